This is an optimization exercise on Yosys and OpenROAD, whose aim is small area, not a production implementation.
The RTL was checked by simulation tests, not by an equivalence proof against the original design.
Order is by start time. A run may have started before the one above it ended, and the first run may already hold edits.
The series may have gaps, and a smaller design here may also do less where the tests do not look.
The clock port is modelled as an ideal driver; clocking choices that lean on that would not hold on a real chip.

**flow/run.sh**
```bash
#!/bin/bash
# synth_recipe.tcl (not shown) runs the flow's synth.tcl, then flattens the netlist and writes it again
# the make line also repeats each setting of config.mk as NAME=value (left out here)
make -C /OpenROAD-flow-scripts/flow DESIGN_CONFIG=/design/flow/config.mk WORK_HOME=/design/flow/orfs CLKGATE_MAP_FILE= SYNTH_SCRIPT=/design/flow/synth_recipe.tcl finish
```
**flow/config.mk**
```make
export PLATFORM = sky130hd
export DESIGN_NAME = cam_top
export DESIGN_NICKNAME = cam_top
export VERILOG_FILES = /design/flow/design.v
export SDC_FILE = /design/flow/constraint.sdc
export NUM_CORES = 4
export LEC_CHECK = 0
export CAP_MARGIN = 20
export CORE_MARGIN = 2
export CORE_UTILIZATION = 30
export PLACE_DENSITY = 0.42
export SLEW_MARGIN = 20
```
**flow/constraint.sdc**
```tcl
create_clock -name core_clock -period 10.0 [get_ports {clk}]
set_input_delay 2.0000 -clock core_clock [delete_from_list [all_inputs] [get_ports {clk}]]
set_output_delay 2.0000 -clock core_clock [all_outputs]
set_load 0.01 [all_outputs]
```
**flow/design.v**
```verilog
package cam_pkg;
  typedef logic [20-1:0] cam_data_t;
  typedef logic [15-1:0] cam_key_t;
  typedef logic [7-1:0] cam_loc_t;
  typedef logic [100-1:0] cam_valid_t;
  typedef logic [100*20-1:0] cam_entries_t;
endpackage
`timescale 1ns/1ps
module cam_free_list
(
  input  logic     clk,
  input  logic     rst_an,
  input  logic     push,
  input  cam_pkg::cam_loc_t push_loc,
  input  logic     pop,
  output cam_pkg::cam_loc_t pop_loc,
  output logic     not_empty
);
  cam_pkg::cam_loc_t             mem [100];
  cam_pkg::cam_loc_t             wr_ptr;
  cam_pkg::cam_loc_t             rd_ptr;
  logic [7:0]  fill_cnt;
  always_ff @(posedge clk) begin
    if (push) begin
      mem[wr_ptr] <= push_loc;
    end
  end
  assign pop_loc   = mem[rd_ptr];
  assign not_empty = (fill_cnt != '0);
  always_ff @(posedge clk or negedge rst_an) begin
    if (!rst_an) begin
      wr_ptr <= '0;
    end else if (push) begin
      if (wr_ptr == cam_pkg::cam_loc_t'(100 - 1)) begin
        wr_ptr <= '0;
      end else begin
        wr_ptr <= wr_ptr + 1'b1;
      end
    end
  end
  always_ff @(posedge clk or negedge rst_an) begin
    if (!rst_an) begin
      rd_ptr <= '0;
    end else if (pop) begin
      if (rd_ptr == cam_pkg::cam_loc_t'(100 - 1)) begin
        rd_ptr <= '0;
      end else begin
        rd_ptr <= rd_ptr + 1'b1;
      end
    end
  end
  always_ff @(posedge clk or negedge rst_an) begin
    if (!rst_an) begin
      fill_cnt <= '0;
    end else begin
      case ({push, pop})
        2'b10:   fill_cnt <= fill_cnt + 1'b1;
        2'b01:   fill_cnt <= fill_cnt - 1'b1;
        default: fill_cnt <= fill_cnt;
      endcase
    end
  end
endmodule
`timescale 1ns/1ps
module cam_alloc
(
  input  logic     clk,
  input  logic     rst_an,
  input  logic     write_valid,
  output logic     wr_en,
  output cam_pkg::cam_loc_t wr_loc,
  input  logic     free_en,
  input  cam_pkg::cam_loc_t free_loc,
  output logic     wcredit
);
  cam_pkg::cam_loc_t fresh_cnt;
  logic     exhausted;
  logic     pop;
  cam_pkg::cam_loc_t pop_loc;
  logic     not_empty;
  always_ff @(posedge clk or negedge rst_an) begin
    if (!rst_an) begin
      fresh_cnt <= '0;
      exhausted <= 1'b0;
    end else if (write_valid && !exhausted) begin
      if (fresh_cnt == cam_pkg::cam_loc_t'(100 - 1)) begin
        exhausted <= 1'b1;
      end else begin
        fresh_cnt <= fresh_cnt + 1'b1;
      end
    end
  end
  assign pop = write_valid && exhausted && not_empty;
  cam_free_list cam_free_list_inst (
    .clk       (clk),
    .rst_an    (rst_an),
    .push      (free_en),
    .push_loc  (free_loc),
    .pop       (pop),
    .pop_loc   (pop_loc),
    .not_empty (not_empty)
  );
  assign wr_en  = write_valid && (!exhausted || not_empty);
  assign wr_loc = exhausted ? pop_loc : fresh_cnt;
  always_ff @(posedge clk or negedge rst_an) begin
    if (!rst_an) begin
      wcredit <= 1'b0;
    end else begin
      wcredit <= free_en;
    end
  end
endmodule
`timescale 1ns/1ps
module cam_array
(
  input  logic         clk,
  input  logic         rst_an,
  input  logic         wr_en,
  input  cam_pkg::cam_loc_t     wr_loc,
  input  cam_pkg::cam_data_t    wr_data,
  input  logic         free_en,
  input  cam_pkg::cam_loc_t     free_loc,
  output cam_pkg::cam_entries_t entries,
  output cam_pkg::cam_valid_t   valid
);
  cam_pkg::cam_data_t mem [100];
  always_ff @(posedge clk) begin
    if (wr_en) begin
      mem[wr_loc] <= wr_data;
    end
  end
  always_comb begin
    for (int i = 0; i < 100; i++) begin
      entries[i*20 +: 20] = mem[i];
    end
  end
  always_ff @(posedge clk or negedge rst_an) begin
    if (!rst_an) begin
      valid <= '0;
    end else begin
      if (free_en) begin
        valid[free_loc] <= 1'b0;
      end
      if (wr_en) begin
        valid[wr_loc] <= 1'b1;
      end
    end
  end
endmodule
`timescale 1ns/1ps
module cam_search
(
  input  logic         clk,
  input  logic         rst_an,
  input  logic         search_valid,
  input  cam_pkg::cam_key_t     search_key,
  input  cam_pkg::cam_entries_t entries,
  input  cam_pkg::cam_valid_t   valid,
  output logic         hit_valid,
  output logic         hit,
  output cam_pkg::cam_data_t    hit_data,
  output logic         free_en,
  output cam_pkg::cam_loc_t     free_loc
);
  cam_pkg::cam_valid_t pend_mask;
  cam_pkg::cam_valid_t live;
  cam_pkg::cam_valid_t match;
  logic       found;
  cam_pkg::cam_loc_t   sel_loc;
  cam_pkg::cam_data_t  sel_data;
  logic       hit_q;
  assign pend_mask = free_en ? (cam_pkg::cam_valid_t'(1) << free_loc) : '0;
  assign live      = valid & ~pend_mask;
  always_comb begin
    for (int i = 0; i < 100; i++) begin
      match[i] = live[i] &&
                 (entries[i*20 +: 15] == search_key);
    end
  end
  always_comb begin
    found    = 1'b0;
    sel_loc  = '0;
    sel_data = '0;
    for (int i = 100 - 1; i >= 0; i--) begin
      if (match[i]) begin
        found    = 1'b1;
        sel_loc  = cam_pkg::cam_loc_t'(i);
        sel_data = entries[i*20 +: 20];
      end
    end
  end
  always_ff @(posedge clk or negedge rst_an) begin
    if (!rst_an) begin
      hit_valid <= 1'b0;
      hit_q     <= 1'b0;
    end else begin
      hit_valid <= search_valid;
      hit_q     <= search_valid && found;
    end
  end
  always_ff @(posedge clk) begin
    if (search_valid) begin
      hit_data <= sel_data;
      free_loc <= sel_loc;
    end
  end
  assign hit     = hit_q;
  assign free_en = hit_q;
endmodule
`timescale 1ns/1ps
module cam_top
(
  input  logic      clk,
  input  logic      rst_an,
  input  logic      write_valid,
  input  cam_pkg::cam_data_t write_data,
  output logic      wcredit,
  input  logic      search_valid,
  input  cam_pkg::cam_key_t  search_key,
  output logic      hit_valid,
  output logic      hit,
  output cam_pkg::cam_data_t hit_data
);
  logic         wr_en;
  cam_pkg::cam_loc_t     wr_loc;
  logic         free_en;
  cam_pkg::cam_loc_t     free_loc;
  cam_pkg::cam_entries_t entries;
  cam_pkg::cam_valid_t   valid;
  cam_alloc cam_alloc_inst (
    .clk         (clk),
    .rst_an      (rst_an),
    .write_valid (write_valid),
    .wr_en       (wr_en),
    .wr_loc      (wr_loc),
    .free_en     (free_en),
    .free_loc    (free_loc),
    .wcredit     (wcredit)
  );
  cam_array cam_array_inst (
    .clk      (clk),
    .rst_an   (rst_an),
    .wr_en    (wr_en),
    .wr_loc   (wr_loc),
    .wr_data  (write_data),
    .free_en  (free_en),
    .free_loc (free_loc),
    .entries  (entries),
    .valid    (valid)
  );
  cam_search cam_search_inst (
    .clk          (clk),
    .rst_an       (rst_an),
    .search_valid (search_valid),
    .search_key   (search_key),
    .entries      (entries),
    .valid        (valid),
    .hit_valid    (hit_valid),
    .hit          (hit),
    .hit_data     (hit_data),
    .free_en      (free_en),
    .free_loc     (free_loc)
  );
endmodule
```
==> impl_metrics.toml, run 1 <==
[sta]
worstMarginPinSlew_ps = 1327
setup_violations = 0
slew_headroom = 0.1100
period_share = 0.9206
rsz0062_at_grt = "no"
skew_ps = 81.49
period_needed_ps = 9206
report.final.slew_viol_count = 0
tns_ps = 0
fmax_mhz = 108.6
hold_viol = 0

[floorplan]
die_w_um = 673.6
dieArea_mm2 = 0.4537
start_util = 0.3018
rows = 245
coreArea_mm2 = 0.4457
dieHeight_um = 673.6
io_pins = 62

[setup_path]
worstSetupEndpointType = "flop"
rr_startpoint = "cam_search_inst.free_loc[0]$_SDFFCE_PP0P_"
reg2reg_setup_slack_ps = 790
cp_max_fo = 23
crit_required_ps = 10630
worst_r2r_path_depth = 15
crit_arrival_ps = 9830
worst_setup_path_start_kind = "flop"
timing.rr.end = "cam_search_inst.hit_data[17]$_DFFE_PP_"
setup.worst_path.start = "cam_search_inst.free_loc[0]$_SDFFCE_PP0P_"
crit_path_end = "cam_search_inst.hit_data[17]$_DFFE_PP_"
crit_type = "reg2reg"

[synth]
synthTopCellsByCount = "2727 x edfxtp_1, 1408 x xnor2_1, 628 x nand2_1"
synth_area_leaders = "edfxtp_1 61%, xnor2_1 9.2%, mux4_2 2.6%"
synth_most_common_cell = "edfxtp_1"
synth.top_cell.area_share = 0.6088
seq_area_frac_synth = 0.6336
netlist_area_mm2 = 0.1345
synthArstFlopShare = 0.04650
synth_cells = 10030
synth_seq_cells = 2860
avgSynthCellArea_um2 = 13.41
synthFlopType = "edfxtp_1"
synthesis.nets = 10090
yosysUniqueCellTypes = 112
synth_warnings = 4
yosys.area.top_type = "edfxtp_1"
synth_edf_count = 2727

[min_path]
hp-class = "reg2reg"

[clock_network]
cts_setup_buffers = 0
cts_root_buf = "clkbuf_16"
insertion_delay_ps = 990
tritoncts = "done"
ctsHoldBuffers = 0
cts_sinks = 2860
cts_resized = 0
cts.clk_slew.worst_paths_ps = 60
htreeDepth = 5
numCtsBuffers = 338
cts_buffer_depth = 4

[placement]
port_buffers = 61
hpwl_um = 441800
place.gp.congestion = 1.008

[status]
outcome = "no timing/DRC/antenna violations"

[global_routing]
grt_max_degree = 100
track_usage = 0.2744
grt_pass1_wl_um = 851400
antenna_found_initial = 68
grt_pass1_vias = 92680
grt-ovfl-total = 0

[drt]
vias = 95460
dr.pass1.iters = 6
drc = 0
drt_iter0_markers = 14130
finalWirelength_um = 641000
vias_per_cell = 5.805
ant_nets = 0
wl_per_cell_um = 38.97

[finish]
nets = 10280
drive_gt1_frac = 0.1344
syn_to_final_growth_pct = 14.67

[flow_run]
drv_cap = 0
stage by stage:
step	hold slack [ps]	cell area, um2	utilization	instances	setup slack, ps
3_3_place_gp	459.5	142900	0.3207	15800	-623.8
6_report	473.2	154200	0.3460	16450	794.0
3_5_place_dp	467.4	143300	0.3214	15810	1160
4_1_cts	478.2	154100	0.3456	16420	1243
5_1_grt	500.7	154200	0.3459	16430	1257
2_1_floorplan	443.4	134500	-	10030	4734
per-layer routing:
metal / GRT usage / routed length, um / vias to the layer above
met5: 0 / 301 / -
met2: 0.4295 / 288300 / 5457
met3: 0.04880 / 52520 / 1231
met1: 0.3613 / 258100 / 49900
met4: 0.1491 / 41670 / 20
li1: - / - / 38860
cells by family after synthesis:
family	synth area share
adders and majority gates	0.001730
buffers and inverters	0.03213
muxes	0.03696
xor gates and xnor gates	0.09982
AOI/OAI and AO/OA	0.1104
DFF	0.6336
and+or+nand+nor	0.08537
area by class of cell:
| cell class | instances | area (um2) |
|---|---|---|
| Tap cell | 5928 | 7417 |
| Clock inverter | 187 | 1863 |
| Multi-Input combinational cell | 6340 | 45780 |
| Sequential cell | 2860 | 85230 |
| Fill cell | 43630 | 291500 |
| Timing Repair Buffer | 477 | 4156 |
| Inverter | 210 | 788.3 |
| Antenna cell | 26 | 65.06 |
| Clock buffer | 418 | 8937 |
placed cells by master (no fill, tap or decap), types with 40 or more instances in the layout:
master,count
nor4_1,134
nor2_1,495
a221oi_1,172
buf_4,384
edfxtp_1,2727
xor2_1,125
o2111ai_1,46
clkinv_2,59
mux2_2,43
mux2i_1,95
xnor2_1,1408
o211ai_1,84
a22oi_1,125
mux4_2,157
nand2b_1,98
nand2_1,626
dfrtp_1,129
inv_1,204
clkbuf_16,345
nor2_4,46
o221ai_1,138
nand4_1,394
nand3_1,151
clkbuf_1,70
a21oi_1,360
o21ai_1,56
o22ai_1,61
o21a_1,74
or2_2,40
nor2_2,57
clkinv_1,70
o21ai_0,587
flip-flops by register name, summed over array words and instances (netlist names), 7 cells and up:
signal	count
cam_alloc_inst.cam_free_list_inst.mem	700
cam_array_inst.valid	100
cam_alloc_inst.cam_free_list_inst.rd_ptr	7
cam_search_inst.hit_data	20
cam_alloc_inst.cam_free_list_inst.wr_ptr	7
cam_alloc_inst.cam_free_list_inst.fill_cnt	8
cam_alloc_inst.fresh_cnt	7
cam_array_inst.mem	2000
cam_search_inst.free_loc	7
worst min-delay path by stage:
stage                     slack (ps)                                                       from                                                         to  cells after the start
final                            470  cam_alloc_inst.cam_free_list_inst.fill_cnt[7]$_DFFE_PN0P_  cam_alloc_inst.cam_free_list_inst.fill_cnt[7]$_DFFE_PN0P_                      1
after CTS                        480  cam_alloc_inst.cam_free_list_inst.fill_cnt[7]$_DFFE_PN0P_  cam_alloc_inst.cam_free_list_inst.fill_cnt[7]$_DFFE_PN0P_                      1
after floorplan                  440  cam_alloc_inst.cam_free_list_inst.fill_cnt[7]$_DFFE_PN0P_  cam_alloc_inst.cam_free_list_inst.fill_cnt[7]$_DFFE_PN0P_                      1
after global placement           460  cam_alloc_inst.cam_free_list_inst.fill_cnt[7]$_DFFE_PN0P_  cam_alloc_inst.cam_free_list_inst.fill_cnt[7]$_DFFE_PN0P_                      1
after detailed placement         470  cam_alloc_inst.cam_free_list_inst.fill_cnt[7]$_DFFE_PN0P_  cam_alloc_inst.cam_free_list_inst.fill_cnt[7]$_DFFE_PN0P_                      1
after global routing             500  cam_alloc_inst.cam_free_list_inst.fill_cnt[7]$_DFFE_PN0P_  cam_alloc_inst.cam_free_list_inst.fill_cnt[7]$_DFFE_PN0P_                      1
critical path, cell delays in order, from the launching register on:
cell and delay (ps):
edfxtp_1 1110, ha_1 390, buf_4 360, inv_1 350, nor3_2 820, buf_4 460, nand2_1 250, nand2_1 810
nand2_1 530, a221o_1 420, o21ai_0 170, o2111ai_1 390, a41oi_1 960, o21ai_1 320, a221oi_1 1090, o22ai_1 340
Power of run 1 is not shown: the default activity estimate is doubtful for this run.
==> inputs of run 2 (changes only) <==
==> flow/design.v (replaced) <==
package cam_pkg;
  typedef logic [20-1:0] cam_data_t;
  typedef logic [15-1:0] cam_key_t;
  typedef logic [7-1:0] cam_loc_t;
  typedef logic [100-1:0] cam_valid_t;
  typedef logic [100*20-1:0] cam_entries_t;
endpackage
`timescale 1ns/1ps
module cam_top
(
  input  logic      clk,
  input  logic      rst_an,
  input  logic      write_valid,
  input  cam_pkg::cam_data_t write_data,
  output logic      wcredit,
  input  logic      search_valid,
  input  cam_pkg::cam_key_t  search_key,
  output logic      hit_valid,
  output logic      hit,
  output cam_pkg::cam_data_t hit_data
);
  localparam int D  = 100;
  localparam int LW = 7;
  localparam int KW = 15;
  localparam int UW = 20 - 15;
  logic [KW-1:0] key [D];
  logic [UW-1:0] up  [D];
  logic [D-1:0]  valid;
  logic [LW-1:0] fresh_cnt;
  logic          exhausted;
  logic [LW-1:0] head, tail;
  logic          lnz;
  logic [LW-1:0] loc_q;
  logic [KW-1:0] key_q;
  logic          hit_q;
  logic          push, pop, single, wr_en;
  logic [LW-1:0] wr_loc, link_head;
  assign push   = hit_q;
  assign pop    = write_valid && exhausted && lnz;
  assign single = (head == tail);
  assign wr_en  = write_valid && (!exhausted || lnz);
  assign wr_loc = exhausted ? head : fresh_cnt;
  always_comb begin
    link_head = '0;
    for (int i = 0; i < D; i++) begin
      if (head == LW'(i)) link_head = key[i][LW-1:0];
    end
  end
  always_ff @(posedge clk or negedge rst_an) begin
    if (!rst_an) begin
      fresh_cnt <= '0;
      exhausted <= 1'b0;
    end else if (write_valid && !exhausted) begin
      if (fresh_cnt == LW'(D - 1)) begin
        exhausted <= 1'b1;
      end else begin
        fresh_cnt <= fresh_cnt + 1'b1;
      end
    end
  end
  always_ff @(posedge clk or negedge rst_an) begin
    if (!rst_an) begin
      lnz <= 1'b0;
    end else begin
      lnz <= push || (lnz && !(pop && single));
    end
  end
  always_ff @(posedge clk) begin
    if (pop) begin
      head <= single ? loc_q : link_head;
    end else if (!lnz) begin
      head <= loc_q;
    end
    if (push) begin
      tail <= loc_q;
    end
  end
  always_ff @(posedge clk) begin
    for (int i = 0; i < D; i++) begin
      if (wr_en && wr_loc == LW'(i)) begin
        key[i] <= write_data[KW-1:0];
        up[i]  <= write_data[20-1:KW];
      end else if (push && lnz && tail == LW'(i)) begin
        key[i][LW-1:0] <= loc_q;
      end
    end
  end
  logic [D-1:0]  match;
  logic          found;
  logic [LW-1:0] sel_loc;
  always_comb begin
    for (int i = 0; i < D; i++) begin
      match[i] = valid[i] && (key[i] == search_key);
    end
  end
  always_comb begin
    found   = 1'b0;
    sel_loc = '0;
    for (int i = D - 1; i >= 0; i--) begin
      if (match[i]) begin
        found   = 1'b1;
        sel_loc = LW'(i);
      end
    end
  end
  always_ff @(posedge clk or negedge rst_an) begin
    if (!rst_an) begin
      valid <= '0;
    end else begin
      for (int i = 0; i < D; i++) begin
        if (wr_en && wr_loc == LW'(i)) begin
          valid[i] <= 1'b1;
        end else if (search_valid && found && sel_loc == LW'(i)) begin
          valid[i] <= 1'b0;
        end
      end
    end
  end
  always_ff @(posedge clk or negedge rst_an) begin
    if (!rst_an) begin
      hit_valid <= 1'b0;
      hit_q     <= 1'b0;
      wcredit   <= 1'b0;
    end else begin
      hit_valid <= search_valid;
      hit_q     <= search_valid && found;
      wcredit   <= hit_q;
    end
  end
  always_ff @(posedge clk) begin
    loc_q <= sel_loc;
    key_q <= search_key;
  end
  logic [UW-1:0] up_sel;
  always_comb begin
    up_sel = '0;
    for (int i = 0; i < D; i++) begin
      if (loc_q == LW'(i)) up_sel = up[i];
    end
  end
  assign hit      = hit_q;
  assign hit_data = {up_sel, key_q};
endmodule
--- a/flow/config.mk
+++ b/flow/config.mk
@@ -5,8 +5,9 @@
 export SDC_FILE = /design/flow/constraint.sdc
 export NUM_CORES = 4
 export LEC_CHECK = 0
+export ABC_AREA = 1
 export CAP_MARGIN = 20
 export CORE_MARGIN = 2
-export CORE_UTILIZATION = 30
-export PLACE_DENSITY = 0.42
+export CORE_UTILIZATION = 50
+export PLACE_DENSITY = 0.6
 export SLEW_MARGIN = 20
==> run 2 against run 1 <==
  * Now fails the layout checks on negative setup slack
  * Maximum frequency is 13% lower
  * Cell count fell by 15%
  * Sequential share of layout area is 1.8 points lower
  * Count of clock-buffer cells in the layout fell by 129
  * First-iteration DRC count up 28%
  * Critical path type is now reg2out
==> impl_metrics.toml, run 2 <==
[status]
outcome = "complete, but fails checks"
so.violations = "negative setup slack"

[placement]
port_buffers = 61
hpwl_um = 320700
place_ws_ps = -816.0
place.gp.congestion = 1.040
placed_area_mm2 = 0.1111

[synth]
synthTopCellsByCount = "2754 x nand2_1, 2014 x edfxtp_1, 1313 x o21ai_0"
avgSynthCellArea_um2 = 9.823
synthFlopType = "edfxtp_1"
synth.top_cell.area_share = 0.5809
netlist_area_mm2 = 0.1041
yosys.area.top_type = "edfxtp_1"
synthArstFlopShare = 0.05214
synth_warnings = 3
synth_most_common_cell = "nand2_1"
synth_edf_count = 2014
synthesis.nets = 10640
yosysUniqueCellTypes = 60
synth_seq_cells = 2148
synth_area_leaders = "edfxtp_1 58%, nand2_1 9.9%, o21ai_0 6.3%"
synth_cells = 10600
seq_area_frac_synth = 0.6121

[drt]
wl_per_cell_um = 35.08
drt_iter0_markers = 18100
drc = 0
vias = 92250
ant_nets = 0
finalWirelength_um = 489000
dr.pass1.iters = 8
vias_per_cell = 6.618

[setup_path]
crit_family = "simple AND/OR/NAND/NOR gates"
path_common_cell = "nand4_1"
crit_arrival_ps = 8590
crit_required_ps = 8000
crit_buf_inv = 7
worstSetupEndpointType = "output pin"
crit_slowest_cell = "dfxtp_2"
reg2reg_setup_slack_ps = -20
cp_max_fo = 4
worst_setup_path_start_kind = "flop"
timing.rr.end = "head[4]$_DFFE_PP_"
worst_r2r_path_depth = 57
rr_startpoint = "head[4]$_DFFE_PP_"
crit_type = "reg2out"
max_stage_delay_ps = 360

[finish]
reg_top3 = "key (1500), up (500), valid (100)"
fin_util = 0.5759
syn_to_final_growth_pct = 14.55
final_common_cell = "nand2_1"
final_cell_area_mm2 = 0.1193
nets = 10970
largest_reg_flops = 1500
drive_gt1_frac = 0.1215
layout_common_cells = "2719 x nand2_1, 2014 x edfxtp_1, 1215 x o21ai_0"
top_register = "key"

[sta]
skew_ps = 38.93
hold_viol = 0
fmax_mhz = 94.42
worstMarginPinSlew_ps = 1353
report.final.slew_viol_count = 0
period_share = 1.059
period_needed_ps = 10590
setup_violations = 6
holdWs_ps = 474.1
slew_headroom = 0.09599
fin_ws_ps = -591.4
rsz0062_at_grt = "yes"

[flow_run]
drv_cap = 0

[floorplan]
rows = 167
die_w_um = 460.3
start_util = 0.5028
coreArea_mm2 = 0.2071
dieArea_mm2 = 0.2119
dieHeight_um = 460.3
io_pins = 62

[min_path]
hp-class = "reg2reg"
holdPathEnd = "valid[20]$_DFFE_PN0P_"
min_from = "valid[20]$_DFFE_PN0P_"
min_path_cells = 2

[clock_network]
ctsHoldBuffers = 0
cts_root_buf = "clkbuf_16"
cts_buffer_depth = 3
cts_sinks = 2148
cts.clk_slew.worst_paths_ps = 60
tritoncts = "done"
insertion_delay_ps = 900
htreeDepth = 4
numCtsBuffers = 227

[global_routing]
antenna_found_initial = 48
grt_pass1_wl_um = 666700
grt-ovfl-total = 0
grt_max_degree = 69
grt_pass1_vias = 84080
track_usage = 0.4537
==> run 2: cell type report <==
type | count | area [um2]
Fill cell | 17690 | 87820
Sequential cell | 2148 | 63730
Multi-Input combinational cell | 7037 | 35820
Clock buffer | 289 | 6150
Timing Repair Buffer | 687 | 5533
Tap cell | 2788 | 3488
Inverter | 826 | 3203
Clock inverter | 125 | 1234
Antenna cell | 38 | 95.09
==> run 2: cell families after synthesis <==
kind of cell,count (synthesis),synth area share
buf+inv,1413,0.05265
simple gates,4337,0.1730
compound gates,2367,0.1341
xor+xnor,326,0.02743
fa+ha+maj,1,0.0001202
mux,6,0.0005889
flops,2148,0.6121
==> run 2: tightest hold or removal path: stages (launching register included) <==
cell and delay (ps):
dfrtp_1 340, nand2_1 50, nand2_1 50
==> run 2: worst max-delay path by stage <==
stage	startpoint	cells after the start	slack, ps	endpoint
final	loc_q[6]$_DFF_P_	65	-590	hit_data[19]
after detailed placement	loc_q[0]$_DFF_P_	61	-820	hit_data[17]
after CTS	loc_q[6]$_DFF_P_	65	-690	hit_data[19]
after global placement	loc_q[0]$_DFF_P_	61	-860	hit_data[17]
after floorplan	search_key[8]	97	2300	valid[24]$_DFFE_PN0P_
after global routing	loc_q[6]$_DFF_P_	65	-1170	hit_data[19]
==> run 2: stage by stage <==
stage | instances | TNS (ps)
3_5_place_dp | 13480 | -6240
5_1_grt | 13910 | -4634
3_3_place_gp | 13480 | -42510
4_1_cts | 13900 | -2694
6_report | 13940 | -1806
2_1_floorplan | 10600 | 0
==> run 2: timing repair <==
| action | CTS | global route |
|---|---|---|
| endpoints found under the setup margin | 5 | 112 |
| pin swaps | 77 | 67 |
| resized for setup | 127 | 122 |
| setup buffers | 3 | 2 |
| cloned | 0 | 0 |
==> run 2: per-layer routing <==
layer / global-route usage / part of all wire
met5: 0 / 0.00032
met4: 0.2899 / 0.077
met3: 0.1229 / 0.14
met2: 0.6620 / 0.42
met1: 0.5984 / 0.36
Power of run 2 is not shown: the default activity estimate is doubtful for this run.
==> inputs of run 3 (changes only) <==
--- a/flow/design.v
+++ b/flow/design.v
@@ -33,17 +33,30 @@
   logic [LW-1:0] loc_q;
   logic [KW-1:0] key_q;
   logic          hit_q;
-  logic          push, pop, single, wr_en;
+  logic          push, pop, single, wr_en, link_we;
   logic [LW-1:0] wr_loc, link_head;
-  assign push   = hit_q;
-  assign pop    = write_valid && exhausted && lnz;
-  assign single = (head == tail);
-  assign wr_en  = write_valid && (!exhausted || lnz);
-  assign wr_loc = exhausted ? head : fresh_cnt;
+  logic [D-1:0]  d_wr, d_tail, d_loc;
+  logic [D-1:0]  wsel, lsel, pend;
+  assign push    = hit_q;
+  assign pop     = write_valid && exhausted && lnz;
+  assign single  = (head == tail);
+  assign wr_en   = write_valid && (!exhausted || lnz);
+  assign wr_loc  = exhausted ? head : fresh_cnt;
+  assign link_we = push && lnz && !(pop && single);
+  always_comb begin
+    for (int i = 0; i < D; i++) begin
+      d_wr[i]   = (wr_loc == LW'(i));
+      d_tail[i] = (tail == LW'(i));
+      d_loc[i]  = (loc_q == LW'(i));
+    end
+  end
+  assign wsel = wr_en   ? d_wr   : '0;
+  assign lsel = link_we ? d_tail : '0;
+  assign pend = hit_q   ? d_loc  : '0;
   always_comb begin
     link_head = '0;
     for (int i = 0; i < D; i++) begin
-      if (head == LW'(i)) link_head = key[i][LW-1:0];
+      link_head = link_head | (d_wr[i] ? key[i][LW-1:0] : '0);
     end
   end
   always_ff @(posedge clk or negedge rst_an) begin
@@ -77,29 +90,13 @@
   end
   always_ff @(posedge clk) begin
     for (int i = 0; i < D; i++) begin
-      if (wr_en && wr_loc == LW'(i)) begin
-        key[i] <= write_data[KW-1:0];
-        up[i]  <= write_data[20-1:KW];
-      end else if (push && lnz && tail == LW'(i)) begin
-        key[i][LW-1:0] <= loc_q;
+      if (wsel[i] || lsel[i]) begin
+        key[i][LW-1:0] <= ({LW{wsel[i]}} & write_data[LW-1:0]) |
+                          ({LW{lsel[i]}} & loc_q);
       end
-    end
-  end
-  logic [D-1:0]  match;
-  logic          found;
-  logic [LW-1:0] sel_loc;
-  always_comb begin
-    for (int i = 0; i < D; i++) begin
-      match[i] = valid[i] && (key[i] == search_key);
-    end
-  end
-  always_comb begin
-    found   = 1'b0;
-    sel_loc = '0;
-    for (int i = D - 1; i >= 0; i--) begin
-      if (match[i]) begin
-        found   = 1'b1;
-        sel_loc = LW'(i);
+      if (wsel[i]) begin
+        key[i][KW-1:LW] <= write_data[KW-1:LW];
+        up[i]           <= write_data[20-1:KW];
       end
     end
   end
@@ -107,14 +104,34 @@
     if (!rst_an) begin
       valid <= '0;
     end else begin
-      for (int i = 0; i < D; i++) begin
-        if (wr_en && wr_loc == LW'(i)) begin
-          valid[i] <= 1'b1;
-        end else if (search_valid && found && sel_loc == LW'(i)) begin
-          valid[i] <= 1'b0;
-        end
+      valid <= wsel | (valid & ~pend);
+    end
+  end
+  localparam int P = 128;
+  logic [P-1:0]  match;
+  logic [P-1:0]  tv [8];
+  logic [LW-1:0] ti [8][P];
+  logic          found;
+  logic [LW-1:0] sel_loc;
+  always_comb begin
+    match = '0;
+    for (int i = 0; i < D; i++) begin
+      match[i] = valid[i] && !pend[i] && (key[i] == search_key);
+    end
+  end
+  always_comb begin
+    tv[0] = match;
+    for (int j = 0; j < P; j++) ti[0][j] = '0;
+    for (int l = 1; l < 8; l++) begin
+      tv[l] = '0;
+      for (int j = 0; j < P; j++) ti[l][j] = '0;
+      for (int j = 0; j < (P >> l); j++) begin
+        tv[l][j] = tv[l-1][2*j] | tv[l-1][2*j+1];
+        ti[l][j] = tv[l-1][2*j] ? ti[l-1][2*j] : (ti[l-1][2*j+1] | LW'(1 << (l-1)));
       end
     end
+    found   = tv[7][0];
+    sel_loc = ti[7][0];
   end
   always_ff @(posedge clk or negedge rst_an) begin
     if (!rst_an) begin
@@ -135,7 +152,7 @@
   always_comb begin
     up_sel = '0;
     for (int i = 0; i < D; i++) begin
-      if (loc_q == LW'(i)) up_sel = up[i];
+      up_sel = up_sel | (d_loc[i] ? up[i] : '0);
     end
   end
   assign hit      = hit_q;
==> flow/config.mk (replaced) <==
export PLATFORM = sky130hd
export DESIGN_NAME = cam_top
export DESIGN_NICKNAME = cam_top
export VERILOG_FILES = /design/flow/design.v
export SDC_FILE = /design/flow/constraint.sdc
export NUM_CORES = 4
export LEC_CHECK = 0
export CAP_MARGIN = 5
export CORE_MARGIN = 2
export CORE_UTILIZATION = 40
export CTS_CLUSTER_DIAMETER = 60
export CTS_CLUSTER_SIZE = 30
export PLACE_DENSITY = 0.5
export SLEW_MARGIN = 5
==> run 3 against run 2 <==
  * Fails layout checks on max-capacitance violations, max-slew violations
  * Clock skew rose by 62 ps
  * Highest routed layer unchanged
  * Worst setup slack improved by 2800 ps
  * Wire length rose by 26%
  * Area after synthesis fell by 3.1%
  * Sequential cell count did not move
  * Hold slack improved by 13 ps
  * Core utilization fell by 12 points
  * Count of clock-buffer cells in the layout fell by 95
  * Die area rose by 21%
==> impl_metrics.toml, run 3 <==
[status]
so.violations = "max-capacitance violations, max-slew violations"
outcome = "complete, but fails checks"

[finish]
syn_to_final_growth_pct = 13.40
drive_gt1_frac = 0.1576
top_register = "key"
fillers = 22600
nets = 7478
final_common_cell = "edfxtp_1"
layout_common_cells = "2014 x edfxtp_1, 1005 x xor2_1, 851 x a22o_1"
reg_top3 = "key (1500), up (500), valid (100)"
largest_reg_flops = 1500

[clock_network]
cts_sinks = 2148
cts_resized = 0
numCtsBuffers = 179
cts_setup_buffers = 0
cts_root_buf = "clkbuf_16"
tritoncts = "done"
insertion_delay_ps = 910
cts_buffer_depth = 3
ctsHoldBuffers = 0
cts.clk_slew.worst_paths_ps = 70
htreeDepth = 4

[floorplan]
start_util = 0.4018
die_w_um = 506.1
dieHeight_um = 506.1
rows = 184
coreArea_mm2 = 0.2509
io_pins = 62
dieArea_mm2 = 0.2561

[sta]
worstMarginPinSlew_ps = 1509
period_needed_ps = 7758
fmax_mhz = 128.9
slew_headroom = -0.01146
setup_violations = 0
tns_ps = 0
hold_viol = 0
rsz0062_at_grt = "no"
report.final.slew_viol_count = 8
skew_ps = 100.6
period_share = 0.7758

[setup_path]
crit_type = "reg2out"
setup.worst_path.start = "loc_q[3]$_DFF_P_"
max_stage_delay_ps = 730
cp_cell_sequence = "buf_4, and2b_1, nand2_2, buf_4, nor2_1, a32oi_1, nand4_1, or4_1, nor4_1, nand4_1, clkdlybuf4s50_1"
crit_arrival_ps = 5760
crit_family = "simple AND/OR/NAND/NOR gates"
crit_buf_inv = 3
crit_required_ps = 8000
cp_max_fo = 34
worst_setup_path_start_kind = "flop"
worstSetupEndpointType = "output pin"
rr_startpoint = "exhausted$_DFFE_PN0P_"
crit_slowest_cell = "nor4_1"

[min_path]
min_from = "valid[61]$_DFF_PN0_"
hp-class = "reg2reg"

[synth]
synthArstFlopShare = 0.05214
yosysUniqueCellTypes = 89
synth_warnings = 5
synth.top_cell.area_share = 0.5998
avgSynthCellArea_um2 = 14.03
yosys.area.top_type = "edfxtp_1"
synth_area_leaders = "edfxtp_1 60%, xor2_1 8.7%, a22o_1 7.4%"
synth_seq_cells = 2148
synthesis.nets = 7226
synthTopCellsByCount = "2014 x edfxtp_1, 1005 x xor2_1, 851 x a22o_1"
synth_most_common_cell = "edfxtp_1"
synthFlopType = "edfxtp_1"
netlist_area_mm2 = 0.1008
synth_cells = 7186
synth_edf_count = 2014
seq_area_frac_synth = 0.6320

[flow_run]
drv_cap = 3

[global_routing]
grt_max_degree = 101
grt_pass1_wl_um = 779800
grt-ovfl-total = 0
antenna_found_initial = 103
track_usage = 0.4721
grt_pass1_vias = 69710

[drt]
vias = 78260
drt_iter0_markers = 15520
finalWirelength_um = 618200
dr.pass1.iters = 6
wl_per_cell_um = 56.26
vias_per_cell = 7.122
ant_nets = 0
drc = 0

[placement]
hpwl_um = 440900
place.gp.congestion = 1.098
port_buffers = 61
==> run 3: changes by cell type in the layout (fill, tap and decap cells not counted), sizes merged, moves of 177 or more <==
cell,previous run,this run
xnor2,148,508
inv,813,70
o21ai,1336,114
nor2,834,294
xor2,178,1005
a22o,28,851
a21oi,222,40
buf,667,490
a22oi,0,232
nand2,2758,97
nor4,91,285
o22ai,353,74
==> run 3: kinds of logic after synthesis <==
logic type | after synthesis | synth area share
xor+xnor | 1513 | 0.1314
mux | 10 | 0.001055
simple gates | 1461 | 0.08035
compound gates | 1587 | 0.1274
buf+inv | 466 | 0.02766
flops | 2148 | 0.6320
fa+ha+maj | 1 | 0.0001241
==> run 3: worst paths after layout <==
path                                  endpoint  slack (ps)  cells past startpoint
setup / recovery                  hit_data[15]        2240                     11
hold reg to reg            valid[61]$_DFF_PN0_         490                      1
max in group asynchronous  valid[63]$_DFF_PN0_        7200                      2
hold / removal             valid[61]$_DFF_PN0_         490                      1
min in group asynchronous  valid[79]$_DFF_PN0_        1050                      1
setup reg to reg             head[6]$_DFFE_PP_        3060                     11
==> run 3: cell type report <==
cell class	instances	area, um2	area share
Clock buffer	194	4596	0.04019
Clock inverter	145	1906	0.01667
Sequential cell	2148	63750	0.5575
Tap cell	3348	4189	0.03664
Timing Repair Buffer	522	4349	0.03804
Multi-Input combinational cell	4572	35380	0.3095
Inverter	15	56.30	0.0004924
Antenna cell	45	112.6	0.0009849
==> run 3: per-stage QoR <==
stage | area, um2 | setup slack, ps | hold WS (ps) | utilization | cells
6_report | 114300 | 2242 | 486.8 | 0.4556 | 10990
3_5_place_dp | 107700 | 3466 | 469.9 | 0.4291 | 10600
3_3_place_gp | 107600 | 3166 | 462.1 | 0.4289 | 10600
4_1_cts | 114200 | 2539 | 485.2 | 0.4550 | 10940
2_1_floorplan | 100800 | 5426 | 430.9 | - | 7186
5_1_grt | 114200 | 2529 | 520.6 | 0.4552 | 10950
==> run 3: metal layers <==
layer | wire [um] | vias up | GRT usage
met5 | 367 | - | 0
met4 | 60310 | 54 | 0.3693
met3 | 76290 | 1774 | 0.1462
met2 | 257500 | 7172 | 0.6727
met1 | 223700 | 40550 | 0.5955
li1 | - | 28720 | -
Power of run 3 is not shown: the default activity estimate is doubtful for this run.
==> inputs of run 4 (changes only) <==
==> flow/flow/run.sh (new file) <==
#!/bin/bash
# The standard layout, with clock tree synthesis told not to add
# dummy loads (balancing inverters that only add area here).
set -euo pipefail
export CTS_ARGS="-sink_clustering_enable -repair_clock_nets -dont_use_dummy_load -sink_clustering_size 30 -sink_clustering_max_diameter 60"
bash standard.sh > standard.log 2>&1
==> flow/standard.sh (new file) <==
#!/bin/bash
# synth_recipe.tcl (not shown) runs the flow's synth.tcl, then flattens the netlist and writes it again
# the make line also repeats each setting of config.mk as NAME=value (left out here)
make -C /OpenROAD-flow-scripts/flow DESIGN_CONFIG=/design/flow/config.mk WORK_HOME=/design/flow/orfs CLKGATE_MAP_FILE= SYNTH_SCRIPT=/design/flow/synth_recipe.tcl "${@:-finish}"
removed: flow/run.sh
==> run 4 against run 3 <==
  * The layout still fails its checks (max-capacitance violations, max-slew violations)
  * Design area down 1.8%
  * Worst setup slack better by 190 ps
  * Count of clock-buffer cells in the layout is 15 lower
  * Sequential cell count is the same
  * Global-route usage decreased by 0.093 points
==> impl_metrics.toml, run 4 <==
[floorplan]
coreArea_mm2 = 0.2509
dieHeight_um = 506.1
dieArea_mm2 = 0.2561
rows = 184
start_util = 0.4018
die_w_um = 506.1
io_pins = 62

[synth]
synthSimpleGateAreaFrac = 0.08035
synthTopCellsByCount = "2014 x edfxtp_1, 1005 x xor2_1, 851 x a22o_1"
synth_compound_area_frac = 0.1274
seq_area_frac_synth = 0.6320
synth_edf_count = 2014
synthesis.nets = 7226
yosys.area.top_type = "edfxtp_1"
synth_mux_area_frac = 0.001055
synth_comb_area_leader = "XOR/XNOR gates"
synth_xor_area_frac = 0.1314
synth_warnings = 5
synthArstFlopShare = 0.05214
netlist_area_mm2 = 0.1008
synth.top_cell.area_share = 0.5998
synth_area_leaders = "edfxtp_1 60%, xor2_1 8.7%, a22o_1 7.4%"
synth_most_common_cell = "edfxtp_1"
yosysUniqueCellTypes = 89
avgSynthCellArea_um2 = 14.03
synth-adder-area-share = 0.0001241
synth_cells = 7186
synthFlopType = "edfxtp_1"
synth_seq_cells = 2148

[finish]
nets = 7478
syn_to_final_growth_pct = 11.41
top_register = "key"
drive_gt1_frac = 0.1411
fillers = 22730
final_common_cell = "edfxtp_1"
layout_common_cells = "2014 x edfxtp_1, 1005 x xor2_1, 851 x a22o_1"
reg_top3 = "key (1500), up (500), valid (100)"
largest_reg_flops = 1500

[drt]
drc = 0
vias_per_cell = 7.202
finalWirelength_um = 618400
wl_per_cell_um = 57.05
vias = 78060
drt_iter0_markers = 15450
dr.pass1.iters = 6
ant_nets = 0

[global_routing]
grt-ovfl-total = 0
grt_pass1_wl_um = 778000
track_usage = 0.4712
antenna_found_initial = 113
grt_pass1_vias = 69490
grt_max_degree = 101

[sta]
setup_violations = 0
fmax_mhz = 132.1
tns_ps = 0
period_needed_ps = 7571
rsz0062_at_grt = "no"
worstMarginPinSlew_ps = 1549
slew_headroom = -0.03812
period_share = 0.7571
report.final.slew_viol_count = 8
hold_viol = 0
skew_ps = 138.3

[clock_network]
htreeDepth = 4
ctsHoldBuffers = 0
cts_root_buf = "clkbuf_16"
cts_buffer_depth = 3
tritoncts = "done"
insertion_delay_ps = 900
cts.clk_slew.worst_paths_ps = 50
cts_resized = 0
cts_sinks = 2148
numCtsBuffers = 179
cts_setup_buffers = 0

[setup_path]
crit_buf_inv = 3
timing.rr.end = "head[6]$_DFFE_PP_"
crit_type = "reg2out"
cp_cell_sequence = "buf_4, and2b_1, nand2_2, buf_4, nor2_1, a32oi_1, nand4_1, or4_1, nor4_1, nand4_1, clkdlybuf4s50_1"
crit_slowest_cell = "nor4_1"
crit_family = "simple AND/OR/NAND/NOR gates"
worst_setup_path_start_kind = "flop"
worstSetupEndpointType = "output pin"
crit_required_ps = 8000
worst_r2r_path_depth = 11
rr_startpoint = "exhausted$_DFFE_PN0P_"
crit_arrival_ps = 5570
max_stage_delay_ps = 620
reg2reg_setup_slack_ps = 3280
cp_max_fo = 34

[placement]
port_buffers = 61
place.gp.congestion = 1.098
hpwl_um = 440900

[status]
so.violations = "max-capacitance violations, max-slew violations"
outcome = "complete, but fails checks"

[min_path]
min_from = "valid[61]$_DFF_PN0_"
min_path_cells = 1
holdPathEnd = "valid[61]$_DFF_PN0_"
hp-class = "reg2reg"

[flow_run]
drv_cap = 4
run 4: worst max-delay path by stage:
stage / to / start / slack [ps] / cells after the start
final: hit_data[15] / loc_q[3]$_DFF_P_ / 2430 / 11
after global routing: hit_data[15] / loc_q[3]$_DFF_P_ / 2590 / 11
after CTS: hit_data[15] / loc_q[3]$_DFF_P_ / 2600 / 11
after detailed placement: loc_q[0]$_DFF_P_ / search_key[13] / 3470 / 11
after global placement: loc_q[2]$_DFF_P_ / search_key[12] / 3170 / 13
after floorplan: key[61][0]$_DFFE_PP_ / write_valid / 5430 / 5
run 4: per-stage QoR:
stage | cell area (um2) | setup slack (ps) | hold WS (ps) | utilization | cells
6_report | 112300 | 2429 | 483.9 | 0.4477 | 10840
4_1_cts | 112200 | 2604 | 481.2 | 0.4470 | 10780
2_1_floorplan | 100800 | 5426 | 430.9 | - | 7186
5_1_grt | 112200 | 2591 | 514.7 | 0.4472 | 10790
3_5_place_dp | 107700 | 3466 | 469.9 | 0.4291 | 10600
3_3_place_gp | 107600 | 3166 | 462.1 | 0.4289 | 10600
run 4: per-layer routing:
layer	vias to the layer above	share of wire	global-route usage
met5	-	0.00065	0
li1	28530	-	-
met3	1803	0.12	0.1428
met1	40420	0.36	0.5962
met4	64	0.096	0.3595
met2	7250	0.42	0.6757
run 4: cell type report:
cell class / instances / area, um2 / share of cell area
flip-flops and latches: 2148 / 63750 / 0.5675
repair buffers: 522 / 4355 / 0.03877
multi-input cells: 4572 / 35370 / 0.3149
clock buffers: 179 / 4479 / 0.03987
well taps: 3348 / 4189 / 0.03729
diodes: 55 / 137.6 / 0.001225
inverters: 15 / 56.30 / 0.0005012
run 4: logic make-up after synthesis:
logic type,count (synthesis)
simple gates,1461
flops,2148
buf+inv,466
xor+xnor,1513
compound gates,1587
mux,10
fa+ha+maj,1
Power of run 4 is not shown: the default activity estimate is doubtful for this run.
==> inputs of run 5 (changes only) <==
--- a/flow/design.v
+++ b/flow/design.v
@@ -88,12 +88,13 @@
       tail <= loc_q;
     end
   end
+  logic [D-1:0] hold;
+  assign hold = ~(wsel | lsel);
   always_ff @(posedge clk) begin
     for (int i = 0; i < D; i++) begin
-      if (wsel[i] || lsel[i]) begin
-        key[i][LW-1:0] <= ({LW{wsel[i]}} & write_data[LW-1:0]) |
-                          ({LW{lsel[i]}} & loc_q);
-      end
+      key[i][LW-1:0] <= ({LW{hold[i]}} & key[i][LW-1:0]) |
+                        ({LW{wsel[i]}} & write_data[LW-1:0]) |
+                        ({LW{lsel[i]}} & loc_q);
       if (wsel[i]) begin
         key[i][KW-1:LW] <= write_data[KW-1:LW];
         up[i]           <= write_data[20-1:KW];
==> flow/flow/run.sh (replaced) <==
#!/bin/bash
# The standard layout, with two changes to the clock tree:
#  - clock tree synthesis adds no dummy loads;
#  - after it, each clock buffer is given the smallest clkbuf size that
#    keeps the slew at every pin it drives under 100 ps.
set -euo pipefail
export CTS_ARGS="-sink_clustering_enable -repair_clock_nets -dont_use_dummy_load -sink_clustering_size 30 -sink_clustering_max_diameter 60"
bash standard.sh cts > standard_cts.log 2>&1
openroad -no_init -exit flow/ckdown.tcl > ckdown.log 2>&1
bash standard.sh > standard.log 2>&1
==> flow/flow/ckdown.tcl (new file) <==
# shrink clock buffers where the slew they give stays under the limit.
set R orfs/results/$::env(FLOW_PLATFORM)/cam_top/base
set P $::env(FLOW_HOME)/platforms/$::env(FLOW_PLATFORM)
read_liberty $P/lib/sky130_fd_sc_hd__tt_025C_1v80.lib
read_db $R/4_cts.odb
read_sdc $R/4_cts.sdc
source $P/setRC.tcl
set_propagated_clock [all_clocks]
estimate_parasitics -placement
set lim 0.1
set n 0
foreach inst [get_cells -filter "ref_name =~ sky130_fd_sc_hd__clkbuf_*"] {
  set orig [get_property $inst ref_name]
  set outpin [get_pins -of_objects $inst -filter "direction==output"]
  set loads [get_pins -of_objects [get_nets -of_objects $outpin] -filter "direction==input"]
  foreach cand {sky130_fd_sc_hd__clkbuf_2 sky130_fd_sc_hd__clkbuf_4 sky130_fd_sc_hd__clkbuf_8} {
    if {$cand == $orig} break
    replace_cell $inst $cand
    set ok 1
    foreach l $loads { if {[get_property $l slew_max] > $lim} {set ok 0; break} }
    if {$ok} { incr n; break } else { replace_cell $inst $orig }
  }
}
puts "resized $n clock buffers"
report_worst_slack -max
report_worst_slack -min
write_db $R/4_cts.odb
--- a/flow/config.mk
+++ b/flow/config.mk
@@ -5,10 +5,10 @@
 export SDC_FILE = /design/flow/constraint.sdc
 export NUM_CORES = 4
 export LEC_CHECK = 0
-export CAP_MARGIN = 5
+export CAP_MARGIN = 20
 export CORE_MARGIN = 2
 export CORE_UTILIZATION = 40
 export CTS_CLUSTER_DIAMETER = 60
 export CTS_CLUSTER_SIZE = 30
 export PLACE_DENSITY = 0.5
-export SLEW_MARGIN = 5
+export SLEW_MARGIN = 20
==> run 5 against run 4 <==
  * Fails layout checks on max-slew violations
  * First-iteration DRC count is 4.2% higher
  * Sequential share of layout area is 4.4 points lower
  * Sequential cell count stayed put
  * Register-to-register slack better by 840 ps
  * Non-clock buffer count is 44 lower
  * Area after synthesis is 2.3% lower
  * Worst setup slack worse by 390 ps
  * Die area is 2.3% lower
  * Cell count is 8.3% higher
  * Largest cell class unchanged
==> impl_metrics.toml, run 5 <==
[setup_path]
worst_setup_path_start_kind = "flop"
crit_required_ps = 8000
worstSetupEndpointType = "output pin"
crit_buf_inv = 3
max_stage_delay_ps = 850
cp_max_fo = 34
crit_slowest_cell = "dfxtp_2"
crit_arrival_ps = 5960
crit_type = "reg2out"
path_common_cell = "nand4_1"
cp_cell_sequence = "clkinv_2, and2_2, buf_4, nand3_1, nand2_1, a221oi_1, nand4_1, or4_1, nor4_1, nand4_1, clkdlybuf4s50_1"
crit_family = "simple AND/OR/NAND/NOR gates"

[drt]
vias_per_cell = 7.135
drt_iter0_markers = 16100
ant_nets = 0
finalWirelength_um = 627400
wl_per_cell_um = 53.44
dr.pass1.iters = 6
drc = 0
vias = 83770

[synth]
yosys.area.top_type = "edfxtp_1"
synthTopCellsByCount = "1314 x edfxtp_1, 1071 x xor2_1, 787 x nand2_1"
synth_seq_cells = 2148
synth.top_cell.area_share = 0.4004
synth_edf_count = 1314
yosysUniqueCellTypes = 92
synthFlopType = "edfxtp_1"
synth_cells = 8275
synth_most_common_cell = "edfxtp_1"
seq_area_frac_synth = 0.5756
synth_warnings = 5
avgSynthCellArea_um2 = 11.91
synthArstFlopShare = 0.05214
synth_area_leaders = "edfxtp_1 40%, dfxtp_1 15%, xor2_1 9.5%"
synthesis.nets = 8315
netlist_area_mm2 = 0.09854

[finish]
regArea_mm2 = 0.05674
largest_reg_flops = 1500
nets = 8498
reg_top3 = "key (1500), up (500), valid (100)"
final_cell_area_mm2 = 0.1083
fillers = 22930
final_common_cell = "edfxtp_1"
layout_common_cells = "1314 x edfxtp_1, 1071 x xor2_1, 769 x nand2_1"
multiInputGateArea_mm2 = 0.04024
top_register = "key"
drive_gt1_frac = 0.1036
syn_to_final_growth_pct = 9.927

[sta]
period_share = 0.7962
worstMarginPinSlew_ps = 1517
slew_headroom = -0.01153
report.final.slew_viol_count = 1
hold_viol = 0
setup_violations = 0
tns_ps = 0
period_needed_ps = 7962
rsz0062_at_grt = "no"
fmax_mhz = 125.6
skew_ps = 79.48

[clock_network]
numCtsBuffers = 181
cts.clk_slew.worst_paths_ps = 100
ctsHoldBuffers = 0
tritoncts = "done"
insertion_delay_ps = 920
cts_sinks = 2148
cts_root_buf = "clkbuf_16"
cts_setup_buffers = 0
cts_buffer_depth = 3
cts_resized = 0
htreeDepth = 4

[global_routing]
grt-ovfl-total = 0
grt_pass1_vias = 73720
grt_max_degree = 103
antenna_found_initial = 119
met1_usage = 0.6139
grt_pass1_wl_um = 796400
use_met2 = 0.6768
busiest_layer = "met2"
track_usage = 0.4883
grt_use_met3 = 0.1724

[placement]
place.gp.congestion = 1.134
placed_area_mm2 = 0.1050
port_buffers = 61
hpwl_um = 442500

[status]
so.violations = "max-slew violations"
outcome = "complete, but fails checks"

[floorplan]
rows = 182
start_util = 0.4014
io_pins = 62
die_w_um = 500.3
dieArea_mm2 = 0.2503
coreArea_mm2 = 0.2455
dieHeight_um = 500.3

[min_path]
hp-class = "reg2reg"

[flow_run]
drv_cap = 0
run 5: cell types whose count changed in the layout (fill, tap and decap cells not counted), moves of 93 or more:
cell       change
a21o_1       +289
a22o_1       -426
a22oi_1      +370
clkbuf_16    -113
clkbuf_8      +93
dfxtp_1      +700
edfxtp_1     -700
nand2_1      +696
nor2_1       +120
or2_2        -100
run 5: cells by family after synthesis:
kind of cell,share of synthesized area
adders and majority gates,0.0001270
muxes,0.0008634
AOI/OAI and AO/OA,0.1487
buffers and inverters,0.02562
xor gates and xnor gates,0.1345
DFF,0.5756
and+or+nand+nor,0.1146
run 5: path summary, 6_finish.rpt:
check / startpoint / endpoint / slack [ps] / cells past startpoint
min reg2reg: key[81][1]$_DFF_P_ / key[81][1]$_DFF_P_ / 470 / 2
min: key[81][1]$_DFF_P_ / key[81][1]$_DFF_P_ / 470 / 2
max in group asynchronous: rst_an / valid[94]$_DFF_PN0_ / 7220 / 2
min in group asynchronous: rst_an / valid[15]$_DFF_PN0_ / 1140 / 1
max: loc_q[5]$_DFF_P_ / hit_data[15] / 2040 / 11
max reg2reg: loc_q[3]$_DFF_P_ / hit_q$_DFF_PN0_ / 4120 / 12
run 5: metal layers:
metal  vias to the layer above  wire [um]  part of all wire
met5                         -        559           0.00089
met4                        60      61520             0.098
met3                      1999      81690              0.13
met2                      7431     253700              0.40
met1                     42830     229900              0.37
li1                      31450          -                 -
run 5: tightest hold or removal path, stage by stage (launching register included):
cell and delay, ps:
dfxtp_1 330, nand2_1 60, nand2_1 40
run 5: cell type report:
| type | instances | share of cell area |
|---|---|---|
| antenna | 65 | 0.001502 |
| clock buffer | 181 | 0.02867 |
| inverter | 17 | 0.0006006 |
| multi-input combinational | 5632 | 0.3715 |
| sequential | 2148 | 0.5238 |
| tap | 3220 | 0.03719 |
| timing repair buffer | 478 | 0.03670 |
run 5: per-stage QoR:
step	utilization	hold slack [ps]	setup slack, ps	instances
after global placement	0.4275	459.9	3211	11490
after CTS	0.4462	471.5	2205	11670
after global routing	0.4406	493.3	2094	11680
after detailed placement	0.4278	461.3	3146	11490
final	0.4413	474.3	2038	11740
after floorplan	-	402.9	5332	8275
Power of run 5 is not shown: the default activity estimate is doubtful for this run.
==> inputs of run 6 (changes only) <==
==> flow/run.sh (new file) <==
#!/bin/bash
# synth_recipe.tcl (not shown) runs the flow's synth.tcl, then flattens the netlist and writes it again
# the make line also repeats each setting of config.mk as NAME=value (left out here)
make -C /OpenROAD-flow-scripts/flow DESIGN_CONFIG=/design/flow/config.mk WORK_HOME=/design/flow/orfs CLKGATE_MAP_FILE= SYNTH_SCRIPT=/design/flow/synth_recipe.tcl finish
removed: flow/flow/run.sh
removed: flow/flow/ckdown.tcl
removed: flow/standard.sh
==> run 6 against run 5 <==
  * The run now finishes clean
  * Count of clock-buffer cells in the layout is 12 higher
  * Wire length is 0.27% higher
  * Clock skew is 11 ps lower
  * Register-to-register slack worse by 30 ps
  * Non-clock buffer count is 1 higher
  * Global-route usage is 0.13 points higher
  * Largest cell class unchanged
  * Critical path depth stayed put
  * Sequential cell count stayed put
  * Die area stayed put
  * Core utilization is 1.5 points higher
  * Via count is 1.0% higher
  * Maximum frequency is 0.37% higher
==> impl_metrics.toml, run 6 <==
[clock_network]
cts_buffer_depth = 3
cts_root_buf = "clkbuf_16"
numCtsBuffers = 181
cts_sinks = 2148
htreeDepth = 4
cts_setup_buffers = 0
insertion_delay_ps = 950
ctsHoldBuffers = 0
tritoncts = "done"
cts.clk_slew.worst_paths_ps = 80
cts_resized = 0

[synth]
synth.top_cell.area_share = 0.4004
synth_most_common_cell = "edfxtp_1"
synthSimpleGateAreaFrac = 0.1146
synth_comb_area_leader = "compound AO/OA/AOI/OAI gates"
synthArstFlopShare = 0.05214
synth_warnings = 5
synth_xor_area_frac = 0.1345
yosys.area.top_type = "edfxtp_1"
synthTopCellsByCount = "1314 x edfxtp_1, 1071 x xor2_1, 787 x nand2_1"
netlist_area_mm2 = 0.09854
synth_mux_area_frac = 0.0008634
synthesis.nets = 8315
synth-adder-area-share = 0.0001270
seq_area_frac_synth = 0.5756
synthFlopType = "edfxtp_1"
avgSynthCellArea_um2 = 11.91
yosysUniqueCellTypes = 92
synth_edf_count = 1314
synth_cells = 8275
synth_area_leaders = "edfxtp_1 40%, dfxtp_1 15%, xor2_1 9.5%"
synth_seq_cells = 2148
synth_compound_area_frac = 0.1487

[drt]
finalWirelength_um = 629100
met2_length_um = 255300
wl_met3_um = 82900
wl_met1_um = 230000
dr.pass1.iters = 14
ant_nets = 0
vias_per_cell = 7.109
drc = 0
drt_iter0_markers = 16630
topRoutingLayerUsed = "met5"
vias = 84610
wl_per_cell_um = 52.86

[sta]
hold_viol = 0
tns_ps = 0
holdWs_ps = 474.2
period_needed_ps = 7933
rsz0062_at_grt = "no"
fin_ws_ps = 2067
setup_violations = 0
worstMarginPinSlew_ps = 1383
slew_headroom = 0.07780
fmax_mhz = 126.1
report.final.slew_viol_count = 0
period_share = 0.7933
skew_ps = 68.14

[finish]
largest_reg_flops = 1500
top_register = "key"
nets = 8499
reg_top3 = "key (1500), up (500), valid (100)"
layout_common_cells = "1314 x edfxtp_1, 1071 x xor2_1, 769 x nand2_1"
final_common_cell = "edfxtp_1"
syn_to_final_growth_pct = 13.74
drive_gt1_frac = 0.1203

[floorplan]
die_w_um = 500.3
io_pins = 62
dieHeight_um = 500.3
start_util = 0.4014
rows = 182
coreArea_mm2 = 0.2455
dieArea_mm2 = 0.2503

[setup_path]
max_stage_delay_ps = 830
worstSetupEndpointType = "output pin"
crit_slowest_cell = "dfxtp_2"
cp_max_fo = 34
crit_arrival_ps = 5930
worst_r2r_path_depth = 7
crit_path_end = "hit_data[15]"
timing.rr.end = "head[0]$_DFFE_PP_"
crit_required_ps = 8000
crit_type = "reg2out"
reg2reg_setup_slack_ps = 4090
worst_setup_path_start_kind = "flop"
rr_startpoint = "exhausted$_DFFE_PN0P_"
path_common_cell = "nand4_1"
setup.worst_path.start = "loc_q[5]$_DFF_P_"
cp_cell_sequence = "clkinv_2, and2_2, buf_4, nand3_1, nand2_1, a221oi_1, nand4_1, or4_1, nor4_1, nand4_1, clkdlybuf4s50_1"

[global_routing]
grt_max_degree = 103
grt_pass1_vias = 74130
grt-ovfl-total = 0
track_usage = 0.4897
grt_pass1_wl_um = 799100
antenna_found_initial = 125

[placement]
place_ws_ps = 3146
port_buffers = 61
place.gp.congestion = 1.134
hpwl_um = 442500

[status]
outcome = "no timing/DRC/antenna violations"

[flow_run]
drv_cap = 0

[min_path]
hp-class = "reg2reg"
==> run 6: cell count changes in the layout (fill, tap and decap cells not counted), sizes merged <==
cell	delta
diode	-3
clkinv	+57
inv	+81
buf	+2
clkinvlp	+3
clkbuf	+11
bufinv	+10
==> run 6: worst min path at each step <==
stage                        from                  to  cells past startpoint
2_1_floorplan    loc_q[2]$_DFF_P_   tail[2]$_DFFE_PP_                      0
3_3_place_gp   key[44][6]$_DFF_P_  key[44][6]$_DFF_P_                      2
3_5_place_dp   key[81][1]$_DFF_P_  key[81][1]$_DFF_P_                      2
4_1_cts        key[81][1]$_DFF_P_  key[81][1]$_DFF_P_                      2
5_1_grt        key[45][2]$_DFF_P_  key[45][2]$_DFF_P_                      2
6_report       key[45][2]$_DFF_P_  key[45][2]$_DFF_P_                      2
==> run 6: layout make-up <==
class                      instances  area (um2)
antenna                           62       155.1
tap                             3220        4029
inverter                          17       65.06
timing repair buffer             479        3995
clock inverter                   151        2141
sequential                      2148       56740
multi-input combinational       5632       40270
clock buffer                     193        4679
fill                           22620      133400
==> run 6: cells by family (layout without fill, tap and decap cells) <==
logic type      Yosys count  after routing
compound gates         1874           1874
other cells               0             62
mux                       8              8
simple gates           2236           2236
flops                  2148           2148
buf+inv                 495            840
fa+ha+maj                 1              1
xor+xnor               1513           1513
==> run 6: layer usage <==
metal | global-route usage | vias up
met5 | 0.001736 | -
met4 | 0.3752 | 56
met3 | 0.1670 | 1997
met2 | 0.6842 | 7715
met1 | 0.6201 | 43120
li1 | - | 31720
==> run 6: stage by stage <==
step                instance area [um2]  utilization  cells
floorplan                         98540            -   8275
global placement                 104900       0.4275  11490
detailed placement               105000       0.4278  11490
CTS                              111800       0.4555  11840
global route                     111900       0.4560  11840
finish                           112100       0.4565  11900
==> run 6: worst max-delay path: cells and delay by family (launching register included) <==
family / cells / cell delay, ps
flip-flops: 1 / 830
AND/OR/NAND/NOR: 7 / 2030
AO/OA/AOI/OAI: 1 / 650
buffers and inverters: 3 / 1470
Power of run 6 is not shown: the default activity estimate is doubtful for this run.
==> inputs of run 7 (changes only) <==
==> flow/flow/run.sh (new file) <==
#!/bin/bash
# The standard layout, with two changes to the clock tree:
#  - clock tree synthesis adds no dummy loads;
#  - after it, each clock buffer is given the smallest clkbuf size that
#    keeps the slew at every pin it drives under 100 ps, and long
#    signal nets are repaired to a wider slew and cap margin.
set -euo pipefail
export CTS_ARGS="-sink_clustering_enable -repair_clock_nets -dont_use_dummy_load -sink_clustering_size 30 -sink_clustering_max_diameter 60"
bash standard.sh cts > standard_cts.log 2>&1
openroad -no_init -exit flow/ckdown.tcl > ckdown.log 2>&1
bash standard.sh > standard.log 2>&1
==> flow/flow/ckdown.tcl (new file) <==
# shrink clock buffers where the slew they give stays under the limit.
set R orfs/results/$::env(FLOW_PLATFORM)/cam_top/base
set P $::env(FLOW_HOME)/platforms/$::env(FLOW_PLATFORM)
read_liberty $P/lib/sky130_fd_sc_hd__tt_025C_1v80.lib
read_db $R/4_cts.odb
read_sdc $R/4_cts.sdc
source $P/setRC.tcl
set_propagated_clock [all_clocks]
estimate_parasitics -placement
set lim 0.1
set n 0
foreach inst [get_cells -filter "ref_name =~ sky130_fd_sc_hd__clkbuf_*"] {
  set orig [get_property $inst ref_name]
  set outpin [get_pins -of_objects $inst -filter "direction==output"]
  set loads [get_pins -of_objects [get_nets -of_objects $outpin] -filter "direction==input"]
  foreach cand {sky130_fd_sc_hd__clkbuf_2 sky130_fd_sc_hd__clkbuf_4 sky130_fd_sc_hd__clkbuf_8} {
    if {$cand == $orig} break
    replace_cell $inst $cand
    set ok 1
    foreach l $loads { if {[get_property $l slew_max] > $lim} {set ok 0; break} }
    if {$ok} { incr n; break } else { replace_cell $inst $orig }
  }
}
puts "resized $n clock buffers"
# long signal nets: routed, their slew comes out well above the
# placement estimate, so repair them here to a wider margin.
set_dont_use {sky130_fd_sc_hd__probe_p_8 sky130_fd_sc_hd__probec_p_8 sky130_fd_sc_hd__lpflow_*}
estimate_parasitics -placement
repair_design -slew_margin 40 -cap_margin 40
detailed_placement
check_placement -verbose
report_worst_slack -max
report_worst_slack -min
write_db $R/4_cts.odb
==> flow/standard.sh (new file) <==
#!/bin/bash
# synth_recipe.tcl (not shown) runs the flow's synth.tcl, then flattens the netlist and writes it again
# the make line also repeats each setting of config.mk as NAME=value (left out here)
make -C /OpenROAD-flow-scripts/flow DESIGN_CONFIG=/design/flow/config.mk WORK_HOME=/design/flow/orfs CLKGATE_MAP_FILE= SYNTH_SCRIPT=/design/flow/synth_recipe.tcl "${@:-finish}"
removed: flow/run.sh
==> run 7 against run 6 <==
  * Register-to-register slack got worse by 50 ps
  * Worst setup slack gained 3.7 ps
  * Hold slack gained 0.57 ps
  * Critical path depth is the same
  * Wire length about the same
  * Sequential cell count unchanged
  * Synthesized cell count unchanged
  * Design area fell by 2.9%
  * First-iteration DRC count shrank 1.8%
  * Via count down 0.79%
  * Die area unchanged
  * Area after synthesis did not move
  * Critical endpoint unchanged
  * Highest routed layer unchanged
==> impl_metrics.toml, run 7 <==
[clock_network]
htreeDepth = 4
tritoncts = "done"
cts_buffer_depth = 3
cts_root_buf = "clkbuf_16"
insertion_delay_ps = 910
cts_sinks = 2148
ctsHoldBuffers = 0
cts_resized = 0
cts_setup_buffers = 0
numCtsBuffers = 181
cts.clk_slew.worst_paths_ps = 100

[synth]
seq_area_frac_synth = 0.5756
synth_edf_count = 1314
synth_seq_cells = 2148
avgSynthCellArea_um2 = 11.91
synthTopCellsByCount = "1314 x edfxtp_1, 1071 x xor2_1, 787 x nand2_1"
yosysUniqueCellTypes = 92
synth.top_cell.area_share = 0.4004
synth_warnings = 5
synthFlopType = "edfxtp_1"
synth_cells = 8275
yosys.area.top_type = "edfxtp_1"
netlist_area_mm2 = 0.09854
synthesis.nets = 8315
synth_area_leaders = "edfxtp_1 40%, dfxtp_1 15%, xor2_1 9.5%"
synth_most_common_cell = "edfxtp_1"
synthArstFlopShare = 0.05214

[floorplan]
dieHeight_um = 500.3
rows = 182
dieArea_mm2 = 0.2503
die_w_um = 500.3
coreArea_mm2 = 0.2455
start_util = 0.4014
io_pins = 62

[setup_path]
cp_max_fo = 34
reg2reg_setup_slack_ps = 4040
crit_path_end = "hit_data[15]"
timing.rr.end = "head[2]$_DFFE_PP_"
crit_type = "reg2out"
worst_r2r_path_depth = 11
worst_setup_path_start_kind = "flop"
crit_arrival_ps = 5930
rr_startpoint = "exhausted$_DFFE_PN0P_"
crit_required_ps = 8000
worstSetupEndpointType = "output pin"
setup.worst_path.start = "loc_q[5]$_DFF_P_"

[sta]
period_share = 0.7929
tns_ps = 0
hold_viol = 0
fmax_mhz = 126.1
period_needed_ps = 7929
slew_headroom = 0.06662
holdWs_ps = 474.8
worstMarginPinSlew_ps = 1400
report.final.slew_viol_count = 0
setup_violations = 0
skew_ps = 85.29
rsz0062_at_grt = "no"

[drt]
ant_nets = 0
drc = 0
wl_met3_um = 82510
finalWirelength_um = 629400
wl_per_cell_um = 53.55
vias_per_cell = 7.142
topRoutingLayerUsed = "met5"
drt_iter0_markers = 16330
dr.pass1.iters = 11
wl_met1_um = 230700
met2_length_um = 255600
vias = 83940

[finish]
reg_top3 = "key (1500), up (500), valid (100)"
layout_common_cells = "1314 x edfxtp_1, 1071 x xor2_1, 767 x nand2_1"
regArea_mm2 = 0.05674
multiInputGateArea_mm2 = 0.04048
syn_to_final_growth_pct = 10.47
largest_reg_flops = 1500
final_common_cell = "edfxtp_1"
nets = 8516
drive_gt1_frac = 0.1090
top_register = "key"
fillers = 22910

[global_routing]
grt_pass1_vias = 73910
track_usage = 0.4893
grt-ovfl-total = 0
grt_max_degree = 88
grt_pass1_wl_um = 797900
antenna_found_initial = 127

[min_path]
hp-class = "reg2reg"

[placement]
port_buffers = 61
hpwl_um = 442500
place.gp.congestion = 1.134

[flow_run]
drv_cap = 0

[status]
outcome = "no timing/DRC/antenna violations"
[run 7: worst min-delay path by stage]
| stage | to | slack (ps) | depth (start not counted) | startpoint |
|---|---|---|---|---|
| finish | key[45][2]$_DFF_P_ | 470 | 2 | key[45][2]$_DFF_P_ |
| global placement | key[44][6]$_DFF_P_ | 460 | 2 | key[44][6]$_DFF_P_ |
| global route | key[45][2]$_DFF_P_ | 490 | 2 | key[45][2]$_DFF_P_ |
| CTS | key[81][1]$_DFF_P_ | 470 | 2 | key[81][1]$_DFF_P_ |
| floorplan | tail[2]$_DFFE_PP_ | 400 | 0 | loc_q[2]$_DFF_P_ |
| detailed placement | key[81][1]$_DFF_P_ | 460 | 2 | key[81][1]$_DFF_P_ |
[run 7: final cells by class]
class / instances / area share
clock buffer: 181 / 0.02853
antenna: 60 / 0.001379
sequential: 2148 / 0.5212
inverter: 17 / 0.0005977
timing repair buffer: 496 / 0.03935
tap: 3220 / 0.03701
multi-input combinational: 5632 / 0.3719
[run 7: stage by stage]
step | utilization | std cells | setup slack, ps | cell area, um2
4_1_cts | 0.4462 | 11670 | 2205 | 109500
2_1_floorplan | - | 8275 | 5332 | 98540
5_1_grt | 0.4428 | 11700 | 2104 | 108700
3_5_place_dp | 0.4278 | 11490 | 3146 | 105000
3_3_place_gp | 0.4275 | 11490 | 3211 | 104900
6_report | 0.4434 | 11750 | 2071 | 108900
[run 7: cells by family (layout without fill, tap and decap cells)]
family	count (synthesis)	after routing	synth area share
xor+xnor	1513	1513	0.1345
mux	8	8	0.0008634
buf+inv	495	694	0.02562
fa+ha+maj	1	1	0.0001270
simple gates	2236	2236	0.1146
compound gates	1874	1874	0.1487
other cells	0	60	0
flops	2148	2148	0.5756
[run 7: layer usage]
| metal | GRT usage | up-vias |
|---|---|---|
| met5 | 0 | - |
| met3 | 0.1700 | 1913 |
| met2 | 0.6831 | 7494 |
| met1 | 0.6171 | 42990 |
| met4 | 0.3782 | 74 |
| li1 | - | 31470 |
[run 7: critical path, stage by stage, from the launching register on]
cell	delay (ps)
dfxtp_2	850
clkinv_2	610
and2_2	360
buf_4	300
nand3_1	180
nand2_1	110
a221oi_1	660
nand4_1	170
or4_1	550
nor4_1	410
nand4_1	280
clkdlybuf4s50_1	560
Power of run 7 is not shown: the default activity estimate is doubtful for this run.
==> inputs of run 8 (changes only) <==
--- a/flow/config.mk
+++ b/flow/config.mk
@@ -7,8 +7,8 @@
 export LEC_CHECK = 0
 export CAP_MARGIN = 20
 export CORE_MARGIN = 2
-export CORE_UTILIZATION = 40
+export CORE_UTILIZATION = 46
 export CTS_CLUSTER_DIAMETER = 60
 export CTS_CLUSTER_SIZE = 30
-export PLACE_DENSITY = 0.5
+export PLACE_DENSITY = 0.58
 export SLEW_MARGIN = 20
==> run 8 against run 7 <==
  * Still clean
  * Sequential share of layout area rose by 0.32 points
  * Hold slack got worse by 4.0 ps
  * Global-route usage up 4.3 points
  * Non-clock buffer count decreased by 12
  * Highest routed layer unchanged
==> impl_metrics.toml, run 8 <==
[sta]
skew_ps = 108.2
report.final.slew_viol_count = 0
rsz0062_at_grt = "no"
tns_ps = 0
slew_headroom = 0.1634
fmax_mhz = 136.1
period_share = 0.7347
period_needed_ps = 7347
hold_viol = 0
setup_violations = 0
worstMarginPinSlew_ps = 1254

[status]
outcome = "no timing/DRC/antenna violations"

[synth]
yosys.area.top_type = "edfxtp_1"
avgSynthCellArea_um2 = 11.91
synth_edf_count = 1314
synthTopCellsByCount = "1314 x edfxtp_1, 1071 x xor2_1, 787 x nand2_1"
synth_area_leaders = "edfxtp_1 40%, dfxtp_1 15%, xor2_1 9.5%"
yosysUniqueCellTypes = 92
netlist_area_mm2 = 0.09854
synthArstFlopShare = 0.05214
synthFlopType = "edfxtp_1"
seq_area_frac_synth = 0.5756
synthesis.nets = 8315
synth_most_common_cell = "edfxtp_1"
synth_cells = 8275
synth.top_cell.area_share = 0.4004
synth_seq_cells = 2148
synth_warnings = 5

[finish]
final_cells = 11350
reg_top3 = "key (1500), up (500), valid (100)"
regArea_mm2 = 0.05674
layout_common_cells = "1314 x edfxtp_1, 1071 x xor2_1, 757 x nand2_1"
syn_to_final_growth_pct = 9.794
top_register = "key"
drive_gt1_frac = 0.1068
fin_util = 0.5091
final_cell_area_mm2 = 0.1082
fillers = 18710
multiInputGateArea_mm2 = 0.04051
final_common_cell = "edfxtp_1"
largest_reg_flops = 1500
nets = 8488

[clock_network]
cts.clk_slew.worst_paths_ps = 110
insertion_delay_ps = 860
cts_setup_buffers = 0
ctsHoldBuffers = 0
cts_buffer_depth = 3
cts_root_buf = "clkbuf_16"
htreeDepth = 4
cts_resized = 0
cts_sinks = 2148
tritoncts = "done"
numCtsBuffers = 165

[placement]
dpl.cell_count = 11070
hpwl_um = 415800
placed_area_mm2 = 0.1042
port_buffers = 61
place.gp.congestion = 1.160

[setup_path]
crit_required_ps = 8000
reg2reg_setup_slack_ps = 4030
worstSetupEndpointType = "output pin"
crit_path_end = "hit_data[16]"
timing.rr.end = "head[5]$_DFFE_PP_"
rr_startpoint = "exhausted$_DFFE_PN0P_"
crit_arrival_ps = 5350
setup.worst_path.start = "loc_q[5]$_DFF_P_"
crit_type = "reg2out"
cp_max_fo = 17
worst_r2r_path_depth = 12
worst_setup_path_start_kind = "flop"

[min_path]
min_from = "key[50][5]$_DFF_P_"
min_path_cells = 2
hp-class = "reg2reg"

[global_routing]
antenna_found_initial = 104
grt_max_degree = 101
track_usage = 0.5327
grt_pass1_wl_um = 760000
grt_pass1_vias = 74710
grt-ovfl-total = 0

[drt]
dr.pass1.iters = 10
ant_nets = 0
drt_iter0_markers = 17720
finalWirelength_um = 592700
vias = 84930
drc = 0
wl_per_cell_um = 52.23
vias_per_cell = 7.484

[floorplan]
rows = 169
start_util = 0.4637
io_pins = 62
dieHeight_um = 466.8
coreArea_mm2 = 0.2125
dieArea_mm2 = 0.2179
die_w_um = 466.8

[flow_run]
drv_cap = 0
run 8: cell types whose count changed in the layout (fill, tap and decap cells not counted), moves of 7 or more:
cell,delta
buf_4,-30
nand2_2,+10
buf_2,+8
diode_2,+21
clkbuf_16,+7
clkbuf_8,-26
nand2_1,-10
buf_6,+16
run 8: worst min-delay path by stage:
stage,end,slack (ps)
detailed placement,key[50][5]$_DFF_P_,460
global route,key[49][3]$_DFF_P_,490
CTS,key[50][5]$_DFF_P_,470
finish,key[50][5]$_DFF_P_,470
floorplan,tail[2]$_DFFE_PP_,400
global placement,key[66][0]$_DFF_P_,460
run 8: cell families after synthesis:
logic type                 share of synthesized area
muxes                                      0.0008634
AOI/OAI and AO/OA                             0.1487
DFF                                           0.5756
buffers and inverters                        0.02562
adders and majority gates                  0.0001270
xor gates and xnor gates                      0.1345
and+or+nand+nor                               0.1146
run 8: stage by stage:
step / hold WS, ps / setup WS (ps)
after global routing: 494.1 / 2607
after global placement: 458.6 / 3539
after detailed placement: 458.3 / 3564
after floorplan: 402.9 / 5332
final: 470.8 / 2653
after CTS: 470.9 / 2714
run 8: layout make-up:
class,instances,share of cell area
inverter,17,0.0006014
tap,2821,0.03262
clock buffer,165,0.02746
multi-input combinational,5632,0.3744
antenna,81,0.001874
sequential,2148,0.5244
timing repair buffer,484,0.03857
run 8: routing by layer:
layer  track usage  share of wire  up-vias  routed length (um)
met5       0.01581         0.0012        -                 733
met4        0.4581           0.11       46               65080
met3        0.2375           0.16     2313               92100
met2        0.7247           0.40     8689              234800
met1        0.6351           0.34    42430              200000
li1              -              -    31460                   -
run 8: critical path, stage by stage (launching register included):
cell and delay [ps]:
dfxtp_2 890, buf_4 420, or3_1 750, nor2_1 230
a32o_1 270, a221oi_1 220, nand4_1 160, nor4_1 340
nand4_1 130, or4_1 580, clkdlybuf4s50_1 500
Power of run 8 is not shown: the default activity estimate is doubtful for this run.
==> inputs of run 9 (changes only) <==
==> flow/flow/run.sh (replaced) <==
#!/bin/bash
# The standard layout, with port buffers of buf_2 and two changes
# to the clock tree:
#  - clock tree synthesis adds no dummy loads;
#  - after it, each clock buffer is given the smallest clkbuf size that
#    keeps the slew at every pin it drives under 100 ps, and long
#    signal nets are repaired to a wider slew and cap margin.
set -euo pipefail
export CTS_ARGS="-sink_clustering_enable -repair_clock_nets -dont_use_dummy_load -sink_clustering_size 40 -sink_clustering_max_diameter 60"
export BUFFER_PORTS_ARGS="-buffer_cell sky130_fd_sc_hd__buf_2"
bash standard.sh cts > standard_cts.log 2>&1
openroad -no_init -exit flow/ckdown.tcl > ckdown.log 2>&1
bash standard.sh > standard.log 2>&1
--- a/flow/config.mk
+++ b/flow/config.mk
@@ -7,8 +7,8 @@
 export LEC_CHECK = 0
 export CAP_MARGIN = 20
 export CORE_MARGIN = 2
-export CORE_UTILIZATION = 46
+export CORE_UTILIZATION = 40
 export CTS_CLUSTER_DIAMETER = 60
 export CTS_CLUSTER_SIZE = 30
-export PLACE_DENSITY = 0.58
+export PLACE_DENSITY = 0.5
 export SLEW_MARGIN = 20
==> run 9 against run 8 <==
  * Largest cell class unchanged
  * Design area grew 0.76%
  * Critical endpoint unchanged
  * Clock skew shrank 15 ps
  * Still clean on timing, DRC and antenna
  * Sequential share of layout area shrank 0.40 points
  * Cell count grew 4.0%
==> impl_metrics.toml, run 9 <==
[status]
outcome = "no timing/DRC/antenna violations"

[sta]
period_share = 0.8024
tns_ps = 0
rsz0062_at_grt = "no"
skew_ps = 93.24
setup_violations = 0
slew_headroom = 0.1605
fmax_mhz = 124.6
report.final.slew_viol_count = 0
worstMarginPinSlew_ps = 1258
hold_viol = 0
period_needed_ps = 8024

[clock_network]
cts_resized = 0
cts_setup_buffers = 0
ctsHoldBuffers = 0
cts.clk_slew.worst_paths_ps = 80
numCtsBuffers = 178
insertion_delay_ps = 920
htreeDepth = 4
cts_sinks = 2148
cts_buffer_depth = 3
cts_root_buf = "clkbuf_16"
tritoncts = "done"

[drt]
drc = 0
finalWirelength_um = 633100
wl_per_cell_um = 53.66
vias_per_cell = 7.188
ant_nets = 0
drt_iter0_markers = 17370
vias = 84800
dr.pass1.iters = 7

[finish]
largest_reg_flops = 1500
layout_common_cells = "1314 x edfxtp_1, 1071 x xor2_1, 760 x nand2_1"
reg_top3 = "key (1500), up (500), valid (100)"
top_register = "key"
final_cell_area_mm2 = 0.1090
final_common_cell = "edfxtp_1"
nets = 8542
drive_gt1_frac = 0.1156
syn_to_final_growth_pct = 10.63

[synth]
synthTopCellsByCount = "1314 x edfxtp_1, 1071 x xor2_1, 787 x nand2_1"
synth-adder-area-share = 0.0001270
synth_comb_area_leader = "compound AO/OA/AOI/OAI gates"
synth_xor_area_frac = 0.1345
synth_cells = 8275
avgSynthCellArea_um2 = 11.91
synthFlopType = "edfxtp_1"
synth_warnings = 5
yosysUniqueCellTypes = 92
seq_area_frac_synth = 0.5756
netlist_area_mm2 = 0.09854
synthSimpleGateAreaFrac = 0.1146
synthArstFlopShare = 0.05214
synth_area_leaders = "edfxtp_1 40%, dfxtp_1 15%, xor2_1 9.5%"
yosys.area.top_type = "edfxtp_1"
synth_edf_count = 1314
synth_compound_area_frac = 0.1487
synthesis.nets = 8315
synth_seq_cells = 2148
synth_most_common_cell = "edfxtp_1"
synth.top_cell.area_share = 0.4004
synth_mux_area_frac = 0.0008634

[global_routing]
grt-ovfl-total = 0
grt_pass1_wl_um = 804000
grt_pass1_vias = 75030
antenna_found_initial = 128
track_usage = 0.4922
grt_max_degree = 101

[setup_path]
crit_arrival_ps = 6020
crit_required_ps = 8000
cp_max_fo = 38
worstSetupEndpointType = "output pin"
worst_setup_path_start_kind = "flop"
crit_type = "reg2out"

[placement]
placed_area_mm2 = 0.1051
place.gp.congestion = 1.114
port_buffers = 61
hpwl_um = 448000

[floorplan]
dieHeight_um = 500.3
rows = 182
start_util = 0.4014
io_pins = 62
dieArea_mm2 = 0.2503
die_w_um = 500.3
coreArea_mm2 = 0.2455

[flow_run]
drv_cap = 0

[min_path]
hp-class = "reg2reg"
==> run 9: cell count changes in the layout (fill, tap and decap cells not counted), sizes merged <==
cell           change
buf               +64
clkdlybuf4s50     -25
clkbuf            +15
diode              -3
==> run 9: layout make-up <==
class / count / area [um2]
antenna: 78 / 195.2
inverter: 17 / 65.06
clock buffer: 178 / 3097
tap: 3220 / 4029
timing repair buffer: 525 / 4403
sequential: 2148 / 56740
multi-input combinational: 5632 / 40490
fill: 22790 / 136500
==> run 9: cell families after synthesis <==
group / Yosys count
flops: 2148
xor+xnor: 1513
buf+inv: 495
simple gates: 2236
fa+ha+maj: 1
compound gates: 1874
mux: 8
==> run 9: critical path, cell delays in order (launching register included) <==
cell and delay, ps:
dfxtp_2 920, buf_4 580, clkinv_2 110, buf_6 330
nand2_1 150, buf_4 320, nor2_1 270, a22o_1 310
a221oi_1 460, nand4_1 170, nor4_1 410, nand4_1 140
or4_1 690, buf_2 210
==> run 9: metrics by stage <==
stage | hold WS, ps | std cells | setup slack (ps) | utilization
floorplan | 402.9 | 8275 | 5332 | -
global placement | 459.2 | 11500 | 2823 | 0.4271
detailed placement | 460.3 | 11510 | 2859 | 0.4281
CTS | 472.1 | 11690 | 1894 | 0.4462
global route | 497.8 | 11730 | 1990 | 0.4434
finish | 476.5 | 11800 | 1976 | 0.4441
==> run 9: path summary, 6_finish.rpt <==
check / depth (start not counted) / slack [ps] / startpoint / endpoint
min reg2reg: 2 / 480 / key[3][6]$_DFF_P_ / key[3][6]$_DFF_P_
max reg2reg: 11 / 3850 / exhausted$_DFFE_PN0P_ / head[1]$_DFFE_PP_
max in group asynchronous: 2 / 7310 / rst_an / valid[61]$_DFF_PN0_
min in group asynchronous: 1 / 1210 / rst_an / valid[96]$_DFF_PN0_
max: 13 / 1980 / loc_q[5]$_DFF_P_ / hit_data[16]
min: 2 / 480 / key[3][6]$_DFF_P_ / key[3][6]$_DFF_P_
==> run 9: metal layers <==
| metal | track usage | wire length (um) |
|---|---|---|
| met5 | 0 | 323 |
| met4 | 0.3618 | 57070 |
| met3 | 0.1808 | 87270 |
| met1 | 0.6198 | 231700 |
| met2 | 0.6892 | 256800 |
Power of run 9 is not shown: the default activity estimate is doubtful for this run.
==> inputs of run 10 (changes only) <==
--- a/flow/design.v
+++ b/flow/design.v
@@ -121,18 +121,14 @@
     end
   end
   always_comb begin
-    tv[0] = match;
-    for (int j = 0; j < P; j++) ti[0][j] = '0;
-    for (int l = 1; l < 8; l++) begin
-      tv[l] = '0;
-      for (int j = 0; j < P; j++) ti[l][j] = '0;
-      for (int j = 0; j < (P >> l); j++) begin
-        tv[l][j] = tv[l-1][2*j] | tv[l-1][2*j+1];
-        ti[l][j] = tv[l-1][2*j] ? ti[l-1][2*j] : (ti[l-1][2*j+1] | LW'(1 << (l-1)));
+    found   = 1'b0;
+    sel_loc = '0;
+    for (int i = D - 1; i >= 0; i--) begin
+      if (match[i]) begin
+        found   = 1'b1;
+        sel_loc = LW'(i);
       end
     end
-    found   = tv[7][0];
-    sel_loc = ti[7][0];
   end
   always_ff @(posedge clk or negedge rst_an) begin
     if (!rst_an) begin
==> flow/flow/run.sh (replaced) <==
#!/bin/bash
# The standard layout, with two changes to the clock tree:
#  - clock tree synthesis adds no dummy loads;
#  - after it, each clock buffer is given the smallest clkbuf size that
#    keeps the slew at every pin it drives under 100 ps, and long
#    signal nets are repaired to a wider slew and cap margin.
set -euo pipefail
export CTS_ARGS="-sink_clustering_enable -repair_clock_nets -dont_use_dummy_load -sink_clustering_size 30 -sink_clustering_max_diameter 60"
bash standard.sh cts > standard_cts.log 2>&1
openroad -no_init -exit flow/ckdown.tcl > ckdown.log 2>&1
bash standard.sh > standard.log 2>&1
==> run 10 against run 9 <==
  * First-iteration DRC count shrank 15%
  * Area after synthesis shrank 1.1%
  * Clock skew grew 14 ps
  * Sequential cell count is the same
  * Worst setup slack gained 280 ps
  * Critical endpoint is now hit_data[17]
  * Non-clock buffer count shrank 23
  * Core utilization grew 0.11 points
  * Critical path type unchanged
  * Highest routed layer unchanged
  * Via count shrank 2.6%
==> impl_metrics.toml, run 10 <==
[synth]
avgSynthCellArea_um2 = 11.31
synth_area_leaders = "edfxtp_1 40%, dfxtp_1 15%, xnor2_1 8.1%"
synth_seq_cells = 2148
synthTopCellsByCount = "1525 x nand2_1, 1314 x edfxtp_1, 925 x a22oi_1"
synth_most_common_cell = "nand2_1"
synthesis.nets = 8663
yosys.area.top_type = "edfxtp_1"
synth_edf_count = 1314
synth_warnings = 3
synthFlopType = "edfxtp_1"
seq_area_frac_synth = 0.5818
synth_cells = 8623
netlist_area_mm2 = 0.09749
synthArstFlopShare = 0.05214
yosysUniqueCellTypes = 78
synth.top_cell.area_share = 0.4048

[finish]
nets = 8906
syn_to_final_growth_pct = 10.87
largest_reg_flops = 1500
reg_top3 = "key (1500), up (500), valid (100)"
fillers = 22870
drive_gt1_frac = 0.1004
final_common_cell = "nand2_1"
layout_common_cells = "1515 x nand2_1, 1314 x edfxtp_1, 924 x a22oi_1"
top_register = "key"
final_cell_area_mm2 = 0.1081

[sta]
worstMarginPinSlew_ps = 1147
rsz0062_at_grt = "no"
report.final.slew_viol_count = 0
period_share = 0.7748
hold_viol = 0
skew_ps = 107.6
fmax_mhz = 129.1
tns_ps = 0
setup_violations = 0
fin_ws_ps = 2252
period_needed_ps = 7748
slew_headroom = 0.2272

[setup_path]
crit_arrival_ps = 5750
cp_max_fo = 40
max_stage_delay_ps = 850
crit_required_ps = 8000
worst_setup_path_start_kind = "flop"
crit_slowest_cell = "dfxtp_4"
cp_cell_sequence = "nor2b_1, nand3_1, buf_4, nor2_1, a22o_1, a221oi_1, nand4_1, nor4_1, nand4_1, clkdlybuf4s50_1"
worstSetupEndpointType = "output pin"
crit_type = "reg2out"
path_common_cell = "nand4_1"

[placement]
port_buffers = 61
place_ws_ps = 3041
place.gp.congestion = 1.053
hpwl_um = 391300
placed_area_mm2 = 0.1043

[clock_network]
cts_sinks = 2148
insertion_delay_ps = 890
cts_buffer_depth = 3
numCtsBuffers = 182
htreeDepth = 4
cts_resized = 0
cts_root_buf = "clkbuf_16"
ctsHoldBuffers = 0
cts.clk_slew.worst_paths_ps = 90
cts_setup_buffers = 0
tritoncts = "done"

[drt]
ant_nets = 0
wl_per_cell_um = 46.80
vias_per_cell = 6.826
drt_iter0_markers = 14700
finalWirelength_um = 566300
drc = 0
dr.pass1.iters = 10
vias = 82600

[flow_run]
drv_cap = 0

[min_path]
hp-class = "reg2reg"

[global_routing]
track_usage = 0.4448
grt-ovfl-total = 0
grt_pass1_wl_um = 740300
grt_pass1_vias = 75370
grt_max_degree = 100
antenna_found_initial = 66

[floorplan]
start_util = 0.4016
dieHeight_um = 497.7
rows = 181
dieArea_mm2 = 0.2477
coreArea_mm2 = 0.2428
io_pins = 62
die_w_um = 497.7

[status]
outcome = "no timing/DRC/antenna violations"
-- run 10: cell families after synthesis --
group                      after synthesis  synth area share
AOI/OAI and AO/OA                     1547            0.1204
xor gates and xnor gates              1513            0.1359
adders and majority gates                1         0.0001283
buffers and inverters                  468           0.02386
DFF                                   2148            0.5818
muxes                                    4         0.0004364
and+or+nand+nor                       2942            0.1375
-- run 10: path summary, 6_finish.rpt --
| check | startpoint | slack, ps | to | depth (start not counted) |
|---|---|---|---|---|
| setup / recovery | loc_q[3]$_SDFF_PP0_ | 2250 | hit_data[17] | 10 |
| hold / removal | key[18][6]$_DFF_P_ | 480 | key[18][6]$_DFF_P_ | 2 |
| setup reg to reg | exhausted$_DFFE_PN0P_ | 3970 | head[0]$_DFFE_PP_ | 11 |
| hold reg to reg | key[18][6]$_DFF_P_ | 480 | key[18][6]$_DFF_P_ | 2 |
| max in group asynchronous | rst_an | 7320 | valid[29]$_DFF_PN0_ | 2 |
| min in group asynchronous | rst_an | 1220 | valid[39]$_DFF_PN0_ | 1 |
-- run 10: worst max-delay path, delay by kind of cell, from the launching register on --
kind,cells,cell delay (ps)
simple gates,6,1950
buf+inv,2,1090
compound gates,2,950
flops,1,850
-- run 10: area by class of cell --
cell class / instances / area, um2 / area share
Sequential cell: 2148 / 56740 / 0.5250
Multi-Input combinational cell: 6007 / 39850 / 0.3687
Timing Repair Buffer: 502 / 4300 / 0.03979
Tap cell: 3202 / 4006 / 0.03707
Clock buffer: 182 / 3007 / 0.02782
Inverter: 25 / 93.84 / 0.0008682
Antenna cell: 34 / 85.08 / 0.0007872
-- run 10: routing by layer --
metal  vias up  GRT usage  part of all wire
met3      1560     0.1085              0.11
li1      32190          -                 -
met5         -   0.005209           0.00054
met4        44     0.3044             0.083
met1     42330     0.5822              0.38
met2      6464     0.6488              0.42
-- run 10: metrics by stage --
step / util / cells / hold WS, ps
finish: 0.4452 / 12100 / 478.1
global route: 0.4449 / 12070 / 492.7
CTS: 0.4486 / 12040 / 474.3
detailed placement: 0.4298 / 11860 / 462.7
global placement: 0.4290 / 11860 / 457.5
floorplan: - / 8623 / 417.1
Power of run 10 is not shown: the default activity estimate is doubtful for this run.
==> inputs of run 11 (changes only) <==
--- a/flow/config.mk
+++ b/flow/config.mk
@@ -7,8 +7,8 @@
 export LEC_CHECK = 0
 export CAP_MARGIN = 20
 export CORE_MARGIN = 2
-export CORE_UTILIZATION = 40
+export CORE_UTILIZATION = 46
 export CTS_CLUSTER_DIAMETER = 60
 export CTS_CLUSTER_SIZE = 30
-export PLACE_DENSITY = 0.5
+export PLACE_DENSITY = 0.58
 export SLEW_MARGIN = 20
==> run 11 against run 10 <==
  * Register-to-register slack worse by 180 ps
  * Via count is 1.6% higher
  * Synthesized cell count stayed put
  * Design area is 0.56% lower
  * Area after synthesis stayed put
==> impl_metrics.toml, run 11 <==
[global_routing]
antenna_found_initial = 61
grt_use_met3 = 0.2011
use_met2 = 0.6617
grt_pass1_vias = 74890
track_usage = 0.4861
met1_usage = 0.6335
grt_max_degree = 101
busiest_layer = "met2"
grt_pass1_wl_um = 705700
grt-ovfl-total = 0

[sta]
rsz0062_at_grt = "no"
period_share = 0.7520
worstMarginPinSlew_ps = 1242
tns_ps = 0
skew_ps = 82.87
fin_ws_ps = 2480
slew_headroom = 0.1718
report.final.slew_viol_count = 0
setup_violations = 0
period_needed_ps = 7520
fmax_mhz = 133.0
hold_viol = 0

[synth]
synth_seq_cells = 2148
synth_mux_area_frac = 0.0004364
avgSynthCellArea_um2 = 11.31
yosysUniqueCellTypes = 78
synthTopCellsByCount = "1525 x nand2_1, 1314 x edfxtp_1, 925 x a22oi_1"
seq_area_frac_synth = 0.5818
synth_most_common_cell = "nand2_1"
synth_area_leaders = "edfxtp_1 40%, dfxtp_1 15%, xnor2_1 8.1%"
synthSimpleGateAreaFrac = 0.1375
synth_xor_area_frac = 0.1359
synth-adder-area-share = 0.0001283
synth_comb_area_leader = "simple AND/OR/NAND/NOR gates"
synthArstFlopShare = 0.05214
synthesis.nets = 8663
synth_warnings = 3
netlist_area_mm2 = 0.09749
synth_compound_area_frac = 0.1204
synth.top_cell.area_share = 0.4048
synth_edf_count = 1314
yosys.area.top_type = "edfxtp_1"
synthFlopType = "edfxtp_1"
synth_cells = 8623

[setup_path]
crit_required_ps = 8000
crit_family = "simple AND/OR/NAND/NOR gates"
reg2reg_setup_slack_ps = 3790
worst_setup_path_start_kind = "flop"
crit_buf_inv = 3
crit_type = "reg2out"
rr_startpoint = "exhausted$_DFFE_PN0P_"
timing.rr.end = "head[3]$_DFFE_PP_"
max_stage_delay_ps = 840
cp_max_fo = 81
crit_arrival_ps = 5520
worst_r2r_path_depth = 13
crit_slowest_cell = "nor4_1"
path_common_cell = "nand4_1"
cp_cell_sequence = "buf_12, nor4_2, buf_4, a32o_1, a221oi_1, nand4_1, nor4_1, nand4_1, clkdlybuf4s50_1"
worstSetupEndpointType = "output pin"

[finish]
nets = 8884
drive_gt1_frac = 0.09805
layout_common_cells = "1516 x nand2_1, 1314 x edfxtp_1, 925 x a22oi_1"
syn_to_final_growth_pct = 10.24
final_common_cell = "nand2_1"
top_register = "key"
largest_reg_flops = 1500
fillers = 18770
reg_top3 = "key (1500), up (500), valid (100)"

[clock_network]
tritoncts = "done"
cts_buffer_depth = 3
htreeDepth = 4
cts_setup_buffers = 0
cts_resized = 0
cts_sinks = 2148
insertion_delay_ps = 850
numCtsBuffers = 176
ctsHoldBuffers = 0
cts.clk_slew.worst_paths_ps = 80
cts_root_buf = "clkbuf_16"

[drt]
drt_iter0_markers = 17370
vias = 83940
ant_nets = 0
drc = 0
dr.pass1.iters = 9
finalWirelength_um = 540000
vias_per_cell = 7.181
wl_per_cell_um = 46.19

[floorplan]
dieArea_mm2 = 0.2156
start_util = 0.4638
die_w_um = 464.4
io_pins = 62
coreArea_mm2 = 0.2102
rows = 168
dieHeight_um = 464.4

[status]
outcome = "no timing/DRC/antenna violations"

[placement]
port_buffers = 61
place_ws_ps = 3505
place.gp.congestion = 1.136
hpwl_um = 371400

[min_path]
min_path_cells = 2
hp-class = "reg2reg"
min_from = "key[87][4]$_DFF_P_"
holdPathEnd = "key[87][4]$_DFF_P_"

[flow_run]
drv_cap = 0
[run 11: changes by cell type in the layout (fill, tap and decap cells not counted), moves of 6 or more]
cell and change:
buf_4 -12, clkbuf_8 -17, diode_2 +8, clkbuf_4 -6, o21ai_1 -12, clkbuf_16 +10
o21ai_0 +16, nor4_2 +6
[run 11: logic make-up (layout without fill, tap and decap cells)]
logic type	count (synthesis)	in the layout
and+or+nand+nor	2942	2942
adders and majority gates	1	1
xor gates and xnor gates	1513	1513
buffers and inverters	468	687
AOI/OAI and AO/OA	1547	1547
muxes	4	4
other	0	42
DFF	2148	2148
[run 11: per-layer routing]
metal / routed length, um / share of wire
met5: 330 / 0.00061
met4: 43470 / 0.081
met3: 86300 / 0.16
met2: 213800 / 0.40
met1: 196100 / 0.36
[run 11: per-stage QoR]
step / hold slack, ps / utilization / cell area, um2 / instances
6_report: 469.4 / 0.5113 / 107500 / 11690
2_1_floorplan: 417.1 / - / 97490 / 8623
4_1_cts: 470.3 / 0.5140 / 108000 / 11630
3_3_place_gp: 453.9 / 0.4924 / 103500 / 11450
5_1_grt: 490.7 / 0.5109 / 107400 / 11660
3_5_place_dp: 459.9 / 0.4930 / 103600 / 11450
[run 11: cell type report]
type / count / area [um2] / area share
Clock buffer: 176 / 3047 / 0.02835
Sequential cell: 2148 / 56740 / 0.5280
Multi-Input combinational cell: 6007 / 39820 / 0.3706
Antenna cell: 42 / 105.1 / 0.0009779
Inverter: 25 / 93.84 / 0.0008732
Tap cell: 2805 / 3510 / 0.03266
Timing Repair Buffer: 486 / 4150 / 0.03862
[run 11: how the worst max path moves through the flow]
stage	from	slack [ps]	to	cells past startpoint
2_1_floorplan	write_valid	4800	key[81][0]$_DFF_P_	7
3_3_place_gp	search_key[3]	3510	loc_q[1]$_SDFF_PP0_	15
3_5_place_dp	search_key[3]	3500	loc_q[1]$_SDFF_PP0_	15
4_1_cts	loc_q[0]$_SDFF_PP0_	2630	hit_data[16]	9
5_1_grt	loc_q[0]$_SDFF_PP0_	2630	hit_data[16]	9
6_report	loc_q[0]$_SDFF_PP0_	2480	hit_data[16]	9
[run 11: worst min-delay path, delay by kind of cell, from the launching register on]
| family | cells | cell delay (ps) |
|---|---|---|
| DFF | 1 | 330 |
| and+or+nand+nor | 2 | 100 |
Power of run 11 is not shown: the default activity estimate is doubtful for this run.
==> inputs of run 12 (changes only) <==
==> flow/flow/run.sh (replaced) <==
#!/bin/bash
# The standard layout, with two changes to the clock tree:
#  - clock tree synthesis adds no dummy loads;
#  - after it, each clock buffer is given the smallest clkbuf size that
#    keeps the slew at every pin it drives under 100 ps, and long
#    signal nets are repaired to a wider slew and cap margin.
set -euo pipefail
export CTS_ARGS="-sink_clustering_enable -repair_clock_nets -dont_use_dummy_load -sink_clustering_size 24 -sink_clustering_max_diameter 90"
bash standard.sh cts > standard_cts.log 2>&1
openroad -no_init -exit flow/ckdown.tcl > ckdown.log 2>&1
bash standard.sh > standard.log 2>&1
==> run 12 against run 11 <==
  * Still clean
  * Cell count decreased by 0.50%
  * Area after synthesis unchanged
  * Count of clock-buffer cells in the layout decreased by 62
  * Wire length about the same
  * Design area decreased by 0.27%
  * Critical path depth unchanged
  * Maximum frequency increased by 1.5%
  * Highest routed layer unchanged
==> impl_metrics.toml, run 12 <==
[status]
outcome = "no timing/DRC/antenna violations"

[floorplan]
start_util = 0.4638
dieHeight_um = 464.4
die_w_um = 464.4
rows = 168
coreArea_mm2 = 0.2102
io_pins = 62
dieArea_mm2 = 0.2156

[clock_network]
htreeDepth = 3
cts_setup_buffers = 0
tritoncts = "done"
cts_root_buf = "clkbuf_16"
cts_sinks = 2148
insertion_delay_ps = 870
cts_resized = 0
cts_buffer_depth = 3
numCtsBuffers = 114
cts.clk_slew.worst_paths_ps = 90
ctsHoldBuffers = 0

[placement]
port_buffers = 61
place.gp.congestion = 1.136
place_ws_ps = 3505
hpwl_um = 371400

[global_routing]
met1_usage = 0.6298
grt_use_met3 = 0.2007
use_met2 = 0.6602
grt_pass1_wl_um = 705000
grt_max_degree = 101
antenna_found_initial = 59
track_usage = 0.4853
busiest_layer = "met2"
grt_pass1_vias = 74450
grt-ovfl-total = 0

[finish]
final_common_cell = "nand2_1"
top_register = "key"
fin_util = 0.5099
reg_top3 = "key (1500), up (500), valid (100)"
layout_common_cells = "1516 x nand2_1, 1314 x edfxtp_1, 925 x a22oi_1"
largest_reg_flops = 1500
fillers = 18740
drive_gt1_frac = 0.09169
syn_to_final_growth_pct = 9.942
nets = 8822

[sta]
skew_ps = 69.03
setup_violations = 0
hold_viol = 0
worstMarginPinSlew_ps = 1222
period_needed_ps = 7411
fmax_mhz = 134.9
report.final.slew_viol_count = 0
rsz0062_at_grt = "no"
fin_ws_ps = 2589
tns_ps = 0
period_share = 0.7411
slew_headroom = 0.1852

[setup_path]
max_stage_delay_ps = 800
crit_arrival_ps = 5410
path_common_cell = "nand4_1"
crit_type = "reg2out"
cp_max_fo = 81
worstSetupEndpointType = "output pin"
cp_cell_sequence = "buf_12, nor4_2, buf_4, a32o_1, a221oi_1, nand4_1, nor4_1, nand4_1, clkdlybuf4s50_1"
worst_setup_path_start_kind = "flop"
crit_required_ps = 8000
crit_slowest_cell = "dfxtp_4"
worst_r2r_path_depth = 13

[synth]
synthesis.nets = 8663
synth_warnings = 3
avgSynthCellArea_um2 = 11.31
synth_seq_cells = 2148
seq_area_frac_synth = 0.5818
synthFlopType = "edfxtp_1"
yosysUniqueCellTypes = 78
synth.top_cell.area_share = 0.4048
netlist_area_mm2 = 0.09749
synth_area_leaders = "edfxtp_1 40%, dfxtp_1 15%, xnor2_1 8.1%"
synthTopCellsByCount = "1525 x nand2_1, 1314 x edfxtp_1, 925 x a22oi_1"
yosys.area.top_type = "edfxtp_1"
synth_cells = 8623
synth_edf_count = 1314
synth_most_common_cell = "nand2_1"
synthArstFlopShare = 0.05214

[drt]
dr.pass1.iters = 10
wl_per_cell_um = 46.43
drc = 0
ant_nets = 0
finalWirelength_um = 540000
vias = 83830
drt_iter0_markers = 17350
vias_per_cell = 7.208

[min_path]
min_path_cells = 2
hp-class = "reg2reg"

[flow_run]
drv_cap = 0
==> run 12: cell counts after synthesis <==
Identical to the previous run, type by type.
==> run 12: path summary, 6_finish.rpt <==
check	start	endpoint	slack, ps
min reg2reg	key[87][4]$_DFF_P_	key[87][4]$_DFF_P_	470
max in group asynchronous	rst_an	valid[80]$_DFF_PN0_	7460
max	loc_q[0]$_SDFF_PP0_	hit_data[16]	2590
min in group asynchronous	rst_an	valid[0]$_DFF_PN0_	1120
max reg2reg	exhausted$_DFFE_PN0P_	head[3]$_DFFE_PP_	3680
min	key[87][4]$_DFF_P_	key[87][4]$_DFF_P_	470
==> run 12: cell type report <==
class / instances / area (um2) / area share
sequential: 2148 / 56740 / 0.5294
multi-input combinational: 6007 / 39830 / 0.3716
timing repair buffer: 486 / 4150 / 0.03872
tap: 2805 / 3510 / 0.03275
clock buffer: 114 / 2740 / 0.02557
antenna: 46 / 115.1 / 0.001074
inverter: 25 / 93.84 / 0.0008756
==> run 12: metal layers <==
| metal | up-vias | part of all wire |
|---|---|---|
| met3 | 1702 | 0.16 |
| li1 | 32020 | - |
| met1 | 42100 | 0.36 |
| met2 | 7968 | 0.40 |
| met4 | 42 | 0.083 |
| met5 | - | 0.00080 |
==> run 12: cells by family (layout without fill, tap and decap cells) <==
kind of cell / count (synthesis) / count (layout) / share of synthesized area
xor+xnor: 1513 / 1513 / 0.1359
mux: 4 / 4 / 0.0004364
compound gates: 1547 / 1547 / 0.1204
simple gates: 2942 / 2942 / 0.1375
fa+ha+maj: 1 / 1 / 0.0001283
buf+inv: 468 / 625 / 0.02386
flops: 2148 / 2148 / 0.5818
other cells: 0 / 46 / 0
==> run 12: metrics by stage <==
stage | std cells | area (um2) | hold slack (ps)
3_5_place_dp | 11450 | 103600 | 459.9
4_1_cts | 11560 | 106500 | 469.2
3_3_place_gp | 11450 | 103500 | 453.9
2_1_floorplan | 8623 | 97490 | 417.1
6_report | 11630 | 107200 | 470.1
5_1_grt | 11590 | 107100 | 492.1
==> run 12: critical path, delay by kind of cell (launching register included) <==
kind / cells / cell delay [ps]
and+or+nand+nor: 4 / 1580
buffers and inverters: 3 / 1530
DFF: 1 / 800
AOI/OAI and AO/OA: 2 / 610
Power of run 12 is not shown: the default activity estimate is doubtful for this run.
==> inputs of run 13 (changes only) <==
==> flow/flow/run.sh (replaced) <==
#!/bin/bash
# The standard layout, with two changes to the clock tree:
#  - clock tree synthesis adds no dummy loads;
#  - after it, each clock buffer is given the smallest clkbuf size that
#    keeps the slew at every pin it drives under 100 ps, and long
#    signal nets are repaired to a wider slew and cap margin.
set -euo pipefail
export CTS_ARGS="-sink_clustering_enable -repair_clock_nets -dont_use_dummy_load -sink_clustering_size 24 -sink_clustering_max_diameter 120"
bash standard.sh cts > standard_cts.log 2>&1
openroad -no_init -exit flow/ckdown.tcl > ckdown.log 2>&1
bash standard.sh > standard.log 2>&1
==> run 13 against run 12 <==
  * Sequential share of layout area increased by 0.13 points
  * Core utilization fell by 0.12 points
  * Count of clock-buffer cells in the layout fell by 15
  * Highest routed layer unchanged
==> impl_metrics.toml, run 13 <==
[synth]
avgSynthCellArea_um2 = 11.31
synth_edf_count = 1314
yosysUniqueCellTypes = 78
synth_most_common_cell = "nand2_1"
synthArstFlopShare = 0.05214
synth_seq_cells = 2148
synth_warnings = 3
seq_area_frac_synth = 0.5818
synthTopCellsByCount = "1525 x nand2_1, 1314 x edfxtp_1, 925 x a22oi_1"
synth.top_cell.area_share = 0.4048
netlist_area_mm2 = 0.09749
synthesis.nets = 8663
synth_area_leaders = "edfxtp_1 40%, dfxtp_1 15%, xnor2_1 8.1%"
yosys.area.top_type = "edfxtp_1"
synth_cells = 8623
synthFlopType = "edfxtp_1"

[finish]
final_common_cell = "nand2_1"
reg_top3 = "key (1500), up (500), valid (100)"
syn_to_final_growth_pct = 9.682
nets = 8807
layout_common_cells = "1516 x nand2_1, 1314 x edfxtp_1, 925 x a22oi_1"
top_register = "key"
drive_gt1_frac = 0.09013
fillers = 18800
largest_reg_flops = 1500
final_cells = 11620

[drt]
vias = 83640
drt_iter0_markers = 17300
dr.pass1.iters = 9
drc = 0
wl_per_cell_um = 46.39
ant_nets = 0
vias_per_cell = 7.198
finalWirelength_um = 539000

[placement]
place.gp.congestion = 1.136
port_buffers = 61
dpl.cell_count = 11450
hpwl_um = 371400

[status]
outcome = "no timing/DRC/antenna violations"

[sta]
setup_violations = 0
period_needed_ps = 7381
period_share = 0.7381
worstMarginPinSlew_ps = 1234
report.final.slew_viol_count = 0
hold_viol = 0
tns_ps = 0
skew_ps = 66.09
fmax_mhz = 135.5
rsz0062_at_grt = "no"
slew_headroom = 0.1771

[setup_path]
cp_cell_sequence = "buf_12, nor4_2, buf_4, a32o_1, a221oi_1, nand4_1, nor4_1, nand4_1, clkdlybuf4s50_1"
max_stage_delay_ps = 810
cp_max_fo = 81
crit_slowest_cell = "dfxtp_4"
crit_required_ps = 8000
crit_buf_inv = 3
worst_setup_path_start_kind = "flop"
worstSetupEndpointType = "output pin"
crit_family = "simple AND/OR/NAND/NOR gates"
crit_type = "reg2out"
crit_arrival_ps = 5380
reg2reg_setup_slack_ps = 3910
path_common_cell = "nand4_1"

[clock_network]
insertion_delay_ps = 840
cts_root_buf = "clkbuf_16"
htreeDepth = 3
cts.clk_slew.worst_paths_ps = 100
cts_setup_buffers = 0
ctsHoldBuffers = 0
tritoncts = "done"
numCtsBuffers = 99
cts_resized = 0
cts_buffer_depth = 3
cts_sinks = 2148

[floorplan]
dieArea_mm2 = 0.2156
dieHeight_um = 464.4
die_w_um = 464.4
io_pins = 62
start_util = 0.4638
rows = 168
coreArea_mm2 = 0.2102

[global_routing]
antenna_found_initial = 58
track_usage = 0.4845
grt_max_degree = 101
grt-ovfl-total = 0
grt_pass1_wl_um = 704100
grt_pass1_vias = 74150

[min_path]
hp-class = "reg2reg"

[flow_run]
drv_cap = 0
==> run 13: worst paths after layout <==
check,from,end,cells past startpoint
min in group asynchronous,rst_an,valid[16]$_DFF_PN0_,1
max reg2reg,exhausted$_DFFE_PN0P_,head[3]$_DFFE_PP_,13
max in group asynchronous,rst_an,valid[49]$_DFF_PN0_,2
max,loc_q[0]$_SDFF_PP0_,hit_data[16],9
min,key[87][4]$_DFF_P_,key[87][4]$_DFF_P_,2
min reg2reg,key[87][4]$_DFF_P_,key[87][4]$_DFF_P_,2
==> run 13: worst reg2reg max path: stages, from the launching register on <==
cell and delay (ps):
dfrtp_1 870, inv_1 420, a31oi_2 230, buf_4 470, nand2b_2 220, buf_4 390
nor2_1 280, buf_4 250, a22o_1 210, a221oi_2 680, nand4_1 570, or4_1 700
nor4_1 340, a31oi_1 140
==> run 13: cell type report <==
type / instances / area [um2] / share of cell area
diodes: 50 / 125.1 / 0.001170
clock buffers: 99 / 2477 / 0.02317
inverters: 25 / 93.84 / 0.0008776
multi-input cells: 6007 / 39830 / 0.3725
flip-flops and latches: 2148 / 56740 / 0.5307
well taps: 2805 / 3510 / 0.03282
repair buffers: 486 / 4150 / 0.03881
==> run 13: per-stage QoR <==
step / cell area, um2 / util / hold WS, ps / worst slack (ps)
floorplan: 97490 / - / 417.1 / 4797
global placement: 103500 / 0.4924 / 453.9 / 3513
detailed placement: 103600 / 0.4930 / 459.9 / 3505
CTS: 106100 / 0.5048 / 474.6 / 2665
global route: 106800 / 0.5082 / 492.4 / 2645
finish: 106900 / 0.5087 / 472.6 / 2619
==> run 13: cells by family after synthesis <==
logic type	share of synthesized area
AND/OR/NAND/NOR	0.1375
XOR/XNOR	0.1359
buffers and inverters	0.02386
adder cells (fa/ha/maj)	0.0001283
AO/OA/AOI/OAI	0.1204
multiplexers	0.0004364
flip-flops	0.5818
==> run 13: per-layer routing <==
metal	GRT usage	routed length, um	vias to the layer above
li1	-	-	32020
met1	0.6330	195200	41870
met2	0.6638	214700	8015
met3	0.1946	85670	1714
met4	0.3062	43320	26
met5	0	180	-
Power of run 13 is not shown: the default activity estimate is doubtful for this run.
==> inputs of run 14 (changes only) <==
--- a/flow/config.mk
+++ b/flow/config.mk
@@ -7,8 +7,8 @@
 export LEC_CHECK = 0
 export CAP_MARGIN = 20
 export CORE_MARGIN = 2
-export CORE_UTILIZATION = 46
-export CTS_CLUSTER_DIAMETER = 60
-export CTS_CLUSTER_SIZE = 30
-export PLACE_DENSITY = 0.58
+export CORE_UTILIZATION = 50
+export CTS_CLUSTER_DIAMETER = 120
+export CTS_CLUSTER_SIZE = 24
+export PLACE_DENSITY = 0.62
 export SLEW_MARGIN = 20
==> run 14 against run 13 <==
  * Still clean on timing, DRC and antenna
  * Critical path depth rose by 2
  * Synthesized cell count did not move
  * Design area fell by 0.49%
  * Highest routed layer unchanged
  * Critical path type unchanged
  * Clock skew fell by 5.7 ps
  * Hold slack improved by 4.3 ps
  * Maximum frequency fell by 4.4%
  * Via count rose by 1.1%
  * Area after synthesis did not move
  * Core utilization rose by 3.9 points
  * Worst setup slack got worse by 340 ps
  * Sequential cell count did not move
==> impl_metrics.toml, run 14 <==
[drt]
drt_iter0_markers = 17500
vias = 84590
drc = 0
wl_per_cell_um = 47.16
vias_per_cell = 7.449
ant_nets = 0
finalWirelength_um = 535600
dr.pass1.iters = 10

[setup_path]
crit_type = "reg2out"
reg2reg_setup_slack_ps = 3650
worst_setup_path_start_kind = "flop"
cp_cell_sequence = "buf_6, nor2_1, nand2_1, buf_4, nor2_1, a22o_1, a221oi_1, nand4_1, nor4_1, nand4_1, clkdlybuf4s50_1"
max_stage_delay_ps = 870
crit_arrival_ps = 5720
rr_startpoint = "loc_q[2]$_SDFF_PP0_"
timing.rr.end = "loc_q[1]$_SDFF_PP0_"
crit_slowest_cell = "dfxtp_4"
setup.worst_path.start = "loc_q[6]$_SDFF_PP0_"
crit_path_end = "hit_data[17]"
cp_max_fo = 45
worst_r2r_path_depth = 14
worstSetupEndpointType = "output pin"
crit_required_ps = 8000

[synth]
synthArstFlopShare = 0.05214
synthesis.nets = 8663
synth_seq_cells = 2148
synth_edf_count = 1314
yosysUniqueCellTypes = 78
synth_most_common_cell = "nand2_1"
synth_cells = 8623
synthTopCellsByCount = "1525 x nand2_1, 1314 x edfxtp_1, 925 x a22oi_1"
synth_area_leaders = "edfxtp_1 40%, dfxtp_1 15%, xnor2_1 8.1%"
avgSynthCellArea_um2 = 11.31
yosys.area.top_type = "edfxtp_1"
netlist_area_mm2 = 0.09749
synth.top_cell.area_share = 0.4048
synth_warnings = 3
synthFlopType = "edfxtp_1"
seq_area_frac_synth = 0.5818

[clock_network]
cts_sinks = 2148
cts_buffer_depth = 3
insertion_delay_ps = 820
cts.clk_slew.worst_paths_ps = 110
cts_setup_buffers = 0
cts_resized = 0
tritoncts = "done"
cts_root_buf = "clkbuf_16"
htreeDepth = 3
ctsHoldBuffers = 0
numCtsBuffers = 99

[sta]
tns_ps = 0
skew_ps = 60.38
hold_viol = 0
period_share = 0.7724
fmax_mhz = 129.5
slew_headroom = 0.1626
holdWs_ps = 476.8
report.final.slew_viol_count = 0
worstMarginPinSlew_ps = 1248
setup_violations = 0
rsz0062_at_grt = "no"
period_needed_ps = 7724

[finish]
reg_top3 = "key (1500), up (500), valid (100)"
largest_reg_flops = 1500
top_register = "key"
nets = 8812
layout_common_cells = "1514 x nand2_1, 1314 x edfxtp_1, 923 x a22oi_1"
fin_util = 0.5474
syn_to_final_growth_pct = 9.150
final_common_cell = "nand2_1"
drive_gt1_frac = 0.09099

[floorplan]
dieArea_mm2 = 0.1985
rows = 162
coreArea_mm2 = 0.1944
start_util = 0.5015
dieHeight_um = 445.6
io_pins = 62
die_w_um = 445.6

[flow_run]
drv_cap = 0

[placement]
port_buffers = 61
place.gp.congestion = 1.136
hpwl_um = 371600

[status]
outcome = "no timing/DRC/antenna violations"

[global_routing]
grt-ovfl-total = 0
track_usage = 0.5284
grt_pass1_vias = 75210
grt_max_degree = 101
grt_pass1_wl_um = 704100
antenna_found_initial = 78

[min_path]
hp-class = "reg2reg"
-- run 14: cell counts after synthesis --
No cell type changed its count.
-- run 14: how the worst min path moves through the flow --
stage	slack, ps	cells after the start	startpoint	end
5_1_grt	500	2	key[2][2]$_DFF_P_	key[2][2]$_DFF_P_
4_1_cts	470	2	key[65][1]$_DFF_P_	key[65][1]$_DFF_P_
6_report	480	2	key[65][1]$_DFF_P_	key[65][1]$_DFF_P_
3_3_place_gp	450	2	key[65][4]$_DFF_P_	key[65][4]$_DFF_P_
3_5_place_dp	460	2	key[43][3]$_DFF_P_	key[43][3]$_DFF_P_
2_1_floorplan	420	0	loc_q[4]$_SDFF_PP0_	tail[4]$_DFFE_PP_
-- run 14: routing by layer --
layer  GRT usage  wire length (um)  vias to the layer above
li1            -                 -                    32010
met1      0.6722            185100                    41690
met2      0.7116            208400                     8696
met3      0.2258             89590                     2144
met4      0.3864             51780                       56
met5    0.003419               703                        -
-- run 14: stage by stage --
step	cell area (um2)	setup slack (ps)	cells
after floorplan	97490	4797	8623
after CTS	105600	2210	11290
after global placement	103000	3133	11180
final	106400	2276	11360
after detailed placement	103100	3070	11190
after global routing	106300	2327	11320
-- run 14: logic make-up after synthesis --
group                    share of synthesized area
AO/OA/AOI/OAI                               0.1204
XOR/XNOR                                    0.1359
flip-flops                                  0.5818
adder cells (fa/ha/maj)                  0.0001283
buffers and inverters                      0.02386
multiplexers                             0.0004364
AND/OR/NAND/NOR                             0.1375
-- run 14: critical path: cells and delay by family, from the launching register on --
| kind | cells | cell delay (ps) |
|---|---|---|
| AND/OR/NAND/NOR | 6 | 1500 |
| buffers and inverters | 3 | 1490 |
| AO/OA/AOI/OAI | 2 | 1010 |
| flip-flops | 1 | 870 |
-- run 14: layout make-up --
type,instances,area [um2]
fill,16870,87980
sequential,2148,56740
multi-input combinational,6007,39710
timing repair buffer,491,4101
tap,2542,3181
clock buffer,99,2466
antenna,44,110.1
inverter,25,93.84
Power of run 14 is not shown: the default activity estimate is doubtful for this run.
==> inputs of run 15 (changes only) <==
--- a/flow/flow/ckdown.tcl
+++ b/flow/flow/ckdown.tcl
@@ -26,7 +26,7 @@
 # placement estimate, so repair them here to a wider margin.
 set_dont_use {sky130_fd_sc_hd__probe_p_8 sky130_fd_sc_hd__probec_p_8 sky130_fd_sc_hd__lpflow_*}
 estimate_parasitics -placement
-repair_design -slew_margin 40 -cap_margin 40
+repair_design -slew_margin 30 -cap_margin 30
 detailed_placement
 check_placement -verbose
 report_worst_slack -max
--- a/flow/config.mk
+++ b/flow/config.mk
@@ -7,8 +7,8 @@
 export LEC_CHECK = 0
 export CAP_MARGIN = 20
 export CORE_MARGIN = 2
-export CORE_UTILIZATION = 50
-export CTS_CLUSTER_DIAMETER = 120
-export CTS_CLUSTER_SIZE = 24
-export PLACE_DENSITY = 0.62
+export CORE_UTILIZATION = 46
+export CTS_CLUSTER_DIAMETER = 60
+export CTS_CLUSTER_SIZE = 30
+export PLACE_DENSITY = 0.58
 export SLEW_MARGIN = 20
==> run 15 against run 14 <==
  * Die area grew 8.6%
  * Still clean on timing, DRC and antenna
  * Maximum frequency grew 3.7%
  * Design area is essentially flat
  * Worst setup slack gained 270 ps
  * Hold slack lost 3.1 ps
  * Non-clock buffer count shrank 16
==> impl_metrics.toml, run 15 <==
[floorplan]
rows = 168
io_pins = 62
dieArea_mm2 = 0.2156
coreArea_mm2 = 0.2102
die_w_um = 464.4
dieHeight_um = 464.4
start_util = 0.4638

[finish]
syn_to_final_growth_pct = 9.214
reg_top3 = "key (1500), up (500), valid (100)"
drive_gt1_frac = 0.08647
final_cell_area_mm2 = 0.1065
nets = 8796
largest_reg_flops = 1500
layout_common_cells = "1516 x nand2_1, 1314 x edfxtp_1, 925 x a22oi_1"
final_common_cell = "nand2_1"
top_register = "key"

[clock_network]
numCtsBuffers = 99
cts_sinks = 2148
htreeDepth = 3
cts_root_buf = "clkbuf_16"
tritoncts = "done"
cts_setup_buffers = 0
cts_buffer_depth = 3
ctsHoldBuffers = 0
cts.clk_slew.worst_paths_ps = 100
insertion_delay_ps = 860
cts_resized = 0

[synth]
netlist_area_mm2 = 0.09749
synth_warnings = 3
synth_seq_cells = 2148
synth_most_common_cell = "nand2_1"
synthTopCellsByCount = "1525 x nand2_1, 1314 x edfxtp_1, 925 x a22oi_1"
synth_cells = 8623
synth_area_leaders = "edfxtp_1 40%, dfxtp_1 15%, xnor2_1 8.1%"
seq_area_frac_synth = 0.5818
synthArstFlopShare = 0.05214
synthesis.nets = 8663
yosys.area.top_type = "edfxtp_1"
synthFlopType = "edfxtp_1"
avgSynthCellArea_um2 = 11.31
yosysUniqueCellTypes = 78
synth.top_cell.area_share = 0.4048
synth_edf_count = 1314

[drt]
finalWirelength_um = 539100
dr.pass1.iters = 10
wl_per_cell_um = 46.51
ant_nets = 0
drt_iter0_markers = 17240
vias_per_cell = 7.181
vias = 83230
drc = 0

[min_path]
min_path_cells = 2
hp-class = "reg2reg"
min_from = "key[13][0]$_DFF_P_"
holdPathEnd = "key[13][0]$_DFF_P_"

[placement]
place.gp.congestion = 1.136
placed_area_mm2 = 0.1036
hpwl_um = 371400
place_ws_ps = 3505
port_buffers = 61

[setup_path]
timing.rr.end = "head[3]$_DFFE_PP_"
reg2reg_setup_slack_ps = 3630
worstSetupEndpointType = "output pin"
max_stage_delay_ps = 830
crit_required_ps = 8000
crit_type = "reg2out"
setup.worst_path.start = "loc_q[0]$_SDFF_PP0_"
crit_family = "simple AND/OR/NAND/NOR gates"
crit_slowest_cell = "nor4_1"
cp_cell_sequence = "buf_12, nor4_2, buf_4, a32o_1, a221oi_1, nand4_1, nor4_1, nand4_1, clkdlybuf4s50_1"
crit_buf_inv = 3
cp_max_fo = 81
worst_r2r_path_depth = 13
rr_startpoint = "exhausted$_DFFE_PN0P_"
path_common_cell = "nand4_1"
worst_setup_path_start_kind = "flop"
crit_arrival_ps = 5450

[global_routing]
grt-ovfl-total = 0
grt_pass1_vias = 74270
track_usage = 0.4843
grt_max_degree = 101
grt_pass1_wl_um = 703900
antenna_found_initial = 68

[sta]
slew_headroom = 0.09778
report.final.slew_viol_count = 0
period_share = 0.7449
worstMarginPinSlew_ps = 1353
holdWs_ps = 473.7
tns_ps = 0
rsz0062_at_grt = "no"
fmax_mhz = 134.2
hold_viol = 0
skew_ps = 66.98
fin_ws_ps = 2551
setup_violations = 0
period_needed_ps = 7449

[status]
outcome = "no timing/DRC/antenna violations"

[flow_run]
drv_cap = 0
## run 15: cell counts after synthesis
Identical to the previous run, type by type.
## run 15: cells by family (layout without fill, tap and decap cells)
family                   count (synthesis)  count (layout)  share of synthesized area
AND/OR/NAND/NOR                       2942            2942                     0.1375
multiplexers                             4               4                  0.0004364
adder cells (fa/ha/maj)                  1               1                  0.0001283
AO/OA/AOI/OAI                         1547            1547                     0.1204
other                                    0              32                          0
flip-flops                            2148            2148                     0.5818
buffers and inverters                  468             599                    0.02386
XOR/XNOR                              1513            1513                     0.1359
## run 15: metrics by stage
stage                       util  cells
after global placement    0.4924  11450
after detailed placement  0.4930  11450
after global routing      0.5062  11570
after floorplan                -   8623
after CTS                 0.5048  11550
final                     0.5065  11590
## run 15: worst max path at each step
stage	endpoint	depth (start not counted)	slack, ps
2_1_floorplan	key[81][0]$_DFF_P_	7	4800
3_3_place_gp	loc_q[1]$_SDFF_PP0_	15	3510
3_5_place_dp	loc_q[1]$_SDFF_PP0_	15	3500
4_1_cts	hit_data[16]	9	2670
5_1_grt	hit_data[18]	9	2630
6_report	hit_data[16]	9	2550
## run 15: worst reg2reg max path, delay by kind of cell, from the launching register on
family	cells	cell delay, ps
buffers and inverters	4	1450
DFF	1	880
AOI/OAI and AO/OA	4	1500
and+or+nand+nor	5	2220
## run 15: cell type report
cell class | count | area, um2
Tap cell | 2805 | 3510
Multi-Input combinational cell | 6007 | 39630
Sequential cell | 2148 | 56740
Fill cell | 18820 | 103700
Antenna cell | 32 | 80.08
Clock buffer | 99 | 2477
Timing Repair Buffer | 475 | 3936
Inverter | 25 | 93.84
## run 15: per-layer routing
metal	global-route usage	part of all wire
met2	0.6589	0.40
met3	0.1948	0.16
met4	0.3159	0.081
met1	0.6324	0.36
met5	0.004456	0.00087
Power of run 15 is not shown: the default activity estimate is doubtful for this run.
==> inputs of run 16 (changes only) <==
--- a/flow/config.mk
+++ b/flow/config.mk
@@ -7,8 +7,8 @@
 export LEC_CHECK = 0
 export CAP_MARGIN = 20
 export CORE_MARGIN = 2
-export CORE_UTILIZATION = 46
-export CTS_CLUSTER_DIAMETER = 60
-export CTS_CLUSTER_SIZE = 30
-export PLACE_DENSITY = 0.58
+export CORE_UTILIZATION = 50
+export CTS_CLUSTER_DIAMETER = 120
+export CTS_CLUSTER_SIZE = 24
+export PLACE_DENSITY = 0.62
 export SLEW_MARGIN = 20
==> run 16 against run 15 <==
  * Clock skew is 9.6 ps lower
  * Die area is 7.9% lower
  * Sequential cell count stayed put
  * Worst setup slack worse by 460 ps
  * Core utilization is 3.9 points higher
  * Maximum frequency is 5.8% lower
  * Global-route usage is 4.4 points higher
  * Critical path type unchanged
  * Hold slack better by 3.2 ps
  * Sequential share of layout area is 0.21 points higher
  * Still clean on timing, DRC and antenna
  * Design area is 0.40% lower
  * Register-to-register slack worse by 370 ps
  * Largest cell class unchanged
  * Critical path depth stayed put
==> impl_metrics.toml, run 16 <==
[drt]
vias = 84900
dr.pass1.iters = 10
drc = 0
vias_per_cell = 7.479
drt_iter0_markers = 17910
ant_nets = 0
wl_per_cell_um = 47.26
finalWirelength_um = 536500

[min_path]
hp-class = "reg2reg"

[synth]
synth_edf_count = 1314
synth_area_leaders = "edfxtp_1 40%, dfxtp_1 15%, xnor2_1 8.1%"
yosysUniqueCellTypes = 78
synthTopCellsByCount = "1525 x nand2_1, 1314 x edfxtp_1, 925 x a22oi_1"
synthesis.nets = 8663
synthFlopType = "edfxtp_1"
synth_warnings = 3
synthArstFlopShare = 0.05214
synth.top_cell.area_share = 0.4048
synth_most_common_cell = "nand2_1"
synth_cells = 8623
synth_seq_cells = 2148
yosys.area.top_type = "edfxtp_1"
netlist_area_mm2 = 0.09749
avgSynthCellArea_um2 = 11.31
seq_area_frac_synth = 0.5818

[global_routing]
grt_pass1_vias = 75040
grt_max_degree = 101
grt-ovfl-total = 0
grt_pass1_wl_um = 703800
track_usage = 0.5281
antenna_found_initial = 77

[sta]
skew_ps = 57.33
rsz0062_at_grt = "no"
period_needed_ps = 7911
setup_violations = 0
period_share = 0.7911
worstMarginPinSlew_ps = 1361
slew_headroom = 0.09237
tns_ps = 0
report.final.slew_viol_count = 0
fmax_mhz = 126.4
hold_viol = 0

[setup_path]
crit_required_ps = 8000
crit_family = "simple AND/OR/NAND/NOR gates"
cp_cell_sequence = "buf_4, nor2b_1, nand3_1, nor2_1, a22oi_1, nand4_1, nor4_1, nand3_1, clkdlybuf4s50_1"
crit_buf_inv = 2
crit_arrival_ps = 5910
worst_setup_path_start_kind = "flop"
path_common_cell = "nand3_1"
worstSetupEndpointType = "output pin"
crit_type = "reg2out"
crit_slowest_cell = "nor2_1"
max_stage_delay_ps = 980
cp_max_fo = 35

[finish]
nets = 8801
regArea_mm2 = 0.05674
fillers = 16900
syn_to_final_growth_pct = 8.777
largest_reg_flops = 1500
layout_common_cells = "1521 x nand2_1, 1314 x edfxtp_1, 925 x a22oi_1"
top_register = "key"
final_common_cell = "nand2_1"
reg_top3 = "key (1500), up (500), valid (100)"
multiInputGateArea_mm2 = 0.03945
drive_gt1_frac = 0.08551

[clock_network]
cts_sinks = 2148
cts_root_buf = "clkbuf_16"
cts_setup_buffers = 0
cts_buffer_depth = 3
tritoncts = "done"
insertion_delay_ps = 820
htreeDepth = 3
ctsHoldBuffers = 0
numCtsBuffers = 99
cts_resized = 0
cts.clk_slew.worst_paths_ps = 110

[placement]
port_buffers = 61
place.gp.congestion = 1.136
hpwl_um = 371600

[floorplan]
coreArea_mm2 = 0.1944
start_util = 0.5015
rows = 162
dieHeight_um = 445.6
die_w_um = 445.6
io_pins = 62
dieArea_mm2 = 0.1985

[flow_run]
drv_cap = 0

[status]
outcome = "no timing/DRC/antenna violations"
-- run 16: changes by cell type in the layout (fill, tap and decap cells not counted), sizes merged --
cell   change
buf        +5
diode     +19
-- run 16: logic make-up (layout without fill, tap and decap cells) --
logic type,Yosys count,in the layout,synth area share
and+or+nand+nor,2942,2942,0.1375
DFF,2148,2148,0.5818
AOI/OAI and AO/OA,1547,1547,0.1204
xor gates and xnor gates,1513,1513,0.1359
buffers and inverters,468,604,0.02386
muxes,4,4,0.0004364
adders and majority gates,1,1,0.0001283
other,0,51,0
-- run 16: through the flow --
step	hold WS [ps]	std cells	utilization	instance area (um2)	worst slack, ps
after global routing	495.6	11310	0.5450	105900	2068
after detailed placement	460.1	11190	0.5306	103100	3070
after CTS	473.7	11290	0.5433	105600	2210
final	476.9	11350	0.5455	106000	2089
after floorplan	417.1	8623	-	97490	4797
after global placement	450.7	11180	0.5298	103000	3133
-- run 16: path summary, 6_finish.rpt --
check                                     from             endpoint  slack, ps  depth (start not counted)
max in group asynchronous               rst_an  valid[39]$_DFF_PN0_       7340                          2
max                        loc_q[2]$_SDFF_PP0_         hit_data[19]       2090                          9
min in group asynchronous               rst_an  valid[32]$_DFF_PN0_       1130                          1
min reg2reg                 key[65][1]$_DFF_P_   key[65][1]$_DFF_P_        480                          2
min                         key[65][1]$_DFF_P_   key[65][1]$_DFF_P_        480                          2
max reg2reg                loc_q[2]$_SDFF_PP0_  loc_q[1]$_SDFF_PP0_       3260                         15
-- run 16: routing by layer --
metal,vias to the layer above,global-route usage,wire (um)
met2,8895,0.7141,209200
met1,41820,0.6670,184300
li1,31980,-,-
met5,-,0.005128,494
met3,2148,0.2301,90890
met4,50,0.3844,51590
-- run 16: area by class of cell --
type                    instances  area share
multi-input cells            6007      0.3720
inverters                      25   0.0008849
clock buffers                  99     0.02326
flip-flops and latches       2148      0.5351
well taps                    2542     0.02999
repair buffers                480     0.03756
diodes                         51    0.001204
-- run 16: worst register-to-register path: cells and delay by family (launching register included) --
family / cells / cell delay, ps
AND/OR/NAND/NOR: 5 / 1900
flip-flops: 1 / 820
buffers and inverters: 2 / 850
AO/OA/AOI/OAI: 8 / 3030
Power of run 16 is not shown: the default activity estimate is doubtful for this run.

afterwards: timing with drivers on the ports:
The flow's constraints put no driver on any port. The routed layouts listed below were extracted and timed again, unchanged, in two steps.
Step 1 (the two cells are an assumption about what drives the block):
set clk [get_ports {clk}]
set_driving_cell -lib_cell sky130_fd_sc_hd__clkbuf_16 $clk
set_driving_cell -lib_cell sky130_fd_sc_hd__buf_2 [delete_from_list [all_inputs] $clk]
Step 2 adds t to the input delays and takes it off the output delays; t is the mean of the earliest and latest rising clock arrival at the registers after step 1. Input paths then give back, and output paths get back, about the clock's delay inside the block.
Slacks: ideal / step 1 / step 2; pairs: ideal / step 1.
run | shift t [ns] | setup slack, ns | worst hold slack (ns) | worst register clock-pin slew, ns | worst data-port slew with drivers (ns)
run 1 | 1.064 | 0.794 / 0.794 / 0.794 | 0.473 / 0.473 / 0.473 | 0.07 / 0.07 | 0.09
run 2 | 0.970 | -0.591 / -0.684 / -0.299 | 0.474 / 0.474 / 0.474 | 0.07 / 0.07 | 0.15
run 3 | 0.968 | 2.242 / 2.135 / 2.946 | 0.487 / 0.487 / 0.487 | 0.10 / 0.10 | 0.05
run 4 | 0.955 | 2.429 / 2.315 / 3.045 | 0.484 / 0.484 / 0.484 | 0.11 / 0.11 | 0.05
run 5 | 0.961 | 2.038 / 1.938 / 2.899 | 0.474 / 0.474 / 0.474 | 0.11 / 0.11 | 0.06
run 6 | 1.010 | 2.067 / 1.969 / 2.978 | 0.474 / 0.474 / 0.474 | 0.11 / 0.11 | 0.06
run 7 | 0.960 | 2.071 / 1.978 / 2.938 | 0.475 / 0.475 / 0.475 | 0.11 / 0.11 | 0.06
run 8 | 0.913 | 2.653 / 2.551 / 3.373 | 0.471 / 0.471 / 0.471 | 0.11 / 0.11 | 0.07
run 9 | 0.963 | 1.976 / 1.863 / 2.825 | 0.477 / 0.477 / 0.477 | 0.12 / 0.12 | 0.05
run 10 | 0.935 | 2.252 / 2.154 / 3.089 | 0.478 / 0.478 / 0.478 | 0.11 / 0.11 | 0.04
run 11 | 0.915 | 2.480 / 2.384 / 3.101 | 0.469 / 0.469 / 0.469 | 0.11 / 0.11 | 0.05
run 12 | 0.937 | 2.589 / 2.487 / 3.200 | 0.470 / 0.470 / 0.470 | 0.11 / 0.11 | 0.05
run 13 | 0.904 | 2.619 / 2.523 / 3.172 | 0.473 / 0.473 / 0.473 | 0.12 / 0.12 | 0.05
run 14 | 0.900 | 2.276 / 2.180 / 2.981 | 0.477 / 0.477 / 0.477 | 0.12 / 0.12 | 0.07
run 15 | 0.908 | 2.551 / 2.468 / 3.178 | 0.474 / 0.474 / 0.474 | 0.12 / 0.12 | 0.05
run 16 | 0.903 | 2.089 / 1.990 / 2.893 | 0.477 / 0.477 / 0.477 | 0.12 / 0.12 | 0.07
